Context: an optimization exercise on an open-source flow, tuned for small area, a short achievable clock period and few clock cycles per item. The choices shown serve that exercise and are no tape-out recipe. Only simulation tests tie the RTL to the original design; equivalence was not proved. Runs are listed by start time; runs that overlapped did not see each other's results, and the first one shown may already differ from the original design. Not every run is shown, and edits may drop behaviour that the tests do not exercise.

[design/flow/config.mk]
export PLATFORM = sky130hd
export DESIGN_NAME = matrix_multiply
export DESIGN_NICKNAME = matrix_multiply
export VERILOG_FILES = /design/flow/design.v
export SDC_FILE = /design/flow/constraint.sdc
export NUM_CORES = 4
export LEC_CHECK = 0
export CAP_MARGIN = 20
export CORE_MARGIN = 2
export CORE_UTILIZATION = 40
export SLEW_MARGIN = 20
[design/flow/constraint.sdc]
create_clock -name core_clock -period 10.0 [get_ports {clk}]
set_input_delay 2.0000 -clock core_clock [delete_from_list [all_inputs] [get_ports {clk}]]
set_output_delay 2.0000 -clock core_clock [all_outputs]
set_load 0.01 [all_outputs]
[design/flow/design.v]
`timescale 1ns / 1ps
package mm_pkg;
  localparam logic [1:0] OP_LOAD_A = 2'd0;
  localparam logic [1:0] OP_LOAD_B = 2'd1;
  localparam logic [1:0] OP_COMPUTE = 2'd2;
  localparam logic [1:0] REG_ROWS = 2'd0;
  localparam logic [1:0] REG_INNER = 2'd1;
  localparam logic [1:0] REG_COLS = 2'd2;
  localparam logic [1:0] CMD_LOAD_A = 2'd0;
  localparam logic [1:0] CMD_LOAD_B = 2'd1;
  localparam logic [1:0] CMD_COMPUTE = 2'd2;
  typedef struct packed {
    logic [1:0]  kind;
    logic [2:0]  row;
    logic [2:0]  col;
    logic [31:0] data;
  } cmd_t;
  typedef struct packed {
    logic [3:0] rows;
    logic [3:0] inner;
    logic [3:0] cols;
  } dims_t;
endpackage
`timescale 1ns / 1ps
module mm_front #(
  parameter int MAX_DIM = 8
) (
  input  logic            in_valid,
  input  logic [1:0]      operation,
  input  logic [2:0]      row_index,
  input  logic [2:0]      col_index,
  input  logic [31:0]     element_value,
  input  logic            q_full,
  output logic            in_ready,
  output logic            push,
  output mm_pkg::cmd_t    push_cmd
);
  logic in_range;
  logic legal;
  assign in_range = ({1'b0, row_index} < 4'(MAX_DIM)) && ({1'b0, col_index} < 4'(MAX_DIM));
  assign in_ready = !q_full;
  always_comb begin
    legal = 1'b0;
    push_cmd.kind = mm_pkg::CMD_COMPUTE;
    push_cmd.row = row_index;
    push_cmd.col = col_index;
    push_cmd.data = element_value;
    unique case (operation)
      mm_pkg::OP_LOAD_A: begin
        legal = in_range;
        push_cmd.kind = mm_pkg::CMD_LOAD_A;
      end
      mm_pkg::OP_LOAD_B: begin
        legal = in_range;
        push_cmd.kind = mm_pkg::CMD_LOAD_B;
      end
      mm_pkg::OP_COMPUTE: begin
        legal = 1'b1;
      end
      default: legal = 1'b0;
    endcase
  end
  assign push = in_valid && !q_full && legal;
endmodule
`timescale 1ns / 1ps
module mm_queue (
  input  logic         clk,
  input  logic         rst,
  input  logic         push,
  input  mm_pkg::cmd_t push_cmd,
  input  logic         pop,
  output logic         full,
  output logic         empty,
  output mm_pkg::cmd_t head
);
  logic [39:0] entries [4];
  logic [1:0] wr_ptr;
  logic [1:0] rd_ptr;
  logic [2:0] count;
  assign full = (count == 3'd4);
  assign empty = (count == 3'd0);
  assign head = entries[rd_ptr];
  always_ff @(posedge clk) begin
    if (push) begin
      entries[wr_ptr] <= push_cmd;
    end
  end
  always_ff @(posedge clk) begin
    if (rst) begin
      wr_ptr <= '0;
      rd_ptr <= '0;
      count <= '0;
    end else begin
      if (push) wr_ptr <= wr_ptr + 2'd1;
      if (pop) rd_ptr <= rd_ptr + 2'd1;
      count <= count + 3'(push) - 3'(pop);
    end
  end
endmodule
`timescale 1ns / 1ps
module mm_ram #(
  parameter int WIDTH = 32,
  parameter int DEPTH = 64
) (
  input  logic                     clk,
  input  logic                     wr_en,
  input  logic [$clog2(DEPTH)-1:0] wr_addr,
  input  logic [WIDTH-1:0]         wr_data,
  input  logic [$clog2(DEPTH)-1:0] rd_addr,
  output logic [WIDTH-1:0]         rd_data
);
  logic [WIDTH-1:0] mem [DEPTH];
  always_ff @(posedge clk) begin
    if (wr_en) begin
      mem[wr_addr] <= wr_data;
    end
    rd_data <= mem[rd_addr];
  end
endmodule
`timescale 1ns / 1ps
module mm_back #(
  parameter int MAX_DIM = 8,
  parameter int FRAC_BITS = 16,
  parameter int DATA_WIDTH = 32
) (
  input  logic                clk,
  input  logic                rst,
  input  logic                q_empty,
  input  mm_pkg::cmd_t        head,
  input  mm_pkg::dims_t       dims,
  output logic                pop,
  output logic                out_valid,
  input  logic                out_ready,
  output logic [2:0]          out_row,
  output logic [2:0]          out_col,
  output logic signed [31:0]  product_value,
  output logic                last
);
  localparam int IW = $clog2(MAX_DIM);
  localparam int DEPTH = MAX_DIM * MAX_DIM;
  localparam int AW = $clog2(DEPTH);
  localparam int DW = DATA_WIDTH;
  localparam int PW = 2 * DW;
  localparam int ACCW = PW + 3;
  localparam logic signed [ACCW-1:0] SAT_MAX = {{(ACCW-DW+1){1'b0}}, {(DW-1){1'b1}}};
  localparam logic signed [ACCW-1:0] SAT_MIN = {{(ACCW-DW+1){1'b1}}, {(DW-1){1'b0}}};
  localparam logic S_IDLE = 1'b0;
  localparam logic S_RUN = 1'b1;
  function automatic logic [IW-1:0] last_index(input logic [3:0] v);
    if (v == 4'd0) last_index = '0;
    else if (v > 4'(MAX_DIM)) last_index = IW'(MAX_DIM - 1);
    else last_index = IW'(v - 4'd1);
  endfunction
  logic state;
  logic [IW-1:0] nr_last, nk_last, nc_last;
  logic [IW-1:0] i, j, k;
  logic [IW-1:0] elem_row, elem_col;
  logic elem_final, elem_busy, issuing;
  logic rv, rfirst, rlast;
  logic mv, mfirst, mlast;
  logic sum_v;
  logic signed [PW-1:0] prod;
  logic signed [ACCW-1:0] acc;
  logic signed [ACCW-1:0] shifted;
  logic signed [DW-1:0] sat_res;
  logic [DW-1:0] a_data, b_data;
  logic wr_a, wr_b;
  logic [AW-1:0] wr_addr, a_raddr, b_raddr;
  logic start, take;
  assign pop = (state == S_IDLE) && !elem_busy && !q_empty;
  assign wr_a = pop && (head.kind == mm_pkg::CMD_LOAD_A);
  assign wr_b = pop && (head.kind == mm_pkg::CMD_LOAD_B);
  assign wr_addr = AW'(int'(head.row) * MAX_DIM + int'(head.col));
  assign a_raddr = AW'(int'(elem_row) * MAX_DIM + int'(k));
  assign b_raddr = AW'(int'(k) * MAX_DIM + int'(elem_col));
  mm_ram #(.WIDTH(DW), .DEPTH(DEPTH)) u_a_ram (
    .clk(clk), .wr_en(wr_a), .wr_addr(wr_addr), .wr_data(head.data[DW-1:0]),
    .rd_addr(a_raddr), .rd_data(a_data)
  );
  mm_ram #(.WIDTH(DW), .DEPTH(DEPTH)) u_b_ram (
    .clk(clk), .wr_en(wr_b), .wr_addr(wr_addr), .wr_data(head.data[DW-1:0]),
    .rd_addr(b_raddr), .rd_data(b_data)
  );
  assign start = (state == S_RUN) && !elem_busy;
  assign take = sum_v && (!out_valid || out_ready);
  assign shifted = acc >>> FRAC_BITS;
  always_comb begin
    priority if (shifted > SAT_MAX) sat_res = SAT_MAX[DW-1:0];
    else if (shifted < SAT_MIN) sat_res = SAT_MIN[DW-1:0];
    else sat_res = shifted[DW-1:0];
  end
  always_ff @(posedge clk) begin
    if (rst) begin
      state <= S_IDLE;
      elem_busy <= 1'b0;
      issuing <= 1'b0;
      rv <= 1'b0;
      mv <= 1'b0;
      sum_v <= 1'b0;
      out_valid <= 1'b0;
      nr_last <= '0;
      nk_last <= '0;
      nc_last <= '0;
      i <= '0;
      j <= '0;
      k <= '0;
    end else begin
      if (pop && head.kind == mm_pkg::CMD_COMPUTE) begin
        state <= S_RUN;
        nr_last <= last_index(dims.rows);
        nk_last <= last_index(dims.inner);
        nc_last <= last_index(dims.cols);
        i <= '0;
        j <= '0;
      end
      if (start) begin
        elem_busy <= 1'b1;
        issuing <= 1'b1;
        k <= '0;
        if (j == nc_last) begin
          j <= '0;
          i <= i + 1'b1;
          if (i == nr_last) state <= S_IDLE;
        end else begin
          j <= j + 1'b1;
        end
      end
      if (issuing) begin
        if (k == nk_last) issuing <= 1'b0;
        else k <= k + 1'b1;
      end
      rv <= issuing;
      mv <= rv;
      if (mv && mlast) sum_v <= 1'b1;
      else if (take) sum_v <= 1'b0;
      if (take) begin
        elem_busy <= 1'b0;
        out_valid <= 1'b1;
      end else if (out_ready) begin
        out_valid <= 1'b0;
      end
    end
  end
  always_ff @(posedge clk) begin
    if (start) begin
      elem_row <= i;
      elem_col <= j;
      elem_final <= (i == nr_last) && (j == nc_last);
    end
    rfirst <= (k == '0);
    rlast <= (k == nk_last);
    mfirst <= rfirst;
    mlast <= rlast;
    prod <= signed'(a_data) * signed'(b_data);
    if (mv) begin
      acc <= mfirst ? ACCW'(prod) : acc + ACCW'(prod);
    end
    if (take) begin
      out_row <= 3'(elem_row);
      out_col <= 3'(elem_col);
      product_value <= 32'(sat_res);
      last <= elem_final;
    end
  end
endmodule
`timescale 1ns / 1ps
module matrix_multiply #(
  parameter int MAX_DIM = 8,
  parameter int FRAC_BITS = 16,
  parameter int DATA_WIDTH = 32
) (
  input  logic               clk,
  input  logic               rst,
  input  logic               in_valid,
  output logic               in_ready,
  input  logic [1:0]         operation,
  input  logic [2:0]         row_index,
  input  logic [2:0]         col_index,
  input  logic signed [31:0] element_value,
  output logic               out_valid,
  input  logic               out_ready,
  output logic [2:0]         out_row,
  output logic [2:0]         out_col,
  output logic signed [31:0] product_value,
  output logic               last,
  input  logic               cfg_valid,
  output logic               cfg_ready,
  input  logic [1:0]         cfg_index,
  input  logic [3:0]         cfg_data
);
  mm_pkg::dims_t dims;
  mm_pkg::cmd_t push_cmd, head;
  logic push, pop, q_full, q_empty;
  assign cfg_ready = 1'b1;
  always_ff @(posedge clk) begin
    if (rst) begin
      dims.rows <= 4'd8;
      dims.inner <= 4'd8;
      dims.cols <= 4'd8;
    end else if (cfg_valid) begin
      unique case (cfg_index)
        mm_pkg::REG_ROWS: dims.rows <= cfg_data;
        mm_pkg::REG_INNER: dims.inner <= cfg_data;
        mm_pkg::REG_COLS: dims.cols <= cfg_data;
        default: ;
      endcase
    end
  end
  mm_front #(.MAX_DIM(MAX_DIM)) u_front (
    .in_valid(in_valid), .operation(operation), .row_index(row_index),
    .col_index(col_index), .element_value(element_value), .q_full(q_full),
    .in_ready(in_ready), .push(push), .push_cmd(push_cmd)
  );
  mm_queue u_queue (
    .clk(clk), .rst(rst), .push(push), .push_cmd(push_cmd), .pop(pop),
    .full(q_full), .empty(q_empty), .head(head)
  );
  mm_back #(.MAX_DIM(MAX_DIM), .FRAC_BITS(FRAC_BITS), .DATA_WIDTH(DATA_WIDTH)) u_back (
    .clk(clk), .rst(rst), .q_empty(q_empty), .head(head), .dims(dims), .pop(pop),
    .out_valid(out_valid), .out_ready(out_ready), .out_row(out_row),
    .out_col(out_col), .product_value(product_value), .last(last)
  );
endmodule
[design/flow/run.sh]
#!/bin/bash
# synth_recipe.tcl (not shown) runs the flow's synth.tcl, then flattens the netlist and writes it again
# the make line also repeats each setting of config.mk as NAME=value (left out here)
make -C /OpenROAD-flow-scripts/flow DESIGN_CONFIG=/design/flow/config.mk WORK_HOME=/design/flow/orfs CLKGATE_MAP_FILE= SYNTH_SCRIPT=/design/flow/synth_recipe.tcl finish
==> results of run 1 <==
[flip-flops by register name, summed over array words and instances, names as in the netlist, 12 cells and up, named ones only]
signal / count
dims: 12
u_back.u_a_ram.mem: 2048
u_back.acc: 67
u_back.prod: 64
u_back.u_b_ram.mem: 2048
u_back.u_b_ram.rd_data: 32
u_back.product_value: 32
u_back.u_a_ram.rd_data: 32
u_queue.entries: 160
[kinds of logic after synthesis]
family,count (synthesis)
flops,4547
compound gates,527
other cells,1
buf+inv,1607
xor+xnor,140
simple gates,1750
fa+ha+maj,1353
mux,1391
[layer usage]
metal	share of wire, %	routed length, um	vias up	track usage [%]
li1	-	-	43300	-
met4	3.0	16700	4	5.74
met3	7.6	42400	800	3.17
met1	41	230000	58300	29.1
met5	0.0047	26	-	0
met2	48	268000	4353	34.0
[metrics by stage]
| step | instances | hold slack [ps] | worst slack, ps | utilization (%) | instance area [sq um] |
|---|---|---|---|---|---|
| after floorplan | 11300 | 310 | 2020 | - | 210000 |
| final | 19000 | 326 | 1080 | 45.1 | 236000 |
| after global placement | 18100 | 315 | 927 | 42.2 | 221000 |
| after detailed placement | 18100 | 312 | 1120 | 42.2 | 221000 |
| after global routing | 19000 | 329 | 638 | 45.1 | 236000 |
| after CTS | 19000 | 326 | 1070 | 45.1 | 236000 |
[worst max-delay path, delay by kind of cell (launching register included)]
kind	cells	cell delay [ps]
AOI/OAI and AO/OA	7	1820
xor gates and xnor gates	1	140
adders and majority gates	9	4640
buffers and inverters	5	750
DFF	1	890
and+or+nand+nor	3	530
[cells in the mapped netlist (all sizes together) (7+ instances only)]
cell,count
o21a,16
nor3b,10
xor2,51
o31ai,8
or3,10
xnor2,89
buf,153
nand2,734
nor2b,19
nor2,282
o21bai,19
nand3,41
a21o,63
o21ai,130
nand4,34
a31oi,26
mux4,1375
nand2b,33
nor4,9
dfxtp,178
inv,1026
clkbuf,427
and2,520
o22ai,7
a21oi,146
a221oi,7
fa,1084
nor3,25
mux2i,11
ha,263
nand3b,7
a311oi,7
o211ai,13
and3,15
a21boi,10
edfxtp,4369
a211oi,31
[worst min-delay path by stage]
stage | startpoint | to | slack [ps] | cells past startpoint
2_1_floorplan | u_back.rfirst$_DFF_P_ | u_back.mfirst$_DFF_P_ | 310 | 0
3_3_place_gp | u_back.rfirst$_DFF_P_ | u_back.mfirst$_DFF_P_ | 320 | 0
3_5_place_dp | u_back.rlast$_DFF_P_ | u_back.mlast$_DFF_P_ | 310 | 0
4_1_cts | u_back.rlast$_DFF_P_ | u_back.mlast$_DFF_P_ | 330 | 0
5_1_grt | u_back.rlast$_DFF_P_ | u_back.mlast$_DFF_P_ | 330 | 0
6_report | u_back.rlast$_DFF_P_ | u_back.mlast$_DFF_P_ | 330 | 0
[cells in the final DEF, fill, tap and decap left out, types with 93 or more instances in the layout]
| master | count |
|---|---|
| a21oi_1 | 144 |
| buf_4 | 310 |
| and2_1 | 516 |
| nand2_1 | 731 |
| ha_1 | 263 |
| o21ai_0 | 103 |
| nor2_1 | 154 |
| nor2_4 | 128 |
| clkbuf_1 | 102 |
| clkbuf_16 | 456 |
| clkinv_2 | 93 |
| clkinv_1 | 96 |
| dfxtp_1 | 170 |
| mux4_2 | 1343 |
| fa_1 | 1084 |
| inv_1 | 1026 |
| edfxtp_1 | 4369 |
[cell type report]
class / count / area share [%]
flip-flops and latches: 4547 / 57.0
well taps: 6968 / 3.69
inverters: 1027 / 1.63
diodes: 24 / 0.0254
multi-input cells: 5162 / 29.8
clock buffers: 570 / 5.06
clock inverters: 286 / 1.31
repair buffers: 418 / 1.50
==> results.cfg, run 1 <==
[worst_setup_path]
critPathLaunchType = flop
crit_arrival_ps = 9790
worstPathRequired_ps = 10870
crit_start = u_back.u_b_ram.rd_data[8]$_DFF_P_
cp_common_cell = fa_1
crit_path_end_kind = flop
timing.rr.end = u_back.prod[62]$_DFF_P_
crit_fanout = 22
r2r-start = u_back.u_b_ram.rd_data[8]$_DFF_P_
crit_type = flop to flop
max_stage_delay_ps = 890
r2r_slack_ps = 1080
critPathCapture = u_back.prod[62]$_DFF_P_
cp_slowest_cell = dfxtp_1
r2r_cells = 25

[synthesis]
syn_area_sq_um = 210000
postSynthAreaPerCell_sq_um = 18.6
synth-async-reset-ratio_pct = 0
synth_edf_count = 4369
synth.distinct_cells = 89
synth_top_area_cell = edfxtp_1
synthFlopType = edfxtp_1
synthAdderAreaFrac_pct = 11.9
yosys-top-cells-area = edfxtp_1 (62%), mux4_2 (15%), fa_1 (10%), inv_1 (1.8%), dfxtp_1 (1.7%)
synth_comb_area_leader = multiplexers
syn_inst = 11300
synth_nets = 12700
netlist.area_leader.share_pct = 62.5
synth_xor_area_share_pct = 0.584
synthMuxAreaShare_pct = 14.8
yosys.area_share.simple_pct = 3.99
yosysWarnings = 5
ys_ff_latch = 4547
synth-compound-area-share_pct = 1.62
synth-seq-area-share_pct = 64.2

[cts]
clkLatencyLatePin_ps = 1060
holdBufCountCts = 0
clock_sink_count = 4547
cts_resized = 0
clock_path_buffers = 4
path_clk_slew_ps = 60
cts_htree_levels = 5
tritoncts = built
post-cts-setup-buffers = 0
numCtsBuffers = 455
clockRootBuffer = clkbuf_16

[timing]
worst_pin_slew_ps = 1260
hold_viol_final = 0
tns_ps = 0
timing.fmax_ghz = 0.112
setup_violations = 0
period_minus_slack_ps = 8920
relSlewSlack_pct = 16.3
post-route-period-util_pct = 89.2
grt_setup_unrepaired = false
clock_skew_ps = 150
finalMaxSlewViolations = 0

[grt]
grt_max_degree = 148
grt_pass1_wl_um = 798000
grt_pass1_vias = 112000
grt_remaining_overflow = 0
antenna_found_initial = 34
track_usage_pct = 20.8

[floorplanning]
die_w_um = 729
initial_utilization_pct = 40.1
dieArea_sq_um = 531000
coreArea_sq_um = 524000
rows = 266
pin_count = 93
die_height_um = 729

[finish]
drive_gt1_share_pct = 21.2
nets = 13000
multi_input_area_sq_um = 70300
seq_area_sq_um = 135000
areaGrowthSynthToFinish_pct = 12.5
fillers = 44200

[min_path]
hold_class = flop to flop

[route]
vias = 107000
drc = 0
drt_iter0_markers = 11900
final_antenna_net_count = 0
wl_per_cell_um = 29.3
routed_wl_um = 557000
drtPass1Iterations = 5
vias_per_cell = 5.62

[job]
drv_cap = 0

[place]
port_buffers = 91
gp_congestion = 0.837
hpwl_um = 333000

[run_status]
outcome = no timing/DRC/antenna violations
Testbench counts, summed over its fixed seeds: cycles 30,913, elements 2,482.
Power of run 1 is not shown: default switching activity piles up to over one toggle a cycle in this logic, so the estimate is an artifact.
==> run 2: too many edits to list; what changed since run 1 <==
design/flow/design.v: 323 -> 8662 lines; modules unchanged: 0
  mm_front: edited, 40 -> 44 lines
  mm_queue: edited, 34 -> 37 lines
  mm_mul: new, 3749 lines, not shown
  mm_csa: new, 4545 lines, shown in part
  mm_back: edited, 145 -> 203 lines
  matrix_multiply: edited, 57 -> 53 lines
  removed: mm_ram
  code outside the modules changed too, not shown
==> module mm_front as of run 2 <==
module mm_front (
  input  logic         clk,
  input  logic         rst,
  input  logic         in_valid,
  output logic         in_ready,
  input  logic [1:0]   operation,
  input  logic [2:0]   row_index,
  input  logic [2:0]   col_index,
  input  logic [31:0]  element_value,
  input  logic         pop,
  output logic         head_valid,
  output mm_pkg::cmd_t head
);
  mm_pkg::cmd_t e1;
  mm_pkg::cmd_t in_cmd;
  logic [1:0] count;
  logic [1:0] count_nx;
  logic push;
  assign in_cmd.kind = operation;
  assign in_cmd.row = row_index;
  assign in_cmd.col = col_index;
  assign in_cmd.data = element_value;
  assign push = in_valid && in_ready && (operation != 2'd3);
  assign head_valid = (count != 2'd0);
  assign count_nx = count + 2'(push) - 2'(pop);
  always_ff @(posedge clk) begin
    if (rst) begin
      count <= 2'd0;
      in_ready <= 1'b1;
    end else begin
      count <= count_nx;
      in_ready <= (count_nx != 2'd2);
    end
  end
  always_ff @(posedge clk) begin
    if (pop) begin
      if (count == 2'd2) head <= e1;
      else if (push) head <= in_cmd;
    end else if (push && count == 2'd0) begin
      head <= in_cmd;
    end
    if (push && (count_nx == 2'd2)) e1 <= in_cmd;
  end
endmodule
==> module mm_queue as of run 2 <==
module mm_queue #(
  parameter int DEPTH = 5
) (
  input  logic         clk,
  input  logic         rst,
  input  logic         in_valid,
  input  mm_pkg::res_t in_res,
  output logic         out_valid,
  input  logic         out_ready,
  output mm_pkg::res_t out_res
);
  localparam int PW = $clog2(DEPTH);
  logic [38:0] buf_q [DEPTH];   
  logic [PW-1:0] rd_ptr, wr_ptr;
  logic [PW:0] count;
  logic load_out, from_buf, to_buf;
  assign load_out = !out_valid || out_ready;
  assign from_buf = load_out && (count != '0);
  assign to_buf = in_valid && !(load_out && (count == '0));
  always_ff @(posedge clk) begin
    if (rst) begin
      out_valid <= 1'b0;
      rd_ptr <= '0;
      wr_ptr <= '0;
      count <= '0;
    end else begin
      if (load_out) out_valid <= (count != '0) || in_valid;
      if (from_buf) rd_ptr <= (rd_ptr == PW'(DEPTH - 1)) ? '0 : rd_ptr + 1'b1;
      if (to_buf) wr_ptr <= (wr_ptr == PW'(DEPTH - 1)) ? '0 : wr_ptr + 1'b1;
      count <= count + (PW+1)'(to_buf) - (PW+1)'(from_buf);
    end
  end
  always_ff @(posedge clk) begin
    if (load_out) out_res <= from_buf ? buf_q[rd_ptr] : in_res;
    if (to_buf) buf_q[wr_ptr] <= in_res;
  end
endmodule
==> module mm_csa as of run 2, first 119 of 4545 lines <==
module mm_csa (
  input  logic [66:0] r0,
  input  logic [66:0] r1,
  input  logic [66:0] r2,
  input  logic [66:0] r3,
  input  logic [66:0] r4,
  input  logic [66:0] r5,
  input  logic [66:0] r6,
  input  logic [66:0] r7,
  input  logic [66:0] r8,
  input  logic [66:0] r9,
  input  logic [66:0] r10,
  input  logic [66:0] r11,
  input  logic [66:0] r12,
  input  logic [66:0] r13,
  input  logic [66:0] r14,
  input  logic [66:0] r15,
  input  logic [66:0] r16,
  input  logic [66:0] r17,
  output logic [66:0] s,
  output logic [66:0] c
);
  logic q1;
  logic q2;
  logic q3;
  logic q4;
  logic q5;
  logic q6;
  logic q7;
  logic q8;
  logic q9;
  logic q10;
  logic q11;
  logic q12;
  logic q13;
  logic q14;
  logic q15;
  logic q16;
  logic q17;
  logic q18;
  logic q19;
  logic q20;
  logic q21;
  logic q22;
  logic q23;
  logic q24;
  logic q25;
  logic q26;
  logic q27;
  logic q28;
  logic q29;
  logic q30;
  logic q31;
  logic q32;
  logic q33;
  logic q34;
  logic q35;
  logic q36;
  logic q37;
  logic q38;
  logic q39;
  logic q40;
  logic q41;
  logic q42;
  logic q43;
  logic q44;
  logic q45;
  logic q46;
  logic q47;
  logic q48;
  logic q49;
  logic q50;
  logic q51;
  logic q52;
  logic q53;
  logic q54;
  logic q55;
  logic q56;
  logic q57;
  logic q58;
  logic q59;
  logic q60;
  logic q61;
  logic q62;
  logic q63;
  logic q64;
  logic q65;
  logic q66;
  logic q67;
  logic q68;
  logic q69;
  logic q70;
  logic q71;
  logic q72;
  logic q73;
  logic q74;
  logic q75;
  logic q76;
  logic q77;
  logic q78;
  logic q79;
  logic q80;
  logic q81;
  logic q82;
  logic q83;
  logic q84;
  logic q85;
  logic q86;
  logic q87;
  logic q88;
  logic q89;
  logic q90;
  logic q91;
  logic q92;
  logic q93;
  logic q94;
  logic q95;
  logic q96;
  logic q97;
==> module mm_back as of run 2 <==
module mm_back #(
  parameter int RES_DEPTH = 5
) (
  input  logic                clk,
  input  logic                rst,
  input  logic                head_valid,
  input  mm_pkg::cmd_t        head,
  input  mm_pkg::dims_t       dims,
  output logic                pop,
  output logic                out_valid,
  input  logic                out_ready,
  output logic [2:0]          out_row,
  output logic [2:0]          out_col,
  output logic signed [31:0]  product_value,
  output logic                last
);
  localparam int W = 67;
  localparam int CAP = RES_DEPTH + 1;
  localparam int CW = $clog2(CAP + 1);
  function automatic logic [2:0] last_index(input logic [3:0] v);
    if (v == 4'd0) last_index = 3'd0;
    else if (v > 4'd8) last_index = 3'd7;
    else last_index = 3'(v - 4'd1);
  endfunction
  logic [7:0][7:0][31:0] amem;   
  logic [7:0][7:0][31:0] bmem;   
  logic wr_a, wr_b;
  for (genvar r = 0; r < 8; r++) begin : g_row
    for (genvar c = 0; c < 8; c++) begin : g_col
      always_ff @(posedge clk) begin
        if (wr_a && head.row == 3'(r) && head.col == 3'(c)) amem[r][c] <= head.data;
        if (wr_b && head.row == 3'(c) && head.col == 3'(r)) bmem[c][r] <= head.data;
      end
    end
  end
  logic busy;
  logic [2:0] i, j;
  logic h;
  logic [2:0] nr_last, nk_last, nc_last;
  logic [CW-1:0] inflight;
  logic issue, el_first, el_last, el_final, start;
  logic a_block, b_block;
  logic delivered;
  assign delivered = out_valid && out_ready;
  assign el_first = !h;
  assign el_last = h || !nk_last[2];
  assign el_final = el_last && (i == nr_last) && (j == nc_last);
  assign issue = busy && (h || (inflight != CW'(CAP)));
  assign a_block = busy && (head.row >= i) && (head.row <= nr_last) && (head.col <= nk_last);
  assign b_block = busy && (head.row <= nk_last) && (head.col <= nc_last) &&
                   !((i == nr_last) && (head.col < j));
  always_comb begin
    pop = 1'b0;
    wr_a = 1'b0;
    wr_b = 1'b0;
    start = 1'b0;
    if (head_valid) begin
      unique case (head.kind)
        mm_pkg::OP_LOAD_A: begin
          pop = !a_block;
          wr_a = !a_block;
        end
        mm_pkg::OP_LOAD_B: begin
          pop = !b_block;
          wr_b = !b_block;
        end
        default: begin
          pop = !busy;
          start = !busy;
        end
      endcase
    end
  end
  always_ff @(posedge clk) begin
    if (rst) begin
      busy <= 1'b0;
      inflight <= '0;
      i <= '0;
      j <= '0;
      h <= 1'b0;
      nr_last <= '0;
      nk_last <= '0;
      nc_last <= '0;
    end else begin
      inflight <= inflight + CW'(issue && el_first) - CW'(delivered);
      if (start) begin
        busy <= 1'b1;
        nr_last <= last_index(dims.rows);
        nk_last <= last_index(dims.inner);
        nc_last <= last_index(dims.cols);
        i <= '0;
        j <= '0;
        h <= 1'b0;
      end else if (issue) begin
        if (!el_last) begin
          h <= 1'b1;
        end else begin
          h <= 1'b0;
          if (j == nc_last) begin
            j <= '0;
            i <= i + 1'b1;
            if (i == nr_last) busy <= 1'b0;
          end else begin
            j <= j + 1'b1;
          end
        end
      end
    end
  end
  logic [7:0][31:0] a_row;
  logic [31:0] a_op [4];
  logic [31:0] b_op [4];
  logic first0, last0;
  mm_pkg::res_t tag0;
  assign a_row = amem[i];
  always_ff @(posedge clk) begin
    for (int q = 0; q < 4; q++) begin
      if ({h, 2'(q)} <= nk_last) begin
        a_op[q] <= h ? a_row[4 + q] : a_row[q];
        b_op[q] <= h ? bmem[4 + q][j] : bmem[q][j];
      end else begin
        a_op[q] <= '0;
        b_op[q] <= '0;
      end
    end
    first0 <= el_first;
    last0 <= el_last;
    tag0.row <= i;
    tag0.col <= j;
    tag0.last <= el_final;
    tag0.value <= '0;
  end
  logic [W-1:0] pr [16];
  logic [W-1:0] pr1 [16];
  logic first1, last1;
  mm_pkg::res_t tag1;
  for (genvar q = 0; q < 4; q++) begin : g_mul
    mm_mul u_mul (
      .a(a_op[q]), .b(b_op[q]),
      .s0(pr[4*q]), .c0(pr[4*q+1]), .s1(pr[4*q+2]), .c1(pr[4*q+3])
    );
  end
  always_ff @(posedge clk) begin
    for (int r = 0; r < 16; r++) pr1[r] <= pr[r];
    first1 <= first0;
    last1 <= last0;
    tag1 <= tag0;
  end
  logic [W-1:0] acc_s, acc_c, nsum, ncar, acc_sm, acc_cm;
  mm_pkg::res_t tag2;
  assign acc_sm = first1 ? '0 : acc_s;
  assign acc_cm = first1 ? '0 : acc_c;
  mm_csa u_csa (
    .r0(pr1[0]), .r1(pr1[1]), .r2(pr1[2]), .r3(pr1[3]),
    .r4(pr1[4]), .r5(pr1[5]), .r6(pr1[6]), .r7(pr1[7]),
    .r8(pr1[8]), .r9(pr1[9]), .r10(pr1[10]), .r11(pr1[11]),
    .r12(pr1[12]), .r13(pr1[13]), .r14(pr1[14]), .r15(pr1[15]),
    .r16(acc_sm), .r17(acc_cm), .s(nsum), .c(ncar)
  );
  always_ff @(posedge clk) begin
    acc_s <= nsum;
    acc_c <= ncar;
    tag2 <= tag1;
  end
  logic signed [W-1:0] total;
  logic [31:0] sat;
  mm_pkg::res_t res3;
  assign total = acc_s + acc_c;
  always_comb begin
    if (total[W-1:47] == '0 || total[W-1:47] == '1) sat = total[47:16];
    else if (total[W-1]) sat = 32'h8000_0000;
    else sat = 32'h7FFF_FFFF;
  end
  always_ff @(posedge clk) begin
    res3.row <= tag2.row;
    res3.col <= tag2.col;
    res3.last <= tag2.last;
    res3.value <= sat;
  end
  logic v0, v1, v2, v3;
  always_ff @(posedge clk) begin
    if (rst) begin
      v0 <= 1'b0;
      v1 <= 1'b0;
      v2 <= 1'b0;
      v3 <= 1'b0;
    end else begin
      v0 <= issue;
      v1 <= v0;
      v2 <= v1 && last1;
      v3 <= v2;
    end
  end
  mm_pkg::res_t out_res;
  mm_queue #(.DEPTH(RES_DEPTH)) u_res (
    .clk(clk), .rst(rst), .in_valid(v3), .in_res(res3),
    .out_valid(out_valid), .out_ready(out_ready), .out_res(out_res)
  );
  assign out_row = out_res.row;
  assign out_col = out_res.col;
  assign product_value = out_res.value;
  assign last = out_res.last;
endmodule
==> module matrix_multiply as of run 2 <==
module matrix_multiply #(
  parameter int MAX_DIM = 8,
  parameter int FRAC_BITS = 16,
  parameter int DATA_WIDTH = 32
) (
  input  logic               clk,
  input  logic               rst,
  input  logic               in_valid,
  output logic               in_ready,
  input  logic [1:0]         operation,
  input  logic [2:0]         row_index,
  input  logic [2:0]         col_index,
  input  logic signed [31:0] element_value,
  output logic               out_valid,
  input  logic               out_ready,
  output logic [2:0]         out_row,
  output logic [2:0]         out_col,
  output logic signed [31:0] product_value,
  output logic               last,
  input  logic               cfg_valid,
  output logic               cfg_ready,
  input  logic [1:0]         cfg_index,
  input  logic [3:0]         cfg_data
);
  mm_pkg::dims_t dims;
  mm_pkg::cmd_t head;
  logic head_valid, pop;
  assign cfg_ready = 1'b1;
  always_ff @(posedge clk) begin
    if (rst) begin
      dims.rows <= 4'd8;
      dims.inner <= 4'd8;
      dims.cols <= 4'd8;
    end else if (cfg_valid) begin
      unique case (cfg_index)
        mm_pkg::REG_ROWS: dims.rows <= cfg_data;
        mm_pkg::REG_INNER: dims.inner <= cfg_data;
        mm_pkg::REG_COLS: dims.cols <= cfg_data;
        default: ;
      endcase
    end
  end
  mm_front u_front (
    .clk(clk), .rst(rst), .in_valid(in_valid), .in_ready(in_ready),
    .operation(operation), .row_index(row_index), .col_index(col_index),
    .element_value(element_value), .pop(pop), .head_valid(head_valid), .head(head)
  );
  mm_back u_back (
    .clk(clk), .rst(rst), .head_valid(head_valid), .head(head), .dims(dims), .pop(pop),
    .out_valid(out_valid), .out_ready(out_ready), .out_row(out_row),
    .out_col(out_col), .product_value(product_value), .last(last)
  );
endmodule
==> run 2 against run 1 <==
Compared with the run above: now fails the layout checks on antenna violations; global-route usage is 2.9 points higher; area after synthesis is 55% higher; die area increased by 55%; largest cell class unchanged.
==> results.cfg, run 2 <==
[run_status]
outcome = finished with violations
violations = antenna violations

[cts]
post-cts-setup-buffers = 0
clock_sink_count = 5660
cts_resized = 0
clock_path_buffers = 4
numCtsBuffers = 603
holdBufCountCts = 0
tritoncts = built
path_clk_slew_ps = 70
clkLatencyLatePin_ps = 1150
cts_htree_levels = 6
clockRootBuffer = clkbuf_16

[worst_setup_path]
path_cells = inv_8 -> ha_1 -> a21o_1 -> a211oi_1 -> nor3_1 -> nand2_1 -> nand3_1 -> nor2_1 -> nand3_1 -> nor2_4
crit_path_end_kind = flop
max_stage_delay_ps = 1140
crit_arrival_ps = 6090
critPathLaunchType = flop
crit_type = flop to flop
crit_fanout = 40
cp_slowest_cell = nor2_4
cp_common_cell = nand3_1
worstPathRequired_ps = 10750

[place]
place_area_sq_um = 341000
gp_congestion = 0.963
hpwl_um = 635000
dpl_worst_slack_ps = 4640
port_buffers = 91

[finish]
drive_gt1_share_pct = 13.1
final_cell_mix = edfxtp_1 (4410), inv_1 (4175), fa_1 (4096)
top_regs = u_back.amem: 2048 flops, u_back.bmem: 2048 flops, u_back.pr1: 744 flops
final_area_sq_um = 361000
areaGrowthSynthToFinish_pct = 10.8
seq_area_sq_um = 158000
fillers = 71600
layout_commonest_cell = edfxtp_1
multi_input_area_sq_um = 149000
nets = 27100

[synthesis]
synth-seq-area-share_pct = 48.3
synth-async-reset-ratio_pct = 0
yosys-top-cells-area = edfxtp_1 (41%), fa_1 (25%), mux4_2 (9.1%), dfxtp_1 (7.7%), and2_1 (4.8%)
ys_ff_latch = 5660
syn_area_sq_um = 326000
synth.distinct_cells = 81
syn_inst = 22500
netlist.area_leader.share_pct = 40.6
synthTopCellsByCount = edfxtp_1 (4410), inv_1 (4176), fa_1 (4096)
yosysWarnings = 11
yosysMostFrequentCell = edfxtp_1
synth_edf_count = 4410
postSynthAreaPerCell_sq_um = 14.5
synth_top_area_cell = edfxtp_1
synthFlopType = edfxtp_1
synth_nets = 27100

[timing]
tns_ps = 0
relSlewSlack_pct = 18.2
post-route-period-util_pct = 53.5
grt_setup_unrepaired = false
period_minus_slack_ps = 5350
timing.fmax_ghz = 0.187
finalMaxSlewViolations = 0
clock_skew_ps = 119
worst_pin_slew_ps = 1230
hold_viol_final = 0
setup_violations = 0
timing.final.ws_setup_ps = 4650

[route]
drtPass1Iterations = 6
drc = 0
final_antenna_net_count = 1
drt_iter0_markers = 18800
vias = 182000
vias_per_cell = 5.36
wl_per_cell_um = 28.6
routed_wl_um = 968000

[min_path]
hold_class = flop to flop

[grt]
track_usage_pct = 23.6
grt_max_degree = 135
antenna_found_initial = 74
grt_remaining_overflow = 0
grt_pass1_wl_um = 1400000
grt_pass1_vias = 198000

[floorplanning]
initial_utilization_pct = 40.1
coreArea_sq_um = 812000
rows = 331
die_height_um = 906
pin_count = 93
dieArea_sq_um = 822000
die_w_um = 906

[job]
drv_cap = 0
[run 2: cell types whose count changed after synthesis, sizes merged, moves of 606 or more]
cell and change:
nand2 +950, inv +3150, and2 +2003, fa +3012, clkbuf +606, dfxtp +1072
[run 2: layout make-up]
class	count	area share [%]
Multi-Input combinational cell	11500	41.3
Sequential cell	5660	43.6
Clock buffer	783	4.54
Inverter	4177	4.35
Antenna cell	38	0.0263
Tap cell	10800	3.75
Clock inverter	333	1.10
Timing Repair Buffer	560	1.29
[run 2: metal layers]
| metal | vias to the layer above | global-route usage (%) | routed length, um |
|---|---|---|---|
| li1 | 72900 | - | - |
| met1 | 98700 | 31.7 | 384000 |
| met2 | 8286 | 36.8 | 440000 |
| met3 | 1786 | 5.85 | 93000 |
| met4 | 24 | 10.3 | 51100 |
| met5 | - | 0.0289 | 160 |
[run 2: stage by stage]
step                utilization (%)  hold slack, ps  cells
finish                         44.5             310  33900
global placement               41.9             312  32700
detailed placement             41.9             312  32700
floorplan                         -             310  22500
CTS                            44.4             310  33800
global route                   44.5             329  33800
[run 2: final timing paths]
path / from / endpoint / slack [ps] / depth (start not counted)
worst min register to register: u_back.tag2[34]$_DFF_P_ / u_back.res3[34]$_DFF_P_ / 310 / 0
worst min-delay path: u_back.tag2[34]$_DFF_P_ / u_back.res3[34]$_DFF_P_ / 310 / 0
worst max register to register: u_back.j[1]$_SDFFE_PP0P_ / u_back.bmem[1510]$_DFFE_PP_ / 4650 / 10
worst max-delay path: u_back.j[1]$_SDFFE_PP0P_ / u_back.bmem[1510]$_DFFE_PP_ / 4650 / 10
[run 2: logic make-up after synthesis]
kind of cell	share of synthesized area, %
and+or+nand+nor	8.27
AOI/OAI and AO/OA	0.785
DFF	48.3
xor gates and xnor gates	0.183
buffers and inverters	6.23
adders and majority gates	26.8
muxes	9.42
other	0.00115
[run 2: critical path: cells and delay by family (launching register included)]
| kind | cells | cell delay [ps] |
|---|---|---|
| adder cells (fa/ha/maj) | 1 | 360 |
| AND/OR/NAND/NOR | 6 | 3200 |
| flip-flops | 1 | 400 |
| AO/OA/AOI/OAI | 2 | 450 |
| buffers and inverters | 1 | 490 |
Testbench counts for the RTL of run 2, summed over its fixed seeds: cycles 8,287, elements 2,482.
Power of run 2 is not shown: the default activity estimate is doubtful for this run.
==> run 3: changes to the inputs <==
--- a/design/flow/design.v
+++ b/design/flow/design.v
@@ -8476,6 +8476,36 @@
       endcase
     end
   end
+  logic busy_nx;
+  logic [2:0] i_nx, j_nx, nk_last_nx;
+  logic h_nx;
+  always_comb begin
+    busy_nx = busy;
+    i_nx = i;
+    j_nx = j;
+    h_nx = h;
+    nk_last_nx = nk_last;
+    if (start) begin
+      busy_nx = 1'b1;
+      nk_last_nx = last_index(dims.inner);
+      i_nx = '0;
+      j_nx = '0;
+      h_nx = 1'b0;
+    end else if (issue) begin
+      if (!el_last) begin
+        h_nx = 1'b1;
+      end else begin
+        h_nx = 1'b0;
+        if (j == nc_last) begin
+          j_nx = '0;
+          i_nx = i + 1'b1;
+          if (i == nr_last) busy_nx = 1'b0;
+        end else begin
+          j_nx = j + 1'b1;
+        end
+      end
+    end
+  end
   always_ff @(posedge clk) begin
     if (rst) begin
       busy <= 1'b0;
@@ -8488,46 +8518,50 @@
       nc_last <= '0;
     end else begin
       inflight <= inflight + CW'(issue && el_first) - CW'(delivered);
+      busy <= busy_nx;
+      i <= i_nx;
+      j <= j_nx;
+      h <= h_nx;
+      nk_last <= nk_last_nx;
       if (start) begin
-        busy <= 1'b1;
         nr_last <= last_index(dims.rows);
-        nk_last <= last_index(dims.inner);
         nc_last <= last_index(dims.cols);
-        i <= '0;
-        j <= '0;
-        h <= 1'b0;
-      end else if (issue) begin
-        if (!el_last) begin
-          h <= 1'b1;
-        end else begin
-          h <= 1'b0;
-          if (j == nc_last) begin
-            j <= '0;
-            i <= i + 1'b1;
-            if (i == nr_last) busy <= 1'b0;
-          end else begin
-            j <= j + 1'b1;
-          end
-        end
       end
     end
   end
-  logic [7:0][31:0] a_row;
+  logic [15:0] asel;   
+  logic [15:0] bsel;   
+  logic [3:0] kval;    
+  logic [31:0] a_rd [4];
+  logic [31:0] b_rd [4];
   logic [31:0] a_op [4];
   logic [31:0] b_op [4];
   logic first0, last0;
   mm_pkg::res_t tag0;
-  assign a_row = amem[i];
   always_ff @(posedge clk) begin
+    for (int r = 0; r < 8; r++) begin
+      asel[2*r] <= (i_nx == 3'(r)) && !h_nx;
+      asel[2*r+1] <= (i_nx == 3'(r)) && h_nx;
+      bsel[r] <= (j_nx == 3'(r)) && !h_nx;
+      bsel[8+r] <= (j_nx == 3'(r)) && h_nx;
+    end
+    for (int q = 0; q < 4; q++) kval[q] <= ({h_nx, 2'(q)} <= nk_last_nx);
+  end
+  always_comb begin
     for (int q = 0; q < 4; q++) begin
-      if ({h, 2'(q)} <= nk_last) begin
-        a_op[q] <= h ? a_row[4 + q] : a_row[q];
-        b_op[q] <= h ? bmem[4 + q][j] : bmem[q][j];
-      end else begin
-        a_op[q] <= '0;
-        b_op[q] <= '0;
+      a_rd[q] = '0;
+      b_rd[q] = '0;
+      for (int r = 0; r < 8; r++) begin
+        a_rd[q] = a_rd[q] | ({32{asel[2*r]}} & amem[r][q]) | ({32{asel[2*r+1]}} & amem[r][4+q]);
+        b_rd[q] = b_rd[q] | ({32{bsel[r]}} & bmem[q][r]) | ({32{bsel[8+r]}} & bmem[4+q][r]);
       end
     end
+  end
+  always_ff @(posedge clk) begin
+    for (int q = 0; q < 4; q++) begin
+      a_op[q] <= a_rd[q] & {32{kval[q]}};
+      b_op[q] <= b_rd[q] & {32{kval[q]}};
+    end
     first0 <= el_first;
     last0 <= el_last;
     tag0.row <= i;
==> run 3 against run 2 <==
Compared with the run above: the run now finishes clean; cell count is 3.3% higher; final area down 2.7%; register-to-register slack improved by 150 ps.
==> results.cfg, run 3 <==
[synthesis]
ys_ff_latch = 5696
synth-seq-area-share_pct = 49.8
synth_nets = 28600
yosys.area_share.simple_pct = 8.84
syn_area_sq_um = 317000
synthFlopType = edfxtp_1
syn_inst = 24000
netlist.area_leader.share_pct = 41.7
yosys-top-cells-area = edfxtp_1 (42%), fa_1 (26%), dfxtp_1 (8.1%), and2_1 (5.0%), inv_1 (4.9%)
synth_xor_area_share_pct = 0.188
synth.distinct_cells = 74
synth_comb_area_leader = adder cells
synth_top_area_cell = edfxtp_1
synth-async-reset-ratio_pct = 0
postSynthAreaPerCell_sq_um = 13.2
synth_edf_count = 4410
yosysMostFrequentCell = edfxtp_1
synth-compound-area-share_pct = 6.41
synthTopCellsByCount = edfxtp_1 (4410), inv_1 (4168), fa_1 (4096)
yosysWarnings = 15
synthAdderAreaFrac_pct = 27.5
synthMuxAreaShare_pct = 0.679

[route]
routed_wl_um = 1080000
drtPass1Iterations = 7
vias_per_cell = 5.62
drc = 0
vias = 197000
final_antenna_net_count = 0
wl_per_cell_um = 30.8
drt_iter0_markers = 22800

[finish]
layout_commonest_cell = edfxtp_1
final_cell_mix = edfxtp_1 (4410), inv_1 (4168), fa_1 (4096)
nets = 28400
seq_area_sq_um = 158000
fillers = 71000
top_regs = u_back.amem: 2048 flops, u_back.bmem: 2048 flops, u_back.pr1: 744 flops
areaGrowthSynthToFinish_pct = 10.7
multi_input_area_sq_um = 140000
drive_gt1_share_pct = 7.04

[worst_setup_path]
crit_fanout = 31
r2r_cells = 14
max_stage_delay_ps = 650
cp_slowest_cell = a2111oi_0
crit_arrival_ps = 6190
path_cells = ha_1 -> nand4_1 -> a2111oi_0 -> o21ai_0 -> nand3_1 -> o21a_1 -> o21ai_0 -> a2111oi_0 -> nand4_1 -> nor4_1 -> nand4_1 -> mux2i_4 -> buf_4 -> mux2_1
worstPathRequired_ps = 10980
cp_common_cell = nand4_1
crit_path_end_kind = flop
crit_type = flop to flop
critPathLaunchType = flop

[floorplanning]
pin_count = 93
dieArea_sq_um = 800000
die_height_um = 895
initial_utilization_pct = 40.1
coreArea_sq_um = 792000
rows = 327
die_w_um = 895

[timing]
tns_ps = 0
timing.fmax_ghz = 0.192
finalMaxSlewViolations = 0
period_minus_slack_ps = 5200
post-route-period-util_pct = 52.0
setup_violations = 0
clock_skew_ps = 75.4
relSlewSlack_pct = 21.4
worst_pin_slew_ps = 1180
hold_viol_final = 0
grt_setup_unrepaired = false

[cts]
cts_htree_levels = 6
clock_path_buffers = 4
holdBufCountCts = 0
clkLatencyLatePin_ps = 1160
clockRootBuffer = clkbuf_16
clock_sink_count = 5696
tritoncts = built
numCtsBuffers = 590
post-cts-setup-buffers = 0
cts_resized = 0
path_clk_slew_ps = 60

[min_path]
hold_depth = 0
hold_class = flop to flop

[place]
port_buffers = 91
hpwl_um = 685000
gp_congestion = 0.962

[job]
drv_cap = 0

[grt]
antenna_found_initial = 102
grt_pass1_wl_um = 1530000
track_usage_pct = 26.7
grt_remaining_overflow = 0
grt_pass1_vias = 208000
grt_max_degree = 129

[run_status]
outcome = no timing/DRC/antenna violations
## run 3: logic make-up after synthesis
kind of cell	count (synthesis)
mux	161
buf+inv	5508
fa+ha+maj	4521
simple gates	5373
compound gates	2655
flops	5696
other cells	1
xor+xnor	68
## run 3: through the flow
stage	hold slack, ps	utilization [%]	setup WS, ps	area, sq um	cells
floorplan	310	-	2020	317000	24000
global placement	312	41.9	4850	332000	33800
detailed placement	314	41.9	4930	332000	33800
CTS	328	44.3	4990	351000	34900
global route	335	44.4	4610	351000	34900
finish	325	44.4	4800	351000	35000
## run 3: metal layers
metal	vias to the layer above	track usage [%]	wire (um)
li1	78400	-	-
met1	104000	35.2	410000
met2	11500	41.7	488000
met3	2268	6.46	117000
met4	36	12.6	61200
met5	-	0	240
## run 3: final cells by class
| type | count | area share [%] |
|---|---|---|
| antenna | 102 | 0.0727 |
| clock buffer | 808 | 4.64 |
| clock inverter | 269 | 0.839 |
| inverter | 4168 | 4.45 |
| multi-input combinational | 12800 | 39.7 |
| sequential | 5696 | 45.1 |
| tap | 10500 | 3.75 |
| timing repair buffer | 633 | 1.45 |
## run 3: path summary, 6_finish.rpt
path | start | to | slack, ps
worst max-delay path | u_back.acc_c[18]$_DFF_P_ | u_back.res3[29]$_DFF_P_ | 4800
worst min-delay path | u_back.tag1[38]$_DFF_P_ | u_back.tag2[38]$_DFF_P_ | 320
worst max register to register | u_back.acc_c[18]$_DFF_P_ | u_back.res3[29]$_DFF_P_ | 4800
worst min register to register | u_back.tag1[38]$_DFF_P_ | u_back.tag2[38]$_DFF_P_ | 320
## run 3: critical path: cells and delay by family (launching register included)
family / cells / cell delay [ps]
AOI/OAI and AO/OA: 5 / 1770
muxes: 2 / 640
DFF: 1 / 320
and+or+nand+nor: 5 / 1390
buffers and inverters: 1 / 480
adders and majority gates: 1 / 450
Testbench counts for the RTL of run 3, summed over its fixed seeds: cycles 8,287, elements 2,482.
Power of run 3 is not shown: the default activity estimate is doubtful for this run.
==> run 4: changes to the inputs <==
--- a/design/flow/design.v
+++ b/design/flow/design.v
@@ -8404,7 +8404,7 @@
 endmodule
 `timescale 1ns / 1ps
 module mm_back #(
-  parameter int RES_DEPTH = 5
+  parameter int RES_DEPTH = 6
 ) (
   input  logic                clk,
   input  logic                rst,
@@ -8601,38 +8601,46 @@
     acc_c <= ncar;
     tag2 <= tag1;
   end
-  logic signed [W-1:0] total;
+  logic [W-1:0] total;
+  logic signed [W-17:0] shifted;   
+  mm_pkg::res_t tag3;
+  assign total = acc_s + acc_c;
+  always_ff @(posedge clk) begin
+    shifted <= total[W-1:16];
+    tag3 <= tag2;
+  end
   logic [31:0] sat;
   mm_pkg::res_t res3;
-  assign total = acc_s + acc_c;
   always_comb begin
-    if (total[W-1:47] == '0 || total[W-1:47] == '1) sat = total[47:16];
-    else if (total[W-1]) sat = 32'h8000_0000;
+    if (shifted[W-17:31] == '0 || shifted[W-17:31] == '1) sat = shifted[31:0];
+    else if (shifted[W-17]) sat = 32'h8000_0000;
     else sat = 32'h7FFF_FFFF;
   end
   always_ff @(posedge clk) begin
-    res3.row <= tag2.row;
-    res3.col <= tag2.col;
-    res3.last <= tag2.last;
+    res3.row <= tag3.row;
+    res3.col <= tag3.col;
+    res3.last <= tag3.last;
     res3.value <= sat;
   end
-  logic v0, v1, v2, v3;
+  logic v0, v1, v2, v3, v4;
   always_ff @(posedge clk) begin
     if (rst) begin
       v0 <= 1'b0;
       v1 <= 1'b0;
       v2 <= 1'b0;
       v3 <= 1'b0;
+      v4 <= 1'b0;
     end else begin
       v0 <= issue;
       v1 <= v0;
       v2 <= v1 && last1;
       v3 <= v2;
+      v4 <= v3;
     end
   end
   mm_pkg::res_t out_res;
   mm_queue #(.DEPTH(RES_DEPTH)) u_res (
-    .clk(clk), .rst(rst), .in_valid(v3), .in_res(res3),
+    .clk(clk), .rst(rst), .in_valid(v4), .in_res(res3),
     .out_valid(out_valid), .out_ready(out_ready), .out_res(out_res)
   );
   assign out_row = out_res.row;
--- a/design/flow/config.mk
+++ b/design/flow/config.mk
@@ -7,5 +7,5 @@
 export LEC_CHECK = 0
 export CAP_MARGIN = 20
 export CORE_MARGIN = 2
-export CORE_UTILIZATION = 40
+export CORE_UTILIZATION = 55
 export SLEW_MARGIN = 20
==> run 4 against run 3 <==
Compared with the run above: still clean on timing, DRC and antenna; non-clock buffer count up 29; hold slack worse by 39 ps; cell count down 8.6%; maximum frequency up 10%; critical endpoint is now u_back.bmem[179]$_DFFE_PP_.
==> results.cfg, run 4 <==
[finish]
seq_area_sq_um = 161000
top_regs = u_back.amem: 2048 flops, u_back.bmem: 2048 flops, u_back.pr1: 744 flops
layout_commonest_cell = edfxtp_1
fillers = 44800
multi_input_area_sq_um = 137000
areaGrowthSynthToFinish_pct = 10.2
drive_gt1_share_pct = 7.37
nets = 28300
final_cell_mix = edfxtp_1 (4449), fa_1 (4096), inv_1 (3958)

[cts]
cts_htree_levels = 6
clock_sink_count = 5794
path_clk_slew_ps = 70
tritoncts = built
holdBufCountCts = 0
clockRootBuffer = clkbuf_16
post-cts-setup-buffers = 0
clock_path_buffers = 4
clkLatencyLatePin_ps = 1170
numCtsBuffers = 616
cts_resized = 0

[route]
drc = 0
vias_per_cell = 6.12
wl_per_cell_um = 33.1
drtPass1Iterations = 6
routed_wl_um = 1060000
vias = 196000
drt_iter0_markers = 21800
final_antenna_net_count = 0

[synthesis]
yosysWarnings = 15
synth.distinct_cells = 76
synth-async-reset-ratio_pct = 0
synth-seq-area-share_pct = 50.7
synthFlopType = edfxtp_1
synth_nets = 28400
synth_edf_count = 4449
synth_top_area_cell = edfxtp_1
yosys-top-cells-area = edfxtp_1 (42%), fa_1 (26%), dfxtp_1 (8.5%), inv_1 (4.7%), and2_1 (3.3%)
syn_area_sq_um = 317000
netlist.area_leader.share_pct = 42.2
ys_ff_latch = 5794
postSynthAreaPerCell_sq_um = 13.3
yosysMostFrequentCell = edfxtp_1
syn_inst = 23800
synthTopCellsByCount = edfxtp_1 (4449), fa_1 (4096), inv_1 (3958)

[timing]
period_minus_slack_ps = 4720
timing.fmax_ghz = 0.212
setup_violations = 0
hold_viol_final = 0
worst_pin_slew_ps = 1450
relSlewSlack_pct = 2.65
clock_skew_ps = 147
post-route-period-util_pct = 47.2
grt_setup_unrepaired = false
tns_ps = 0
finalMaxSlewViolations = 0

[worst_setup_path]
crit_arrival_ps = 5480
crit_type = flop to flop
critPathLaunchType = flop
cp_slowest_cell = nor2_4
path_depth = 9
r2r_cells = 9
worstPathRequired_ps = 10760
critPathCapture = u_back.bmem[179]$_DFFE_PP_
path_cells = ha_1 -> a21boi_0 -> o21ai_0 -> nor3b_1 -> o211ai_1 -> nor2_1 -> nand2_1 -> nor2_4 -> buf_4
crit_fanout = 18
max_stage_delay_ps = 870
crit_path_end_kind = flop
r2r_slack_ps = 5280
r2r-start = u_front.head[33]$_DFFE_PP_
worst-path-buf-inv = 1
timing.rr.end = u_back.bmem[179]$_DFFE_PP_
crit_start = u_front.head[33]$_DFFE_PP_
critPathTopFamily = simple AND/OR/NAND/NOR gates

[floorplanning]
initial_utilization_pct = 55.2
die_height_um = 763
rows = 278
die_w_um = 763
dieArea_sq_um = 582000
pin_count = 93
coreArea_sq_um = 573000

[min_path]
hold_class = flop to flop

[grt]
track_usage_pct = 36.7
grt_remaining_overflow = 0
grt_pass1_vias = 206000
antenna_found_initial = 108
grt_pass1_wl_um = 1510000
grt_max_degree = 129

[place]
hpwl_um = 676000
gp_congestion = 0.940
port_buffers = 91

[run_status]
outcome = no timing/DRC/antenna violations

[job]
drv_cap = 0
-- run 4: through the flow --
step	utilization [%]	area, sq um	cells	setup WS, ps	hold WS (ps)
6_report	60.8	349000	32000	5280	286
5_1_grt	60.8	349000	31900	4960	286
4_1_cts	60.8	348000	31800	5260	280
3_5_place_dp	57.2	328000	30700	4790	312
3_3_place_gp	57.1	328000	30700	4720	311
2_1_floorplan	-	317000	23800	3230	310
-- run 4: logic make-up after synthesis --
family / share of synthesized area [%]
DFF: 50.7
and+or+nand+nor: 8.17
buffers and inverters: 6.30
adders and majority gates: 27.6
AOI/OAI and AO/OA: 6.48
muxes: 0.575
xor gates and xnor gates: 0.191
other: 0.00118
-- run 4: how the worst min path moves through the flow --
| stage | from | cells past startpoint | endpoint | slack [ps] |
|---|---|---|---|---|
| 6_report | u_back.tag2[33]$_DFF_P_ | 0 | u_back.tag3[33]$_DFF_P_ | 290 |
| 5_1_grt | u_back.tag2[33]$_DFF_P_ | 0 | u_back.tag3[33]$_DFF_P_ | 290 |
| 4_1_cts | u_back.tag2[33]$_DFF_P_ | 0 | u_back.tag3[33]$_DFF_P_ | 280 |
| 3_5_place_dp | u_back.tag2[34]$_DFF_P_ | 0 | u_back.tag3[34]$_DFF_P_ | 310 |
| 3_3_place_gp | u_back.tag3[34]$_DFF_P_ | 0 | u_back.res3[34]$_DFF_P_ | 310 |
| 2_1_floorplan | u_back.first0$_DFF_P_ | 0 | u_back.first1$_DFF_P_ | 310 |
-- run 4: worst register-to-register path, cell delays in order, from the launching register on --
cell and delay [ps]:
edfxtp_1 670, ha_1 320, a21boi_0 110, o21ai_0 150, nor3b_1 190, o211ai_1 180
nor2_1 780, nand2_1 760, nor2_4 870, buf_4 420
-- run 4: layout make-up --
cell class                 count  share of cell area (%)
antenna                      137                  0.0983
clock buffer                 838                    4.85
clock inverter               293                    1.11
inverter                    3960                    4.26
multi-input combinational  12700                    39.3
sequential                  5794                    46.1
tap                         7560                    2.71
timing repair buffer         662                    1.58
-- run 4: per-layer routing --
metal	global-route usage, %	up-vias	part of all wire, %
met5	0	-	0.028
met4	23.1	40	7.9
met3	6.83	2233	9.7
met2	56.4	11200	45
met1	48.7	104000	37
li1	-	78200	-
Testbench counts for the RTL of run 4, summed over its fixed seeds: cycles 8,301, elements 2,482.
Power of run 4 is not shown: the default activity estimate is doubtful for this run.
==> run 5: changes to the inputs <==
--- a/design/flow/design.v
+++ b/design/flow/design.v
@@ -8404,7 +8404,7 @@
 endmodule
 `timescale 1ns / 1ps
 module mm_back #(
-  parameter int RES_DEPTH = 6
+  parameter int RES_DEPTH = 5
 ) (
   input  logic                clk,
   input  logic                rst,
@@ -8438,19 +8438,24 @@
       end
     end
   end
-  logic busy;
+  logic busy, run;
   logic [2:0] i, j;
   logic h;
   logic [2:0] nr_last, nk_last, nc_last;
+  logic [2:0] nr_cur, nk_cur, nc_cur;
   logic [CW-1:0] inflight;
   logic issue, el_first, el_last, el_final, start;
   logic a_block, b_block;
   logic delivered;
   assign delivered = out_valid && out_ready;
+  assign run = busy || start;
+  assign nr_cur = busy ? nr_last : last_index(dims.rows);
+  assign nk_cur = busy ? nk_last : last_index(dims.inner);
+  assign nc_cur = busy ? nc_last : last_index(dims.cols);
   assign el_first = !h;
-  assign el_last = h || !nk_last[2];
-  assign el_final = el_last && (i == nr_last) && (j == nc_last);
-  assign issue = busy && (h || (inflight != CW'(CAP)));
+  assign el_last = h || !nk_cur[2];
+  assign el_final = el_last && (i == nr_cur) && (j == nc_cur);
+  assign issue = run && (h || (inflight != CW'(CAP)));
   assign a_block = busy && (head.row >= i) && (head.row <= nr_last) && (head.col <= nk_last);
   assign b_block = busy && (head.row <= nk_last) && (head.col <= nc_last) &&
                    !((i == nr_last) && (head.col < j));
@@ -8480,31 +8485,28 @@
   logic [2:0] i_nx, j_nx, nk_last_nx;
   logic h_nx;
   always_comb begin
-    busy_nx = busy;
+    busy_nx = run;
     i_nx = i;
     j_nx = j;
     h_nx = h;
-    nk_last_nx = nk_last;
-    if (start) begin
-      busy_nx = 1'b1;
-      nk_last_nx = last_index(dims.inner);
-      i_nx = '0;
-      j_nx = '0;
-      h_nx = 1'b0;
-    end else if (issue) begin
+    if (issue) begin
       if (!el_last) begin
         h_nx = 1'b1;
       end else begin
         h_nx = 1'b0;
-        if (j == nc_last) begin
+        if (el_final) begin
+          busy_nx = 1'b0;
+          i_nx = '0;
+          j_nx = '0;
+        end else if (j == nc_cur) begin
           j_nx = '0;
           i_nx = i + 1'b1;
-          if (i == nr_last) busy_nx = 1'b0;
         end else begin
           j_nx = j + 1'b1;
         end
       end
     end
+    nk_last_nx = busy_nx ? nk_cur : last_index(dims.inner);
   end
   always_ff @(posedge clk) begin
     if (rst) begin
@@ -8522,9 +8524,9 @@
       i <= i_nx;
       j <= j_nx;
       h <= h_nx;
-      nk_last <= nk_last_nx;
       if (start) begin
         nr_last <= last_index(dims.rows);
+        nk_last <= last_index(dims.inner);
         nc_last <= last_index(dims.cols);
       end
     end
@@ -8571,7 +8573,7 @@
   end
   logic [W-1:0] pr [16];
   logic [W-1:0] pr1 [16];
-  logic first1, last1;
+  logic last1;
   mm_pkg::res_t tag1;
   for (genvar q = 0; q < 4; q++) begin : g_mul
     mm_mul u_mul (
@@ -8581,14 +8583,11 @@
   end
   always_ff @(posedge clk) begin
     for (int r = 0; r < 16; r++) pr1[r] <= pr[r];
-    first1 <= first0;
     last1 <= last0;
     tag1 <= tag0;
   end
   logic [W-1:0] acc_s, acc_c, nsum, ncar, acc_sm, acc_cm;
   mm_pkg::res_t tag2;
-  assign acc_sm = first1 ? '0 : acc_s;
-  assign acc_cm = first1 ? '0 : acc_c;
   mm_csa u_csa (
     .r0(pr1[0]), .r1(pr1[1]), .r2(pr1[2]), .r3(pr1[3]),
     .r4(pr1[4]), .r5(pr1[5]), .r6(pr1[6]), .r7(pr1[7]),
@@ -8599,6 +8598,8 @@
   always_ff @(posedge clk) begin
     acc_s <= nsum;
     acc_c <= ncar;
+    acc_sm <= first0 ? '0 : nsum;
+    acc_cm <= first0 ? '0 : ncar;
     tag2 <= tag1;
   end
   logic [W-1:0] total;
@@ -8615,32 +8616,28 @@
     if (shifted[W-17:31] == '0 || shifted[W-17:31] == '1) sat = shifted[31:0];
     else if (shifted[W-17]) sat = 32'h8000_0000;
     else sat = 32'h7FFF_FFFF;
+    res3.row = tag3.row;
+    res3.col = tag3.col;
+    res3.last = tag3.last;
+    res3.value = sat;
   end
-  always_ff @(posedge clk) begin
-    res3.row <= tag3.row;
-    res3.col <= tag3.col;
-    res3.last <= tag3.last;
-    res3.value <= sat;
-  end
-  logic v0, v1, v2, v3, v4;
+  logic v0, v1, v2, v3;
   always_ff @(posedge clk) begin
     if (rst) begin
       v0 <= 1'b0;
       v1 <= 1'b0;
       v2 <= 1'b0;
       v3 <= 1'b0;
-      v4 <= 1'b0;
     end else begin
       v0 <= issue;
       v1 <= v0;
       v2 <= v1 && last1;
       v3 <= v2;
-      v4 <= v3;
     end
   end
   mm_pkg::res_t out_res;
   mm_queue #(.DEPTH(RES_DEPTH)) u_res (
-    .clk(clk), .rst(rst), .in_valid(v4), .in_res(res3),
+    .clk(clk), .rst(rst), .in_valid(v3), .in_res(res3),
     .out_valid(out_valid), .out_ready(out_ready), .out_res(out_res)
   );
   assign out_row = out_res.row;
--- a/design/flow/config.mk
+++ b/design/flow/config.mk
@@ -7,5 +7,5 @@
 export LEC_CHECK = 0
 export CAP_MARGIN = 20
 export CORE_MARGIN = 2
-export CORE_UTILIZATION = 55
+export CORE_UTILIZATION = 60
 export SLEW_MARGIN = 20
==> run 5 against run 4 <==
Compared with the run above: register-to-register slack better by 200 ps; setup slack improved by 200 ps; final area up 0.50%; hold slack better by 40 ps; clock skew is 41 ps lower; global-route usage up 2.7 points; sequential share of layout area barely moved; largest cell class unchanged.
==> results.cfg, run 5 <==
[run_status]
outcome = no timing/DRC/antenna violations

[synthesis]
synth_edf_count = 4410
synthTopCellsByCount = edfxtp_1 (4410), inv_1 (4209), fa_1 (4096)
synth-seq-area-share_pct = 50.4
syn_area_sq_um = 320000
yosys-top-cells-area = edfxtp_1 (41%), fa_1 (26%), dfxtp_1 (9.0%), and2_1 (4.9%), inv_1 (4.9%)
netlist.area_leader.share_pct = 41.4
ys_ff_latch = 5846
synth_nets = 28600
yosysWarnings = 15
synthFlopType = edfxtp_1
yosysMostFrequentCell = edfxtp_1
postSynthAreaPerCell_sq_um = 13.3
synth_top_area_cell = edfxtp_1
synth.distinct_cells = 87
syn_inst = 24000
synth-async-reset-ratio_pct = 0

[floorplanning]
pin_count = 93
dieArea_sq_um = 539000
initial_utilization_pct = 60.1
rows = 268
die_height_um = 734
coreArea_sq_um = 532000
die_w_um = 734

[grt]
track_usage_pct = 39.4
antenna_found_initial = 93
grt_pass1_vias = 205000
grt_remaining_overflow = 0
grt_pass1_wl_um = 1490000
grt_max_degree = 96

[worst_setup_path]
worstPathRequired_ps = 10830
crit_arrival_ps = 5350
critPathLaunchType = flop
crit_path_end_kind = flop
crit_type = flop to flop
crit_fanout = 32

[finish]
top_regs = u_back.amem: 2048 flops, u_back.bmem: 2048 flops, u_back.pr1: 744 flops
fillers = 39200
multi_input_area_sq_um = 139000
areaGrowthSynthToFinish_pct = 9.58
layout_commonest_cell = edfxtp_1
final_cell_mix = edfxtp_1 (4410), inv_1 (4209), fa_1 (4096)
nets = 28500
drive_gt1_share_pct = 7.21
seq_area_sq_um = 161000

[timing]
setup_violations = 0
clock_skew_ps = 106
post-route-period-util_pct = 45.2
finalMaxSlewViolations = 0
tns_ps = 0
grt_setup_unrepaired = false
relSlewSlack_pct = 11.1
worst_pin_slew_ps = 1330
period_minus_slack_ps = 4520
timing.fmax_ghz = 0.221
hold_viol_final = 0

[route]
wl_met1_um = 388000
drtPass1Iterations = 6
routed_wl_um = 1050000
wl_met3_um = 113000
vias = 196000
drt_iter0_markers = 23100
vias_per_cell = 6.22
wl_per_cell_um = 33.3
wl_met2_um = 467000
final_antenna_net_count = 0
highest_layer = met5
drc = 0

[cts]
cts_htree_levels = 6
clock_path_buffers = 4
clkLatencyLatePin_ps = 1130
holdBufCountCts = 0
clockRootBuffer = clkbuf_16
path_clk_slew_ps = 60
clock_sink_count = 5846
post-cts-setup-buffers = 0
cts_resized = 0
tritoncts = built
numCtsBuffers = 614

[place]
port_buffers = 91
hpwl_um = 657000
gp_congestion = 0.943

[min_path]
hold_class = flop to flop

[job]
drv_cap = 0
-- run 5: changes by cell type in the layout (fill, tap and decap cells not counted), moves of 24 or more --
cell      change
and2_1      +835
buf_4        -41
dfxtp_1      +49
dfxtp_2      +40
diode_2      -32
edfxtp_1     -39
inv_1       +251
mux2_1       +35
mux2_2       -35
nand2_1     -893
o21a_1       +24
o21ai_0     -108
-- run 5: cell type report --
class	instances	area share, %
clock buffer	837	4.83
multi-input combinational	12600	39.6
clock inverter	289	0.956
tap	7020	2.51
timing repair buffer	612	1.44
inverter	4210	4.51
sequential	5846	46.0
antenna	105	0.0750
-- run 5: path summary, 6_finish.rpt --
path                         startpoint                   endpoint  slack, ps  cells past startpoint
min             u_back.tag2[35]$_DFF_P_    u_back.tag3[35]$_DFF_P_        330                      0
min reg2reg     u_back.tag2[35]$_DFF_P_    u_back.tag3[35]$_DFF_P_        330                      0
max          u_back.a_op[2][18]$_DFF_P_  u_back.pr1[8][35]$_DFF_P_       5480                     11
max reg2reg  u_back.a_op[2][18]$_DFF_P_  u_back.pr1[8][35]$_DFF_P_       5480                     11
-- run 5: worst max-delay path, cell delays in order (launching register included) --
cell,delay (ps)
dfxtp_1,320
buf_4,490
nand2_1,160
fa_1,570
inv_1,60
fa_1,540
inv_1,50
fa_1,470
fa_1,440
fa_1,510
inv_1,50
fa_1,590
-- run 5: per-layer routing --
layer,vias up,GRT usage (%)
met5,-,0
met1,103000,53.3
met4,34,24.4
met2,12100,59.3
met3,2378,7.97
li1,78300,-
-- run 5: through the flow --
stage          cells  hold slack (ps)  instance area [sq um]  util, %  setup WS (ps)
6_report       31500              326                 351000     65.9           5480
5_1_grt        31500              334                 350000     65.9           5340
4_1_cts        31400              326                 350000     65.9           5480
3_5_place_dp   30300              312                 330000     62.0           4680
3_3_place_gp   30300              312                 330000     62.0           4700
2_1_floorplan  24000              310                 320000        -           2000
-- run 5: logic make-up after synthesis --
logic type / share of synthesized area (%)
buf+inv: 6.51
simple gates: 8.65
xor+xnor: 0.186
flops: 50.4
compound gates: 6.38
mux: 0.594
other cells: 0.00117
fa+ha+maj: 27.3
Testbench counts for the RTL of run 5, summed over its fixed seeds: cycles 8,223, elements 2,482.
Power of run 5 is left out: the tool's default activity adds up to more than one toggle a clock period on the data nets, which glitch-free logic cannot reach.
==> run 6: changes to the inputs <==
--- a/design/flow/config.mk
+++ b/design/flow/config.mk
@@ -7,5 +7,5 @@
 export LEC_CHECK = 0
 export CAP_MARGIN = 20
 export CORE_MARGIN = 2
-export CORE_UTILIZATION = 60
+export CORE_UTILIZATION = 70
 export SLEW_MARGIN = 20
==> run 6 against run 5 <==
Compared with the run above: critical path depth rose by 4; global-route usage grew 4.8 points; largest cell class unchanged; clock skew decreased by 7.4 ps; critical path type unchanged; clock-buffer cell count shrank 56; non-clock buffer count decreased by 45; still clean on timing, DRC and antenna.
==> results.cfg, run 6 <==
[timing]
relSlewSlack_pct = 11.4
hold_viol_final = 0
setup_violations = 0
tns_ps = 0
timing.fmax_ghz = 0.209
post-route-period-util_pct = 47.8
worst_pin_slew_ps = 1330
clock_skew_ps = 99.0
finalMaxSlewViolations = 0
grt_setup_unrepaired = false
timing.final.ws_setup_ps = 5220
period_minus_slack_ps = 4780

[cts]
clockRootBuffer = clkbuf_16
clkLatencyLatePin_ps = 1150
cts_resized = 0
cts_htree_levels = 6
post-cts-setup-buffers = 0
clock_path_buffers = 4
clock_sink_count = 5846
tritoncts = built
path_clk_slew_ps = 70
numCtsBuffers = 593
holdBufCountCts = 0

[synthesis]
synth-seq-area-share_pct = 50.4
yosysWarnings = 15
ys_ff_latch = 5846
synth.distinct_cells = 87
syn_inst = 24000
postSynthAreaPerCell_sq_um = 13.3
synthTopCellsByCount = edfxtp_1 (4410), inv_1 (4209), fa_1 (4096)
synth_top_area_cell = edfxtp_1
syn_area_sq_um = 320000
synth_nets = 28600
yosysMostFrequentCell = edfxtp_1
netlist.area_leader.share_pct = 41.4
synthFlopType = edfxtp_1
synth-async-reset-ratio_pct = 0
yosys-top-cells-area = edfxtp_1 (41%), fa_1 (26%), dfxtp_1 (9.0%), and2_1 (4.9%), inv_1 (4.9%)
synth_edf_count = 4410

[run_status]
outcome = no timing/DRC/antenna violations

[floorplanning]
pin_count = 93
dieArea_sq_um = 462000
die_height_um = 680
rows = 248
initial_utilization_pct = 70.2
die_w_um = 680
coreArea_sq_um = 456000

[finish]
top_regs = u_back.amem: 2048 flops, u_back.bmem: 2048 flops, u_back.pr1: 744 flops
fillers = 28500
areaGrowthSynthToFinish_pct = 8.95
layout_commonest_cell = edfxtp_1
drive_gt1_share_pct = 7.20
nets = 28400
final_cell_mix = edfxtp_1 (4410), inv_1 (4209), fa_1 (4096)

[route]
drt_iter0_markers = 27500
final_antenna_net_count = 0
routed_wl_um = 1000000
vias_per_cell = 6.53
drc = 0
wl_per_cell_um = 33.0
vias = 199000
drtPass1Iterations = 9

[worst_setup_path]
critPathLaunchType = flop
crit_path_end_kind = flop
worstPathRequired_ps = 10740
max_stage_delay_ps = 930
crit_arrival_ps = 5520
cp_common_cell = ha_1
critPathTopFamily = compound AO/OA/AOI/OAI gates
path_cells = inv_1 -> ha_1 -> nand2b_1 -> a21oi_1 -> nor2b_1 -> o21ai_0 -> o31ai_1 -> nand3b_1 -> ha_1 -> inv_1 -> ha_1 -> xor2_1 -> xnor2_1 -> nor3_2 -> buf_4
crit_type = flop to flop
cp_slowest_cell = o31ai_1
crit_fanout = 40
worst-path-buf-inv = 3

[grt]
grt_pass1_wl_um = 1440000
antenna_found_initial = 90
grt_remaining_overflow = 0
grt_pass1_vias = 206000
grt_max_degree = 129
track_usage_pct = 44.2

[place]
port_buffers = 91
dpl_worst_slack_ps = 4670
gp_congestion = 0.985
hpwl_um = 625000

[min_path]
hold_class = flop to flop

[job]
drv_cap = 0
[run 6: cell types whose count changed in the layout (fill, tap and decap cells not counted), sizes merged]
| cell | delta |
|---|---|
| clkbuf | -56 |
| buf | -45 |
| clkinv | +23 |
| diode | -21 |
| clkinvlp | +5 |
| inv | -3 |
| bufinv | -1 |
[run 6: cell families (layout without fill, tap and decap cells)]
| kind of cell | count (synthesis) | in the layout | share of synthesized area, % |
|---|---|---|---|
| xor+xnor | 68 | 68 | 0.186 |
| fa+ha+maj | 4521 | 4521 | 27.3 |
| buf+inv | 5531 | 5871 | 6.51 |
| compound gates | 2623 | 2623 | 6.38 |
| flops | 5846 | 5846 | 50.4 |
| other cells | 1 | 85 | 0.00117 |
| simple gates | 5279 | 5279 | 8.65 |
| mux | 136 | 136 | 0.594 |
[run 6: layout make-up]
| class | instances | area (sq um) | share of cell area (%) |
|---|---|---|---|
| well taps | 6000 | 7510 | 2.15 |
| inverters | 4210 | 15800 | 4.53 |
| diodes | 84 | 210 | 0.0603 |
| repair buffers | 567 | 4650 | 1.34 |
| multi-input cells | 12600 | 139000 | 39.9 |
| clock inverters | 313 | 3810 | 1.09 |
| flip-flops and latches | 5846 | 161000 | 46.3 |
| clock buffers | 781 | 16100 | 4.62 |
[run 6: path summary, 6_finish.rpt]
| path | start | endpoint | slack [ps] | cells past startpoint |
|---|---|---|---|---|
| worst max register to register | u_front.head[35]$_DFFE_PP_ | u_front.e1[4]$_DFFE_PP_ | 5220 | 15 |
| worst max-delay path | u_front.head[35]$_DFFE_PP_ | u_front.e1[4]$_DFFE_PP_ | 5220 | 15 |
| worst min register to register | u_back.tag1[35]$_DFF_P_ | u_back.tag2[35]$_DFF_P_ | 300 | 0 |
| worst min-delay path | u_back.tag1[35]$_DFF_P_ | u_back.tag2[35]$_DFF_P_ | 300 | 0 |
[run 6: metrics by stage]
stage          utilization (%)  instance area (sq um)  instances  hold slack [ps]
2_1_floorplan                -                 320000      24000              310
3_3_place_gp              72.1                 328000      29300              310
3_5_place_dp              72.1                 328000      29300              312
4_1_cts                   76.5                 348000      30300              292
5_1_grt                   76.5                 348000      30400              301
6_report                  76.5                 348000      30400              296
[run 6: metal layers]
metal  GRT usage (%)  vias to the layer above  wire [um]
met5           0.364                        -        541
met4            30.0                       52      87500
met3            13.4                     3214     142000
met2            64.5                    15400     436000
met1            57.7                   102000     337000
li1                -                    78100          -
Power of run 6 is left out for the same reason.
==> run 7: changes to the inputs <==
--- a/design/flow/design.v
+++ b/design/flow/design.v
@@ -38,6 +38,7 @@
   output logic         head_valid,
   output mm_pkg::cmd_t head
 );
+  mm_pkg::cmd_t e0;
   mm_pkg::cmd_t e1;
   mm_pkg::cmd_t in_cmd;
   logic [1:0] count;
@@ -47,9 +48,17 @@
   assign in_cmd.row = row_index;
   assign in_cmd.col = col_index;
   assign in_cmd.data = element_value;
-  assign push = in_valid && in_ready && (operation != 2'd3);
-  assign head_valid = (count != 2'd0);
-  assign count_nx = count + 2'(push) - 2'(pop);
+  logic take, bypass, stored;
+  assign take = in_valid && in_ready && (operation != 2'd3);
+  assign bypass = take && (count == 2'd0) && (operation == mm_pkg::OP_COMPUTE);
+  assign stored = (count != 2'd0);
+  assign head_valid = stored || bypass;
+  always_comb begin
+    head = e0;
+    if (!stored) head.kind = mm_pkg::OP_COMPUTE;
+  end
+  assign push = take && !(bypass && pop);
+  assign count_nx = count + 2'(push) - 2'(pop && stored);
   always_ff @(posedge clk) begin
     if (rst) begin
       count <= 2'd0;
@@ -60,11 +69,11 @@
     end
   end
   always_ff @(posedge clk) begin
-    if (pop) begin
-      if (count == 2'd2) head <= e1;
-      else if (push) head <= in_cmd;
+    if (pop && stored) begin
+      if (count == 2'd2) e0 <= e1;
+      else if (push) e0 <= in_cmd;
     end else if (push && count == 2'd0) begin
-      head <= in_cmd;
+      e0 <= in_cmd;
     end
     if (push && (count_nx == 2'd2)) e1 <= in_cmd;
   end
@@ -8534,6 +8543,7 @@
   logic [15:0] asel;   
   logic [15:0] bsel;   
   logic [3:0] kval;    
+  logic [3:0] kmask;   
   logic [31:0] a_rd [4];
   logic [31:0] b_rd [4];
   logic [31:0] a_op [4];
@@ -8550,6 +8560,9 @@
     for (int q = 0; q < 4; q++) kval[q] <= ({h_nx, 2'(q)} <= nk_last_nx);
   end
   always_comb begin
+    for (int q = 0; q < 4; q++) kmask[q] = busy ? kval[q] : (3'(q) <= nk_cur);
+  end
+  always_comb begin
     for (int q = 0; q < 4; q++) begin
       a_rd[q] = '0;
       b_rd[q] = '0;
@@ -8561,8 +8574,8 @@
   end
   always_ff @(posedge clk) begin
     for (int q = 0; q < 4; q++) begin
-      a_op[q] <= a_rd[q] & {32{kval[q]}};
-      b_op[q] <= b_rd[q] & {32{kval[q]}};
+      a_op[q] <= a_rd[q] & {32{kmask[q]}};
+      b_op[q] <= b_rd[q] & {32{kmask[q]}};
     end
     first0 <= el_first;
     last0 <= el_last;
--- a/design/flow/config.mk
+++ b/design/flow/config.mk
@@ -7,5 +7,5 @@
 export LEC_CHECK = 0
 export CAP_MARGIN = 20
 export CORE_MARGIN = 2
-export CORE_UTILIZATION = 70
+export CORE_UTILIZATION = 60
 export SLEW_MARGIN = 20
==> run 7 against run 6 <==
Compared with the run above: now fails the layout checks on max-capacitance violations, max-slew violations; register-to-register slack worse by 60 ps; via count down 0.55%; critical path depth down 6; routed wire length up 6.3%; hold slack better by 31 ps; setup slack worse by 64 ps; first-iteration DRC count down 14%.
==> results.cfg, run 7 <==
[cts]
path_clk_slew_ps = 60
clock_path_buffers = 4
holdBufCountCts = 0
post-cts-setup-buffers = 0
clkLatencyLatePin_ps = 1130
numCtsBuffers = 615
tritoncts = built
cts_resized = 0
clockRootBuffer = clkbuf_16
cts_htree_levels = 6
clock_sink_count = 5846

[route]
routed_wl_um = 1070000
wl_per_cell_um = 33.6
final_antenna_net_count = 0
drt_iter0_markers = 23600
vias_per_cell = 6.22
vias = 198000
drc = 0
drtPass1Iterations = 9

[timing]
worst_pin_slew_ps = 1540
clock_skew_ps = 88.2
hold_viol_final = 0
tns_ps = 0
period_minus_slack_ps = 4840
relSlewSlack_pct = -2.73
finalMaxSlewViolations = 30
timing.fmax_ghz = 0.206
grt_setup_unrepaired = false
setup_violations = 0
post-route-period-util_pct = 48.4

[grt]
grt_max_degree = 129
track_usage_pct = 39.8
grt_pass1_wl_um = 1510000
grt_pass1_vias = 204000
antenna_found_initial = 146
grt_remaining_overflow = 0

[synthesis]
synth_edf_count = 4410
synth_nets = 28400
ys_ff_latch = 5846
synthTopCellsByCount = edfxtp_1 (4410), inv_1 (4223), fa_1 (4096)
postSynthAreaPerCell_sq_um = 13.4
synth-seq-area-share_pct = 50.4
yosys-top-cells-area = edfxtp_1 (41%), fa_1 (26%), dfxtp_1 (9.0%), inv_1 (5.0%), and2_1 (4.9%)
synthFlopType = edfxtp_1
yosysWarnings = 15
synth-async-reset-ratio_pct = 0
netlist.area_leader.share_pct = 41.4
syn_area_sq_um = 320000
syn_inst = 23900
synth_top_area_cell = edfxtp_1
synth.distinct_cells = 89
yosysMostFrequentCell = edfxtp_1

[floorplanning]
dieArea_sq_um = 539000
die_height_um = 734
pin_count = 93
coreArea_sq_um = 532000
rows = 268
initial_utilization_pct = 60.1
die_w_um = 734

[worst_setup_path]
path_depth = 9
max_stage_delay_ps = 800
crit_arrival_ps = 5610
worstPathRequired_ps = 10770
critPathTopFamily = simple AND/OR/NAND/NOR gates
critPathLaunchType = flop
crit_start = u_back.j[2]$_SDFF_PP0_
cp_slowest_cell = nor2_4
crit_type = flop to flop
timing.rr.end = u_back.bmem[476]$_DFFE_PP_
path_cells = inv_1 -> ha_1 -> or4_1 -> a21oi_1 -> o41ai_2 -> nor2_1 -> nand2_2 -> nor2_4 -> buf_4
r2r_cells = 9
r2r_slack_ps = 5160
crit_fanout = 17
r2r-start = u_back.j[2]$_SDFF_PP0_
critPathCapture = u_back.bmem[476]$_DFFE_PP_
crit_path_end_kind = flop
worst-path-buf-inv = 2

[finish]
top_regs = u_back.amem: 2048 flops, u_back.bmem: 2048 flops, u_back.pr1: 744 flops
layout_commonest_cell = edfxtp_1
drive_gt1_share_pct = 7.47
areaGrowthSynthToFinish_pct = 9.99
final_cell_mix = edfxtp_1 (4410), inv_1 (4223), fa_1 (4096)
nets = 28400

[place]
gp_congestion = 0.965
port_buffers = 91
hpwl_um = 669000

[min_path]
hold_class = flop to flop
hold_depth = 0

[job]
drv_cap = 3

[run_status]
violations = max-capacitance violations, max-slew violations
outcome = finished with violations
==> run 7: changes by cell type after synthesis, moves of 245 or more <==
cell / previous run / this run
a31oi_1: 16 / 261
nand3_1: 377 / 24
a22o_1: 353 / 768
a221oi_1: 356 / 772
and3_1: 12 / 264
o21a_1: 298 / 10
a22oi_1: 1342 / 514
==> run 7: worst register-to-register path: cells and delay by family, from the launching register on <==
family | cells | cell delay [ps]
buf+inv | 2 | 750
simple gates | 4 | 2690
compound gates | 2 | 290
fa+ha+maj | 1 | 240
flops | 1 | 510
==> run 7: kinds of logic after synthesis <==
family	synth area share (%)
adder cells (fa/ha/maj)	27.3
multiplexers	0.604
other	0.00117
AO/OA/AOI/OAI	6.58
flip-flops	50.4
buffers and inverters	6.55
AND/OR/NAND/NOR	8.37
XOR/XNOR	0.189
==> run 7: layer usage <==
metal / global-route usage [%] / up-vias / part of all wire, %
li1: - / 78600 / -
met1: 53.5 / 104000 / 37
met2: 60.5 / 12200 / 45
met3: 7.91 / 2366 / 11
met4: 25.1 / 28 / 7.9
met5: 0 / - / 0.017
==> run 7: cell type report <==
type	instances	area (sq um)
Fill cell	39400	180000
Sequential cell	5846	161000
Multi-Input combinational cell	12400	139000
Clock buffer	829	16900
Inverter	4224	15900
Tap cell	7020	8780
Timing Repair Buffer	655	5480
Clock inverter	302	3310
Antenna cell	438	1100
==> run 7: how the worst min path moves through the flow <==
stage,startpoint,slack (ps),end
finish,u_back.tag2[36]$_DFF_P_,330,u_back.tag3[36]$_DFF_P_
global route,u_back.last0$_DFF_P_,330,u_back.last1$_DFF_P_
CTS,u_back.tag2[36]$_DFF_P_,330,u_back.tag3[36]$_DFF_P_
detailed placement,u_back.tag2[33]$_DFF_P_,310,u_back.tag3[33]$_DFF_P_
global placement,u_back.last0$_DFF_P_,310,u_back.last1$_DFF_P_
floorplan,u_back.last0$_DFF_P_,310,u_back.last1$_DFF_P_
==> run 7: per-stage QoR <==
stage | hold slack, ps | cell area, sq um | setup slack [ps] | instances | utilization, %
global placement | 310 | 330000 | 3970 | 30200 | 62.1
finish | 327 | 352000 | 5160 | 31800 | 66.1
CTS | 328 | 351000 | 5250 | 31300 | 65.9
global route | 331 | 352000 | 4890 | 31700 | 66.1
detailed placement | 315 | 330000 | 4070 | 30200 | 62.1
floorplan | 310 | 320000 | 2070 | 23900 | -
Testbench counts for the RTL of run 7, summed over its fixed seeds: cycles 8,160, elements 2,482.
Power of run 7 is left out for the same reason.

-- re-timing with driven ports --
Ports are ideal in the flow. The routed layouts listed here were re-timed in OpenROAD. Step 1, drivers: a clkbuf_16 drives clk and a buf_2 each remaining input, both assumed. Step 2 moves the port delays by t, midway between the first and last clock arrival at a register: inputs arrive t later, outputs are due t later. That takes back most of the time a late clock gives input paths. Slacks: ideal ports / drivers / drivers and shift; pairs: ideal ports / drivers.
run	shift t [ns]	setup WS [ns]	hold WS [ns]	worst setup path at the end	slew at the worst register clock pin (ns)
run 1	1.104	1.084 / 1.084 / 1.084	0.326 / 0.326 / 0.326	register to register	0.07 / 0.07
run 2	1.244	4.653 / 4.653 / 4.653	0.310 / 0.310 / 0.310	register to register	0.08 / 0.08
run 3	1.253	4.799 / 4.799 / 4.799	0.325 / 0.325 / 0.325	register to register	0.08 / 0.08
run 4	1.234	5.278 / 5.278 / 4.782	0.286 / 0.286 / 0.286	input to register	0.07 / 0.07
run 5	1.230	5.475 / 5.475 / 4.681	0.326 / 0.326 / 0.326	input to register	0.07 / 0.07
run 6	1.242	5.221 / 5.221 / 4.691	0.296 / 0.296 / 0.296	input to register	0.07 / 0.07
run 7	1.233	5.156 / 5.156 / 4.053	0.327 / 0.327 / 0.327	input to register	0.07 / 0.07
For run 7, which loses most, drivers alone change the setup slack by 0.000 ns; drivers and shift together by -1.103 ns.
